This is an optimization exercise on Yosys and OpenROAD, whose aim is small area and few clock cycles per item, not a production implementation. Where RTL was checked, it was by simulation tests only, not by an equivalence proof against the original. Runs are listed by start time; runs that overlapped did not see each other's results, and the first one shown may already differ from the original design. Not every run is shown, and edits may drop behaviour that the tests do not exercise. For runs 2, 3 and 5, only the layout was checked, not whether the RTL still works. Power figures rest on the tool's default switching activity, not on a simulated workload.

===== design.v =====
module fir_stream_filter #(
  parameter int TAPS       = 8,
  parameter int DATA_WIDTH = 16,
  parameter int COEF_WIDTH = 16,
  parameter int OUT_WIDTH  = 16,
  parameter int FRAC_BITS  = 15,
  parameter int ADDR_WIDTH = $clog2(TAPS)
) (
  input  logic                         clk,
  input  logic                         rst_n,
  input  logic                         in_valid,
  output logic                         in_ready,
  input  logic signed [DATA_WIDTH-1:0] in_data,
  output logic                         out_valid,
  input  logic                         out_ready,
  output logic signed [OUT_WIDTH-1:0]  out_data,
  output logic                         out_sat,
  input  logic                         coef_we,
  input  logic [ADDR_WIDTH-1:0]        coef_addr,
  input  logic signed [COEF_WIDTH-1:0] coef_wdata,
  input  logic                         coef_swap,
  input  logic                         flush
);
  localparam int ACC_WIDTH  = DATA_WIDTH + COEF_WIDTH + $clog2(TAPS);
  localparam int PROD_WIDTH = DATA_WIDTH + COEF_WIDTH;
  localparam int RND_WIDTH  = ACC_WIDTH + 1;
  localparam logic signed [RND_WIDTH-1:0] HALF    = RND_WIDTH'((64'(1) << FRAC_BITS) >> 1);
  localparam logic signed [RND_WIDTH-1:0] OUT_MAX = RND_WIDTH'((64'(1) << (OUT_WIDTH - 1)) - 64'(1));
  localparam logic signed [RND_WIDTH-1:0] OUT_MIN = ~OUT_MAX;
  logic signed [DATA_WIDTH-1:0] x           [TAPS];
  logic signed [COEF_WIDTH-1:0] shadow      [TAPS];
  logic signed [COEF_WIDTH-1:0] shadow_next [TAPS];
  logic signed [COEF_WIDTH-1:0] active      [TAPS];
  logic signed [PROD_WIDTH-1:0] prod        [TAPS];
  logic signed [ACC_WIDTH-1:0]  sum_comb;
  logic signed [ACC_WIDTH-1:0]  acc;
  logic signed [RND_WIDTH-1:0]  rounded;
  logic signed [RND_WIDTH-1:0]  shifted;
  logic                         s0_valid;
  logic                         s1_valid;
  logic                         s2_valid;
  logic                         adv;
  logic                         accept;
  assign adv          = !out_valid || out_ready;
  assign in_ready     = adv && !flush;
  assign accept       = in_valid && in_ready;
  always_comb begin
    for (int k = 0; k < TAPS; k++) begin
      shadow_next[k] = shadow[k];
      if (coef_we && (32'(coef_addr) == k)) begin
        shadow_next[k] = coef_wdata;
      end
    end
  end
  always_ff @(posedge clk or negedge rst_n) begin
    if (!rst_n) begin
      for (int k = 0; k < TAPS; k++) begin
        shadow[k] <= '0;
        active[k] <= '0;
      end
    end else begin
      for (int k = 0; k < TAPS; k++) begin
        shadow[k] <= shadow_next[k];
        if (coef_swap) begin
          active[k] <= shadow_next[k];
        end
      end
    end
  end
  always_ff @(posedge clk or negedge rst_n) begin
    if (!rst_n) begin
      for (int k = 0; k < TAPS; k++) x[k] <= '0;
      s0_valid <= 1'b0;
    end else if (flush) begin
      for (int k = 0; k < TAPS; k++) x[k] <= '0;
      s0_valid <= 1'b0;
    end else if (adv) begin
      s0_valid <= accept;
      if (accept) begin
        x[0] <= in_data;
        for (int k = 1; k < TAPS; k++) x[k] <= x[k-1];
      end
    end
  end
  always_ff @(posedge clk or negedge rst_n) begin
    if (!rst_n) begin
      for (int k = 0; k < TAPS; k++) prod[k] <= '0;
      s1_valid <= 1'b0;
    end else if (flush) begin
      s1_valid <= 1'b0;
    end else if (adv) begin
      s1_valid <= s0_valid;
      for (int k = 0; k < TAPS; k++) begin
        prod[k] <= PROD_WIDTH'(x[k]) * PROD_WIDTH'(active[k]);
      end
    end
  end
  always_comb begin
    sum_comb = '0;
    for (int k = 0; k < TAPS; k++) begin
      sum_comb = sum_comb + ACC_WIDTH'(prod[k]);
    end
  end
  always_ff @(posedge clk or negedge rst_n) begin
    if (!rst_n) begin
      acc      <= '0;
      s2_valid <= 1'b0;
    end else if (flush) begin
      s2_valid <= 1'b0;
    end else if (adv) begin
      acc      <= sum_comb;
      s2_valid <= s1_valid;
    end
  end
  assign rounded = RND_WIDTH'(acc) + HALF;
  assign shifted = rounded >>> FRAC_BITS;
  always_ff @(posedge clk or negedge rst_n) begin
    if (!rst_n) begin
      out_valid <= 1'b0;
      out_data  <= '0;
      out_sat   <= 1'b0;
    end else if (flush) begin
      out_valid <= 1'b0;
    end else if (adv) begin
      out_valid <= s2_valid;
      if (s2_valid) begin
        if (shifted > OUT_MAX) begin
          out_data <= OUT_WIDTH'(OUT_MAX);
          out_sat  <= 1'b1;
        end else if (shifted < OUT_MIN) begin
          out_data <= OUT_WIDTH'(OUT_MIN);
          out_sat  <= 1'b1;
        end else begin
          out_data <= OUT_WIDTH'(shifted);
          out_sat  <= 1'b0;
        end
      end
    end
  end
endmodule

===== run.sh =====
#!/bin/bash
# synth_recipe.tcl (not shown) runs the flow's synth.tcl, then flattens the netlist and writes it again
# the make line also repeats each setting of config.mk as NAME=value (left out here)
make -C /OpenROAD-flow-scripts/flow DESIGN_CONFIG=/design/flow/config.mk WORK_HOME=/design/flow/orfs CLKGATE_MAP_FILE= SYNTH_SCRIPT=/design/flow/synth_recipe.tcl finish

===== config.mk =====
export PLATFORM = sky130hd
export DESIGN_NAME = fir_stream_filter
export DESIGN_NICKNAME = fir_stream_filter
export VERILOG_FILES = /design/flow/design.v
export SDC_FILE = /design/flow/constraint.sdc
export NUM_CORES = 4
export LEC_CHECK = 0
export CAP_MARGIN = 20
export CORE_MARGIN = 2
export CORE_UTILIZATION = 40
export SLEW_MARGIN = 20

===== constraint.sdc =====
create_clock -name core_clock -period 7.5 [get_ports {clk}]
set_input_delay 1.5000 -clock core_clock [delete_from_list [all_inputs] [get_ports {clk}]]
set_output_delay 1.5000 -clock core_clock [all_outputs]
set_load 0.01 [all_outputs]

==> results of run 1 <==
-- worst paths after layout --
path,to,start,depth (start not counted)
max,prod[2][25]$_DFFE_PN0P_,active[2][7]$_DFFE_PN0P_,22
min,prod[7][21]$_DFFE_PN0P_,prod[7][21]$_DFFE_PN0P_,2
max reg2reg,prod[2][25]$_DFFE_PN0P_,active[2][7]$_DFFE_PN0P_,22
min reg2reg,prod[7][21]$_DFFE_PN0P_,prod[7][21]$_DFFE_PN0P_,2
max in group asynchronous,shadow[5][1]$_DFF_PN0_,rst_n,3
min in group asynchronous,active[0][8]$_DFFE_PN0P_,rst_n,1
-- report_power, final --
part	switching (mW)	internal, mW
combinational	10.4	7.48
sequential	1.62	4.51
clock	2.01	2.81
-- cells in the mapped netlist (29+ instances only) --
cell | number | share of area
and3_1 | 35 | 0.0020
nor2_1 | 184 | 0.0063
nand2_1 | 1390 | 0.048
nand3_1 | 54 | 0.0025
inv_1 | 2552 | 0.088
xnor2_1 | 209 | 0.017
a22o_1 | 129 | 0.010
clkbuf_1 | 448 | 0.015
ha_1 | 691 | 0.079
a21o_1 | 117 | 0.0081
xor2_1 | 100 | 0.0080
fa_1 | 2289 | 0.42
o21bai_1 | 31 | 0.0021
dfrtp_1 | 682 | 0.16
nor3_1 | 39 | 0.0018
and2_1 | 989 | 0.057
a31oi_1 | 29 | 0.0017
a21oi_1 | 210 | 0.0096
nand2b_1 | 55 | 0.0032
o21ai_0 | 328 | 0.015
mux2_2 | 250 | 0.026
-- tightest hold or removal path, cell delays in order, from the launching register on --
cell and delay, ns:
dfrtp_1 0.35, nand2_1 0.05, o21ai_0 0.06
-- registers in the layout (all words and copies together) (netlist names) --
register	count
acc	21
active	128
out_data	16
out_sat	1
out_valid	1
prod	256
s0_valid	1
s1_valid	1
s2_valid	1
shadow	128
x	128
-- metal layers --
layer / part of all wire / wire length (µm) / vias up / track usage
li1: - / - / 32851 / -
met1: 0.42 / 129800 / 38996 / 0.3104
met2: 0.47 / 146900 / 2206 / 0.3808
met3: 0.063 / 19720 / 511 / 0.03726
met4: 0.048 / 14900 / 10 / 0.1008
met5: 0.00022 / 69 / - / 0
-- what timing repair did --
| item | in CTS | in global routing |
|---|---|---|
| endpoints found under the setup margin | 0 | 2 |
| resized for setup | 0 | 3 |
| endpoints found under the hold margin | 0 | 0 |
-- logic make-up after synthesis --
kind of cell | after synthesis
compound gates | 1033
xor+xnor | 309
fa+ha+maj | 2980
buf+inv | 3019
flops | 682
mux | 257
simple gates | 2841
-- stage by stage --
stage | area [µm²] | std cells | utilization | setup slack [ns]
finish | 116700 | 14612 | 0.4305 | 0.4176
global placement | 113300 | 14412 | 0.4182 | 0.3406
CTS | 116600 | 14585 | 0.4303 | 0.2562
detailed placement | 113300 | 14412 | 0.4182 | 0.2728
floorplan | 109000 | 11121 | - | 1.143
global route | 116600 | 14593 | 0.4303 | 0.002466
-- area by class of cell --
cell class	count	share of cell area
clock inverter	47	0.005373
antenna	27	0.0005791
multi-input combinational	7420	0.6911
clock buffer	126	0.02264
sequential	682	0.1463
tap	3570	0.03829
timing repair buffer	188	0.01357
inverter	2552	0.08213
==> impl_metrics.tcl, run 1 <==
set metrics [dict create \
    antenna_found_initial 16 \
    synth.area.mux_share 0.02647 \
    drv_cap 0 \
    drt_iter0_drc 4497 \
    rsz0062_at_grt "no" \
    setup_viol 0 \
    gr-usage-all-layers 0.2343 \
    final_layout_size_suffix_gt1_frac 0.05538 \
    drc 0 \
    critPathLaunchType "flop" \
    yosysSeqAreaShare 0.1566 \
    hold_violations 0 \
    arrival_ns 7.68 \
    peakVddDrop_mv 0.7880 \
    synth-simple-area-share 0.1266 \
    place_hpwl_um 245200 \
    critPathBufInv 5 \
    synth_comb_area_leader "adder cells" \
    ys.warnings.count 6 \
    clk_pin_slew_ns 0.06 \
    async_flop_share 1.000 \
    power_mw 28.79 \
    crit_top_cell "fa_1" \
    fin_crit_sh 0.9443 \
    slew_viol_final 0 \
    die_x_um 526.0 \
    syn_inst 11121 \
    slew_headroom 0.2074 \
    status "complete, no violations" \
    max_stage_delay_ns 0.80 \
    finalCriticalPeriod_ns 7.082 \
    rows 191 \
    skew_ns 0.05401 \
    syn_to_final_growth_pct 7.042 \
    fp.dieArea_mm2 0.2767 \
    layout.nets 13959 \
    clockBufferDepth 3 \
    hold_ws_ns 0.4834 \
    cts-hold-fix-buffers 0 \
    tritoncts "done" \
    num_vias 74574 \
    ys_ff_latch 682 \
    routedWlPerCell_um 21.31 \
    cts_sinks 682 \
    synth_fa_ha_area_frac 0.4997 \
    avgSynthCellArea_um2 9.801 \
    nFillCells 26176 \
    gp_congestion 0.9138 \
    grt_pass1_vias 83593 \
    grt_max_degree 216 \
    root_buffer "clkbuf_16" \
    multiInputGateArea_mm2 0.08063 \
    ioPinCount 61 \
    critPathCaptureType "flop" \
    coreArea_mm2 0.2710 \
    insertion_delay_ns 0.76 \
    fmax_mhz 141.2 \
    slowest_stage "dfrtp_1" \
    regToRegSetupSlack_ns 0.42 \
    final_cell_mix "2551 x inv_1, 2289 x fa_1, 1390 x nand2_1" \
    powerDensity_mw_per_mm2 246.8 \
    htree_levels 3 \
    synthXorXnorAreaFrac 0.02483 \
    hp-class "reg2reg" \
    grt_overflow 0 \
    synth_enable_flop_cells 0 \
    synth.distinct_cells 85 \
    synth-compound-area-share 0.06169 \
    synthFlopType "dfrtp_1" \
    vias_per_cell 5.104 \
    numCtsBuffers 93 \
    grt_pass1_wl_um 498700 \
    post_cts_buffers 0 \
    drtAntennaViolNets 0 \
    drt_wl_total_um 311400 \
    cpLargestDelayFamily "adder cells" \
    syn-cell-area_mm2 0.1090 \
    p_leak_nw 59.90 \
    port_buffers 60 \
    final_common_cell "inv_1" \
    die_y_um 526.0 \
    start_util 0.4022 \
    drt_first_pass_iters 6 \
    regArea_mm2 0.01707 \
    worstMarginPinSlew_ns 1.189 \
    path_cells "nand2_1 > fa_1 > inv_1 > fa_1 > inv_1 > fa_1 > inv_1 > fa_1 > fa_1 > inv_1 > fa_1 > inv_1 > ha_1 > nand4_1 > nor2_1 > nand3_1 > nor3_1 > nor3_1 > o41ai_1 > a21boi_1 > xor2_1 > o21ai_0" \
    timing_worst_setup_path_type "reg2reg" \
    cp.required_ns 8.10 \
    path_max_fanout 17 \
    fin_tns_setup_ns 0 \
]
Testbench counts, summed over its fixed seeds: cycles 8,320, items 8,192.
--- run 2: outline of the changes from run 1 ---
design.v: 140 -> 1250 lines; modules unchanged: 0
  fir_stream_filter: edited, 140 -> 1242 lines, shown in part
  fir_fa: new, 4 lines
  fir_ha: new, 4 lines
==> module fir_stream_filter, changes in run 2, first 42 of 1356 lines <==
@@ -1,53 +1,41 @@
-module fir_stream_filter #(
-  parameter int TAPS       = 8,
-  parameter int DATA_WIDTH = 16,
-  parameter int COEF_WIDTH = 16,
-  parameter int OUT_WIDTH  = 16,
-  parameter int FRAC_BITS  = 15,
-  parameter int ADDR_WIDTH = $clog2(TAPS)
-) (
-  input  logic                         clk,
-  input  logic                         rst_n,
-  input  logic                         in_valid,
-  output logic                         in_ready,
-  input  logic signed [DATA_WIDTH-1:0] in_data,
-  output logic                         out_valid,
-  input  logic                         out_ready,
-  output logic signed [OUT_WIDTH-1:0]  out_data,
-  output logic                         out_sat,
-  input  logic                         coef_we,
-  input  logic [ADDR_WIDTH-1:0]        coef_addr,
-  input  logic signed [COEF_WIDTH-1:0] coef_wdata,
-  input  logic                         coef_swap,
-  input  logic                         flush
+module fir_stream_filter (
+  input  logic               clk,
+  input  logic               rst_n,
+  input  logic               in_valid,
+  output logic               in_ready,
+  input  logic signed [15:0] in_data,
+  output logic               out_valid,
+  input  logic               out_ready,
+  output logic signed [15:0] out_data,
+  output logic               out_sat,
+  input  logic               coef_we,
+  input  logic [2:0]         coef_addr,
+  input  logic signed [15:0] coef_wdata,
+  input  logic               coef_swap,
+  input  logic               flush
 );
-  localparam int ACC_WIDTH  = DATA_WIDTH + COEF_WIDTH + $clog2(TAPS);
-  localparam int PROD_WIDTH = DATA_WIDTH + COEF_WIDTH;
-  localparam int RND_WIDTH  = ACC_WIDTH + 1;
==> module fir_fa as of run 2 <==
module fir_fa (input logic a, input logic b, input logic c, output logic s, output logic co);
  assign s  = a ^ b ^ c;
  assign co = (a & b) | (a & c) | (b & c);
endmodule
==> module fir_ha as of run 2 <==
module fir_ha (input logic a, input logic b, output logic s, output logic co);
  assign s  = a ^ b;
  assign co = a & b;
endmodule
--- a/config.mk
+++ b/config.mk
@@ -7,5 +7,8 @@
 export LEC_CHECK = 0
+export ABC_AREA = 1
 export CAP_MARGIN = 20
 export CORE_MARGIN = 2
-export CORE_UTILIZATION = 40
+export CORE_UTILIZATION = 55
 export SLEW_MARGIN = 20
+export SYNTH_HIERARCHICAL = 1
+export SYNTH_MINIMUM_KEEP_SIZE = 0
==> run 2 against run 1 <==
Combinational power shrank 2%. Sequential share of layout area grew 6.6 points. Fmax grew 0.85%. Worst setup slack gained 0.060 ns. Critical endpoint is now rb_q[9]$_DFFE_PN_. Utilization grew 16 points. Register-to-register slack gained 0.06 ns. Largest cell class unchanged. Still clean on timing, DRC and antenna.
==> impl_metrics.tcl, run 2 <==
set metrics [dict create \
    die_x_um 335.8 \
    grt_overflow 0 \
    regToRegSetupSlack_ns 0.48 \
    drt_first_pass_iters 12 \
    rows 121 \
    grt_pass1_vias 44452 \
    slew_viol_final 0 \
    critPathLaunchType "flop" \
    insertion_delay_ns 0.74 \
    final_common_cell "fa_1" \
    ioPinCount 61 \
    grt_pass1_wl_um 337500 \
    drc 0 \
    htree_levels 2 \
    async_flop_share 0.05870 \
    syn-cell-area_mm2 0.06057 \
    die_y_um 335.8 \
    path_max_fanout 18 \
    synth.distinct_cells 41 \
    layout.nets 6319 \
    p_seq_frac 0.175 \
    ys_ff_latch 460 \
    p_switching_mw 11.66 \
    yosysSeqAreaShare 0.2258 \
    top_regs "active: 128 flops, shadow: 128 flops, x: 128 flops" \
    hold_ws_ns 0.3594 \
    yosysMostFrequentCell "fa_1" \
    switching_share 0.4784 \
    cts_sinks 460 \
    avgSynthCellArea_um2 11.87 \
    peakVddDrop_mv 0.8154 \
    syn_to_final_growth_pct 6.578 \
    drt_wl_total_um 242100 \
    slew_headroom 0.1939 \
    final_layout_size_suffix_gt1_frac 0.1300 \
    drv_cap 0 \
    critPathCaptureType "flop" \
    fp.dieArea_mm2 0.1128 \
    synth_comb_area_leader "adder cells" \
    grt_max_degree 57 \
    clockBufferDepth 3 \
    antenna_found_initial 10 \
    gp_congestion 1.034 \
    synth_largest_area_cell "fa_1" \
    hold_violations 0 \
    skew_ns 0.08890 \
    power_mw 24.36 \
    synth_fa_ha_area_frac 0.3745 \
    worstMarginPinSlew_ns 1.205 \
    post_cts_buffers 0 \
    cts-hold-fix-buffers 0 \
    nFillCells 9177 \
    fmax_mhz 142.4 \
    drtAntennaViolNets 0 \
    fin_tns_setup_ns 0 \
    place_hpwl_um 201400 \
    numCtsBuffers 53 \
    clockPowerShare 0.111 \
    synth-simple-area-share 0.03983 \
    p_int_mw 12.71 \
    vias_per_cell 6.794 \
    num_vias 44700 \
    gr-usage-all-layers 0.4345 \
    synth_enable_flop_cells 433 \
    cp.required_ns 7.89 \
    tritoncts "done" \
    synth.area.mux_share 0.001487 \
    comb_power_share 0.714 \
    root_buffer "clkbuf_16" \
    start_util 0.5556 \
    ys.warnings.count 19 \
    routedWlPerCell_um 36.80 \
    finalCriticalPeriod_ns 7.023 \
    status "complete, no violations" \
    synth_common_cells "1093 x fa_1, 1072 x xor2_1, 939 x o22ai_1" \
    rsz0062_at_grt "no" \
    hp-class "reg2reg" \
    clk_pin_slew_ns 0.07 \
    synth-compound-area-share 0.1477 \
    drt_iter0_drc 6621 \
    fin_crit_sh 0.9364 \
    powerDensity_mw_per_mm2 377.4 \
    p_leak_nw 33.27 \
    setup_viol 0 \
    syn_inst 5103 \
    cts_resized 0 \
    synthFlopType "edfxtp_1" \
    port_buffers 60 \
    synth_top_cell_area_share 0.3613 \
    synthXorXnorAreaFrac 0.1560 \
    synth_area_leaders "fa_1 36%, edfxtp_1 21%, xor2_1 16%, o22ai_1 9.7%, a31oi_4 2.0%" \
    arrival_ns 7.42 \
    coreArea_mm2 0.1090 \
    final_cell_mix "1093 x fa_1, 1072 x xor2_1, 939 x o22ai_1" \
    timing_worst_setup_path_type "reg2reg" \
]
[run 2: cell types whose count changed in the layout (fill, tap and decap cells not counted), moves of 433 or more]
cell / before / now
and2_1: 988 / 0
fa_1: 2289 / 1093
ha_1: 691 / 64
nand2_1: 1390 / 199
dfrtp_1: 679 / 26
edfxtp_1: 0 / 433
o22ai_1: 3 / 939
inv_1: 2551 / 267
xor2_1: 100 / 1072
[run 2: cell type report]
type	count	area, µm²	area share
Antenna cell	2	5.005	0.00007753
Clock buffer	63	1374	0.02128
Clock inverter	35	392.9	0.006086
Inverter	342	1409	0.02183
Multi-Input combinational cell	3978	43620	0.6757
Sequential cell	460	13680	0.2120
Tap cell	1414	1769	0.02741
Timing Repair Buffer	285	2302	0.03567
[run 2: cells by family after synthesis]
logic type / Yosys count
xor gates and xnor gates: 1079
DFF: 460
AOI/OAI and AO/OA: 1251
buffers and inverters: 673
and+or+nand+nor: 474
muxes: 8
other: 1
adders and majority gates: 1157
[run 2: stage by stage]
step	worst slack, ns	instances	util	area, µm²
4_1_cts	0.5653	6577	0.5921	64550
3_5_place_dp	0.6168	6479	0.5759	62780
3_3_place_gp	0.6607	6479	0.5759	62780
2_1_floorplan	1.442	5111	-	60600
6_report	0.4772	6579	0.5922	64550
5_1_grt	0.4024	6577	0.5921	64550
[run 2: critical path: stages, from the launching register on]
cell and delay [ns]:
dfrtp_1 0.42, nand2_4 0.18, inv_8 0.10, nand2_4 0.12, inv_2 0.25, a31oi_4 0.55, o22ai_1 0.16, xor2_1 0.21
fa_1 0.80, fa_1 0.59, fa_1 0.50, fa_1 0.44, fa_1 0.52, fa_1 0.47, fa_1 0.45, fa_1 0.51
fa_1 0.45
[run 2: power by group through the flow]
stage          logic (mW)  clock network [mW]  registers [mW]
5_1_grt              18.4                2.84            4.27
3_3_place_gp         16.9                   0            4.30
3_5_place_dp         17.2                   0            4.31
4_1_cts              17.2                2.75            4.25
6_report             17.4                2.71            4.26
2_1_floorplan        9.57                   0            4.19
[run 2: path summary, 6_finish.rpt]
check,from,endpoint,cells after the start
worst min register to register,shadow[4][0]$_DFFE_PP_,active[4][0]$_DFFE_PP_,0
min in group asynchronous,rst_n,sh_ok[3]$_DFF_PN0_,2
worst min-delay path,shadow[4][0]$_DFFE_PP_,active[4][0]$_DFFE_PP_,0
worst max register to register,h_ok[7]$_DFFE_PN0P_,rb_q[9]$_DFFE_PN_,16
max in group asynchronous,rst_n,swap_q$_DFF_PN0_,2
worst max-delay path,h_ok[7]$_DFFE_PN0P_,rb_q[9]$_DFFE_PN_,16
[run 2: metal layers]
layer | GRT usage | share of wire
met5 | 0 | 0.000054
met4 | 0.3512 | 0.10
met3 | 0.1009 | 0.11
met2 | 0.6126 | 0.42
met1 | 0.5762 | 0.37
[run 2: Yosys stat by module, one instance, submodules excluded]
module,cell area (µm²),cells,times used,flops+latches
fir_ha,12.51,1,31,0
fir_fa,20.02,1,1093,0
fir_stream_filter,38300,3979,1,460
==> inputs of run 3 (changes only) <==
--- a/design.v
+++ b/design.v
@@ -22,5 +22,4 @@
   logic        swap_q;            
-  logic [15:0] x [8];             
-  logic [7:0]  h_ok;              
-  logic        s0_valid;          
+  logic [15:0] x [7];             
+  logic [6:0]  h_ok;              
   logic [15:0] ce [8];            
@@ -31,3 +30,3 @@
   assign adv      = !out_valid || out_ready;
-  assign in_ready = adv && !flush;
+  assign in_ready = adv && !flush && !swap_q;
   assign accept   = in_valid && in_ready;
@@ -56,3 +55,3 @@
       x[0] <= in_data;
-      for (int k = 1; k < 8; k++) x[k] <= x[k-1];
+      for (int k = 1; k < 7; k++) x[k] <= x[k-1];
     end
@@ -60,12 +59,5 @@
   always_ff @(posedge clk or negedge rst_n) begin
-    if (!rst_n) begin
-      h_ok     <= '0;
-      s0_valid <= 1'b0;
-    end else if (flush) begin
-      h_ok     <= '0;
-      s0_valid <= 1'b0;
-    end else if (adv) begin
-      s0_valid <= accept;
-      if (accept) h_ok <= {h_ok[6:0], 1'b1};
-    end
+    if (!rst_n) h_ok <= '0;
+    else if (flush) h_ok <= '0;
+    else if (accept) h_ok <= {h_ok[5:0], 1'b1};
   end
@@ -76,5 +68,10 @@
       logic [7:0]  one, two;
-      assign ce[k] = (act_ok[k] && h_ok[k]) ? active[k] : 16'd0;
+      if (k == 0) begin : g_new
+        assign ce[k] = act_ok[k] ? active[k] : 16'd0;
+        assign xe = {in_data[15], in_data};
+      end else begin : g_old
+        assign ce[k] = (act_ok[k] && h_ok[k-1]) ? active[k] : 16'd0;
+        assign xe = {x[k-1][15], x[k-1]};
+      end
       assign cx = {ce[k], 1'b0};
-      assign xe = {x[k][15], x[k]};
       for (genvar j = 0; j < 8; j++) begin : g_dig
@@ -99,3 +96,3 @@
   always_ff @(posedge clk) begin
-    if (adv) begin
+    if (accept) begin
       ra_q <= row_a[34:L];
@@ -105,3 +102,2 @@
   end
-  assign hi_sum = ra_q + rb_q + (35-L)'(cl_q);
   assign fits   = (hi_sum[34-L:30-L] == 5'b00000) || (hi_sum[34-L:30-L] == 5'b11111);
@@ -112,3 +108,3 @@
     else if (flush) out_valid <= 1'b0;
-    else if (adv) out_valid <= s0_valid;
+    else if (adv) out_valid <= accept;
   end
@@ -1241,2 +1237,130 @@
   assign row_b = {1'b0, fc1090, fs1123, fs1122, fs1121, fs1120, fs1119, fs1118, fs1117, fs1116, fs1115, fs1114, fs1113, fs1112, fs1111, fs1110, fs1109, fs1108, fs1107, fs1106, fs1105, fs1104, fs1103, fs1102, fs1101, fs1100, fs1099, fs1098, fs1097, fs1096, fs1095, fs1094, fs1093, fs1092, fs1058};
+  logic [24:0] k_g, k_p;
+  logic [24:0] k_c;    
+  assign k_g = ra_q & rb_q;
+  assign k_p = ra_q ^ rb_q;
+  logic k_w0;
+  assign k_w0 = k_g[0] | (k_p[0] & cl_q);
+  logic k_w1;
+  assign k_w1 = k_g[1] | (k_p[1] & k_w0);
+  logic k_w2;
+  assign k_w2 = k_g[3] | (k_p[3] & k_g[2]);
+  logic k_w3;
+  assign k_w3 = k_p[3] & k_p[2];
+  logic k_w4;
+  assign k_w4 = k_g[5] | (k_p[5] & k_g[4]);
+  logic k_w5;
+  assign k_w5 = k_p[5] & k_p[4];
+  logic k_w6;
+  assign k_w6 = k_g[7] | (k_p[7] & k_g[6]);
+  logic k_w7;
+  assign k_w7 = k_p[7] & k_p[6];
+  logic k_w8;
+  assign k_w8 = k_g[9] | (k_p[9] & k_g[8]);
+  logic k_w9;
+  assign k_w9 = k_p[9] & k_p[8];
+  logic k_w10;
+  assign k_w10 = k_g[11] | (k_p[11] & k_g[10]);
+  logic k_w11;
+  assign k_w11 = k_p[11] & k_p[10];
+  logic k_w12;
+  assign k_w12 = k_g[13] | (k_p[13] & k_g[12]);
+  logic k_w13;
+  assign k_w13 = k_p[13] & k_p[12];
+  logic k_w14;
+  assign k_w14 = k_g[15] | (k_p[15] & k_g[14]);
+  logic k_w15;
+  assign k_w15 = k_p[15] & k_p[14];
+  logic k_w16;
+  assign k_w16 = k_g[17] | (k_p[17] & k_g[16]);
+  logic k_w17;
+  assign k_w17 = k_p[17] & k_p[16];
+  logic k_w18;
+  assign k_w18 = k_g[19] | (k_p[19] & k_g[18]);
+  logic k_w19;
+  assign k_w19 = k_p[19] & k_p[18];
+  logic k_w20;
+  assign k_w20 = k_g[21] | (k_p[21] & k_g[20]);
+  logic k_w21;
+  assign k_w21 = k_p[21] & k_p[20];
+  logic k_w22;
+  assign k_w22 = k_g[23] | (k_p[23] & k_g[22]);
+  logic k_w23;
+  assign k_w23 = k_p[23] & k_p[22];
+  logic k_w24;
+  assign k_w24 = k_w2 | (k_w3 & k_w1);
+  logic k_w25;
+  assign k_w25 = k_w6 | (k_w7 & k_w4);
+  logic k_w26;
+  assign k_w26 = k_w7 & k_w5;
+  logic k_w27;
+  assign k_w27 = k_w10 | (k_w11 & k_w8);
+  logic k_w28;
+  assign k_w28 = k_w11 & k_w9;
+  logic k_w29;
+  assign k_w29 = k_w14 | (k_w15 & k_w12);
+  logic k_w30;
+  assign k_w30 = k_w15 & k_w13;
+  logic k_w31;
+  assign k_w31 = k_w18 | (k_w19 & k_w16);
+  logic k_w32;
+  assign k_w32 = k_w19 & k_w17;
+  logic k_w33;
+  assign k_w33 = k_w22 | (k_w23 & k_w20);
+  logic k_w34;
+  assign k_w34 = k_w23 & k_w21;
+  logic k_w35;
+  assign k_w35 = k_w25 | (k_w26 & k_w24);
+  logic k_w36;
+  assign k_w36 = k_w29 | (k_w30 & k_w27);
+  logic k_w37;
+  assign k_w37 = k_w30 & k_w28;
+  logic k_w38;
+  assign k_w38 = k_w33 | (k_w34 & k_w31);
+  logic k_w39;
+  assign k_w39 = k_w34 & k_w32;
+  logic k_w40;
+  assign k_w40 = k_w36 | (k_w37 & k_w35);
+  logic k_w41;
+  assign k_w41 = k_w38 | (k_w39 & k_w40);
+  logic k_w42;
+  assign k_w42 = k_w27 | (k_w28 & k_w35);
+  logic k_w43;
+  assign k_w43 = k_w31 | (k_w32 & k_w40);
+  logic k_w44;
+  assign k_w44 = k_w4 | (k_w5 & k_w24);
+  logic k_w45;
+  assign k_w45 = k_w8 | (k_w9 & k_w35);
+  logic k_w46;
+  assign k_w46 = k_w12 | (k_w13 & k_w42);
+  logic k_w47;
+  assign k_w47 = k_w16 | (k_w17 & k_w40);
+  logic k_w48;
+  assign k_w48 = k_w20 | (k_w21 & k_w43);
+  logic k_w49;
+  assign k_w49 = k_g[2] | (k_p[2] & k_w1);
+  logic k_w50;
+  assign k_w50 = k_g[4] | (k_p[4] & k_w24);
+  logic k_w51;
+  assign k_w51 = k_g[6] | (k_p[6] & k_w44);
+  logic k_w52;
+  assign k_w52 = k_g[8] | (k_p[8] & k_w35);
+  logic k_w53;
+  assign k_w53 = k_g[10] | (k_p[10] & k_w45);
+  logic k_w54;
+  assign k_w54 = k_g[12] | (k_p[12] & k_w42);
+  logic k_w55;
+  assign k_w55 = k_g[14] | (k_p[14] & k_w46);
+  logic k_w56;
+  assign k_w56 = k_g[16] | (k_p[16] & k_w40);
+  logic k_w57;
+  assign k_w57 = k_g[18] | (k_p[18] & k_w47);
+  logic k_w58;
+  assign k_w58 = k_g[20] | (k_p[20] & k_w43);
+  logic k_w59;
+  assign k_w59 = k_g[22] | (k_p[22] & k_w48);
+  logic k_w60;
+  assign k_w60 = k_g[24] | (k_p[24] & k_w41);
+  assign k_c = {k_w41, k_w59, k_w48, k_w58, k_w43, k_w57, k_w47, k_w56, k_w40, k_w55, k_w46, k_w54, k_w42, k_w53, k_w45, k_w52, k_w35, k_w51, k_w44, k_w50, k_w24, k_w49, k_w1, k_w0, cl_q};
+  assign hi_sum = k_p ^ k_c;
 endmodule
==> run 3 against run 2 <==
Critical path depth down 1. Area after synthesis down 1.9%. Sequential cell count down 18. Utilization up 0.29 points. Worst setup slack worse by 0.18 ns. Register-to-register slack worse by 0.18 ns. Die area down 1.9%. Critical path type unchanged. Critical endpoint is now rb_q[8]$_DFFE_PP_. Largest cell class unchanged.
==> impl_metrics.tcl, run 3 <==
set metrics [dict create \
    ys.warnings.count 19 \
    drt_first_pass_iters 6 \
    synth_common_cells "1102 x fa_1, 1071 x xor2_1, 949 x o22ai_1" \
    clockPowerShare 0.131 \
    comb_power_share 0.681 \
    slew_headroom 0.2077 \
    clk_pin_slew_ns 0.07 \
    status "complete, no violations" \
    num_vias 43319 \
    top_regs "active: 128 flops, shadow: 128 flops, x: 112 flops" \
    grt_max_degree 95 \
    tritoncts "done" \
    setup_viol 0 \
    p_switching_mw 9.761 \
    synth_enable_flop_cells 417 \
    fin_tns_setup_ns 0 \
    power_mw 21.93 \
    cp.required_ns 7.94 \
    htree_levels 2 \
    post_cts_buffers 0 \
    hold_violations 0 \
    yosysMostFrequentCell "fa_1" \
    critPathLaunchType "flop" \
    syn_to_final_growth_pct 7.192 \
    max_stage_delay_ns 0.92 \
    drv_cap 0 \
    final_cell_mix "1102 x fa_1, 1071 x xor2_1, 949 x o22ai_1" \
    avgSynthCellArea_um2 12.01 \
    r2r_end "rb_q[8]$_DFFE_PP_" \
    grt_pass1_vias 44442 \
    port_buffers 60 \
    final_common_cell "fa_1" \
    synthFlopType "edfxtp_1" \
    drtAntennaViolNets 0 \
    drc 0 \
    hp-class "reg2reg" \
    hold-path-endpoint "active[0][4]$_DFFE_PP_" \
    root_buffer "clkbuf_16" \
    yosysSeqAreaShare 0.2212 \
    placed_cells 6298 \
    gp_congestion 1.060 \
    ioPinCount 61 \
    cts_sinks 442 \
    rsz0062_at_grt "no" \
    die_y_um 332.7 \
    grt_overflow 0 \
    crit_top_cell "fa_1" \
    p_int_mw 12.17 \
    synth_largest_area_cell "fa_1" \
    finalCriticalPeriod_ns 7.200 \
    cpLargestDelayFamily "adder cells" \
    fp.dieArea_mm2 0.1107 \
    clockBufferDepth 3 \
    switching_share 0.4451 \
    cts-hold-fix-buffers 0 \
    p_leak_nw 31.90 \
    numCtsBuffers 55 \
    async_flop_share 0.05656 \
    path_cells "nand2_4 > nor2_2 > inv_1 > a31oi_2 > o22ai_1 > xor2_1 > fa_1 > fa_1 > fa_1 > fa_1 > fa_1 > fa_1 > fa_1 > fa_1 > fa_1" \
    insertion_delay_ns 0.70 \
    ys_ff_latch 442 \
    drt_wl_total_um 228700 \
    regToRegSetupSlack_ns 0.30 \
    start_util 0.5552 \
    peakVddDrop_mv 0.6714 \
    rows 120 \
    p_seq_frac 0.188 \
    worstMarginPinSlew_ns 1.185 \
    synth.distinct_cells 50 \
    timing.rr.start "h_ok[0]$_DFFE_PN0P_" \
    post-route-util 0.5951 \
    critPathBufInv 1 \
    powerDensity_mw_per_mm2 344.2 \
    r2r_cells 15 \
    final_layout_size_suffix_gt1_frac 0.1154 \
    timing_worst_setup_path_type "reg2reg" \
    routedWlPerCell_um 35.69 \
    skew_ns 0.02976 \
    synth_top_cell_area_share 0.3712 \
    die_x_um 332.7 \
    fin_crit_sh 0.9600 \
    layout.nets 6160 \
    critPathCaptureType "flop" \
    grt_pass1_wl_um 326700 \
    cts_resized 0 \
    antenna_found_initial 1 \
    vias_per_cell 6.759 \
    path_max_fanout 16 \
    placed_cell_area_mm2 0.06175 \
    finish.instance_area_mm2 0.06370 \
    hold_depth 0 \
    slew_viol_final 0 \
    slowest_stage "a31oi_2" \
    syn_inst 4947 \
    fmax_mhz 138.9 \
    arrival_ns 7.64 \
    place_hpwl_um 188200 \
    coreArea_mm2 0.1071 \
    syn-cell-area_mm2 0.05943 \
    synth_area_leaders "fa_1 37%, edfxtp_1 21%, xor2_1 16%, o22ai_1 10%, xor2_4 1.9%" \
    stdcell_count 6409 \
    gr-usage-all-layers 0.4202 \
    drt_iter0_drc 6651 \
    hp-start "shadow[0][4]$_DFFE_PP_" \
]
==> run 3: worst max-delay path by stage <==
stage | from | end | slack [ns] | cells past startpoint
4_1_cts | h_ok[0]$_DFFE_PN0P_ | rb_q[8]$_DFFE_PP_ | 0.26 | 15
6_report | h_ok[0]$_DFFE_PN0P_ | rb_q[8]$_DFFE_PP_ | 0.30 | 15
3_5_place_dp | in_data[7] | cl_q$_DFFE_PP_ | 0.004 | 17
5_1_grt | h_ok[0]$_DFFE_PN0P_ | rb_q[8]$_DFFE_PP_ | 0.16 | 15
2_1_floorplan | in_data[1] | rb_q[8]$_DFFE_PP_ | 0.80 | 13
3_3_place_gp | in_data[7] | cl_q$_DFFE_PP_ | 0.02 | 17
==> run 3: per-module statistics from Yosys (local to each module, per instance) <==
module | copies in the design | cells inside | cell area [µm²] | flops+latches
fir_ha | 31 | 1 | 12.51 | 0
fir_fa | 1093 | 1 | 20.02 | 0
fir_stream_filter | 1 | 3823 | 37160 | 442
==> run 3: power by group through the flow <==
stage | clock (mW) | sequential (mW) | combinational [mW]
after floorplan | 0 | 4.11 | 9.53
after global placement | 0 | 4.16 | 14.2
after detailed placement | 0 | 4.17 | 14.8
after CTS | 2.90 | 4.12 | 14.9
after global routing | 2.99 | 4.14 | 16.6
final | 2.87 | 4.12 | 14.9
==> run 3: cell families after synthesis <==
kind of cell | count (synthesis) | synth area share
AOI/OAI and AO/OA | 1135 | 0.1255
xor gates and xnor gates | 1124 | 0.1800
adders and majority gates | 1166 | 0.3847
buffers and inverters | 669 | 0.05366
DFF | 442 | 0.2212
muxes | 7 | 0.001326
other | 1 | 0.00006310
and+or+nand+nor | 403 | 0.03356
==> run 3: area by class of cell <==
class	count	area, µm²
diodes	7	17.52
clock buffers	67	1463
clock inverters	37	440.4
fillers	8967	43350
inverters	298	1154
multi-input cells	3844	43230
flip-flops and latches	442	13150
well taps	1403	1755
repair buffers	311	2497
==> run 3: routing by layer <==
layer  vias up  wire length [µm]  global-route usage
li1      17119                 -                   -
met1     22149             80680              0.5386
met2      3309             99840              0.6196
met3       742             23040             0.07958
met4         0             25170              0.3566
met5         -                 0                   0
==> run 3: per-stage QoR <==
step | hold slack (ns) | worst slack [ns]
floorplan | 0.4003 | 0.7978
global placement | 0.4005 | 0.02331
detailed placement | 0.4045 | 0.004143
CTS | 0.4023 | 0.2630
global route | 0.4122 | 0.1640
finish | 0.4060 | 0.3001
==> inputs of run 4 (changes only) <==
--- a/design.v
+++ b/design.v
@@ -22,4 +22,5 @@
   logic        swap_q;            
-  logic [15:0] x [7];             
-  logic [6:0]  h_ok;              
+  logic [15:0] x [8];             
+  logic [7:0]  h_ok;              
+  logic        s0_valid;          
   logic [15:0] ce [8];            
@@ -30,3 +31,3 @@
   assign adv      = !out_valid || out_ready;
-  assign in_ready = adv && !flush && !swap_q;
+  assign in_ready = adv && !flush;
   assign accept   = in_valid && in_ready;
@@ -55,3 +56,3 @@
       x[0] <= in_data;
-      for (int k = 1; k < 7; k++) x[k] <= x[k-1];
+      for (int k = 1; k < 8; k++) x[k] <= x[k-1];
     end
@@ -59,5 +60,12 @@
   always_ff @(posedge clk or negedge rst_n) begin
-    if (!rst_n) h_ok <= '0;
-    else if (flush) h_ok <= '0;
-    else if (accept) h_ok <= {h_ok[5:0], 1'b1};
+    if (!rst_n) begin
+      h_ok     <= '0;
+      s0_valid <= 1'b0;
+    end else if (flush) begin
+      h_ok     <= '0;
+      s0_valid <= 1'b0;
+    end else if (adv) begin
+      s0_valid <= accept;
+      if (accept) h_ok <= {h_ok[6:0], 1'b1};
+    end
   end
@@ -68,10 +76,5 @@
       logic [7:0]  one, two;
-      if (k == 0) begin : g_new
-        assign ce[k] = act_ok[k] ? active[k] : 16'd0;
-        assign xe = {in_data[15], in_data};
-      end else begin : g_old
-        assign ce[k] = (act_ok[k] && h_ok[k-1]) ? active[k] : 16'd0;
-        assign xe = {x[k-1][15], x[k-1]};
-      end
+      assign ce[k] = (act_ok[k] && h_ok[k]) ? active[k] : 16'd0;
       assign cx = {ce[k], 1'b0};
+      assign xe = {x[k][15], x[k]};
       for (genvar j = 0; j < 8; j++) begin : g_dig
@@ -96,3 +99,3 @@
   always_ff @(posedge clk) begin
-    if (accept) begin
+    if (adv) begin
       ra_q <= row_a[34:L];
@@ -108,3 +111,3 @@
     else if (flush) out_valid <= 1'b0;
-    else if (adv) out_valid <= accept;
+    else if (adv) out_valid <= s0_valid;
   end
==> run 4 against run 3 <==
Still clean. Synthesized cell count grew 0.69%. First-iteration DRC count shrank 2.4%. Worst setup slack gained 0.032 ns. Routed wire length is essentially flat. Hold slack lost 0.0087 ns. Fmax grew 0.45%. Die area grew 0.59%. Sequential share of layout area grew 0.75 points. Critical endpoint is now rb_q[9]$_DFFE_PN_. Largest power group unchanged.
==> impl_metrics.tcl, run 4 <==
set metrics [dict create \
    die_x_um 333.7 \
    p_leak_nw 32.31 \
    synth_largest_area_cell "fa_1" \
    yosysSeqAreaShare 0.2288 \
    tritoncts "done" \
    synthXorXnorAreaFrac 0.1805 \
    synth-compound-area-share 0.1228 \
    comb_power_share 0.658 \
    max_stage_delay_ns 0.87 \
    root_buffer "clkbuf_16" \
    synth_area_leaders "fa_1 37%, edfxtp_1 22%, xor2_1 16%, o22ai_1 10%, xor2_4 1.9%" \
    start_util 0.5561 \
    drt_first_pass_iters 6 \
    fin_crit_sh 0.9557 \
    clk_pin_slew_ns 0.07 \
    rows 120 \
    power_mw 20.52 \
    syn_to_final_growth_pct 6.988 \
    ioPinCount 61 \
    synth_fa_ha_area_frac 0.3824 \
    final_common_cell "fa_1" \
    drt_wl_total_um 228800 \
    async_flop_share 0.05870 \
    layout.nets 6166 \
    r2r_cells 15 \
    timing_worst_setup_path_type "reg2reg" \
    placed_cells 6303 \
    gr-usage-all-layers 0.4191 \
    syn_inst 4981 \
    die_y_um 333.7 \
    switching_share 0.4447 \
    synth_comb_area_leader "adder cells" \
    p_int_mw 11.40 \
    critPathLaunchType "flop" \
    finalCriticalPeriod_ns 7.168 \
    regArea_mm2 0.01368 \
    clockBufferDepth 3 \
    critPathBufInv 1 \
    path_cells "nand2_2 > nor2_2 > inv_1 > a31oi_2 > a21oi_1 > xor2_1 > fa_1 > fa_1 > fa_1 > fa_1 > fa_1 > fa_1 > fa_1 > fa_1 > fa_1" \
    synth_enable_flop_cells 433 \
    port_buffers 60 \
    top_regs "active: 128 flops, shadow: 128 flops, x: 128 flops" \
    skew_ns 0.05086 \
    path_max_fanout 13 \
    avgSynthCellArea_um2 12.00 \
    antenna_found_initial 1 \
    final_cell_mix "1102 x fa_1, 1070 x xor2_1, 966 x o22ai_1" \
    p_seq_frac 0.202 \
    synthFlopType "edfxtp_1" \
    drc 0 \
    drv_cap 0 \
    synth.distinct_cells 41 \
    cp.required_ns 7.95 \
    cts-hold-fix-buffers 0 \
    slew_viol_final 0 \
    numCtsBuffers 56 \
    routedWlPerCell_um 35.71 \
    multiInputGateArea_mm2 0.04313 \
    final_layout_size_suffix_gt1_frac 0.1113 \
    worstSetupStartpoint "act_ok[0]$_DFFE_PN0P_" \
    fp.dieArea_mm2 0.1114 \
    drtAntennaViolNets 0 \
    grt_pass1_vias 43922 \
    p_switching_mw 9.126 \
    status "complete, no violations" \
    powerDensity_mw_per_mm2 320.9 \
    grt_max_degree 72 \
    hp-class "reg2reg" \
    clockPowerShare 0.140 \
    rsz0062_at_grt "no" \
    synth_top_cell_area_share 0.3690 \
    antennaDiodeCount 0 \
    syn-cell-area_mm2 0.05979 \
    critPathCaptureType "flop" \
    drt_iter0_drc 6494 \
    grt_overflow 0 \
    stdcell_count 6407 \
    cts_sinks 460 \
    crit_path_end "rb_q[9]$_DFFE_PN_" \
    coreArea_mm2 0.1075 \
    ys.warnings.count 19 \
    num_vias 43134 \
    ys_ff_latch 460 \
    slowest_stage "a31oi_2" \
    place_hpwl_um 189800 \
    cts_resized 0 \
    fmax_mhz 139.5 \
    r2r_end "rb_q[9]$_DFFE_PN_" \
    timing.rr.start "act_ok[0]$_DFFE_PN0P_" \
    regToRegSetupSlack_ns 0.33 \
    peakVddDrop_mv 0.5998 \
    arrival_ns 7.62 \
    yosysMostFrequentCell "fa_1" \
    insertion_delay_ns 0.73 \
    hold_violations 0 \
    cpLargestDelayFamily "adder cells" \
    slew_headroom 0.2795 \
    vias_per_cell 6.732 \
    grt_pass1_wl_um 325700 \
    fin_tns_setup_ns 0 \
    post-route-util 0.5950 \
    nFillCells 8925 \
    synth_common_cells "1102 x fa_1, 1070 x xor2_1, 966 x o22ai_1" \
    gp_congestion 1.027 \
    path_depth 15 \
    synth.area.mux_share 0.001507 \
    htree_levels 2 \
    setup_viol 0 \
    worstMarginPinSlew_ns 1.076 \
    post_cts_buffers 0 \
    synth-simple-area-share 0.03120 \
    crit_top_cell "fa_1" \
]
==> run 4: modules after synthesis (local to each module, per instance) <==
| module | times used | cell area (µm²) | flip-flops and latches | cells |
|---|---|---|---|---|
| fir_stream_filter | 1 | 37520 | 460 | 3857 |
| fir_ha | 31 | 12.51 | 0 | 1 |
| fir_fa | 1093 | 20.02 | 0 | 1 |
==> run 4: worst min path at each step <==
stage / from / end / slack [ns] / depth (start not counted)
floorplan: shadow[0][0]$_DFFE_PP_ / active[0][0]$_DFFE_PP_ / 0.40 / 0
global placement: shadow[5][0]$_DFFE_PP_ / active[5][0]$_DFFE_PP_ / 0.40 / 0
detailed placement: shadow[0][12]$_DFFE_PP_ / active[0][12]$_DFFE_PP_ / 0.40 / 0
CTS: shadow[4][9]$_DFFE_PP_ / active[4][9]$_DFFE_PP_ / 0.40 / 0
global route: shadow[4][1]$_DFFE_PP_ / active[4][1]$_DFFE_PP_ / 0.41 / 0
finish: shadow[4][9]$_DFFE_PP_ / active[4][9]$_DFFE_PP_ / 0.40 / 0
==> run 4: logic make-up (layout without fill, tap and decap cells) <==
logic type	count (synthesis)	in the layout
AO/OA/AOI/OAI	1132	1132
AND/OR/NAND/NOR	399	399
other	1	9
multiplexers	8	8
XOR/XNOR	1130	1130
flip-flops	460	460
buffers and inverters	685	700
adder cells (fa/ha/maj)	1166	1166
==> run 4: worst reg2reg max path, stage by stage, from the launching register on <==
cell	delay (ns)
dfrtp_1	0.36
nand2_2	0.22
nor2_2	0.40
inv_1	0.17
a31oi_2	0.87
a21oi_1	0.17
xor2_1	0.46
fa_1	0.50
fa_1	0.47
fa_1	0.58
fa_1	0.44
fa_1	0.52
fa_1	0.44
fa_1	0.40
fa_1	0.52
fa_1	0.42
==> run 4: area by class of cell <==
type	instances	share of cell area
multi-input combinational	3844	0.6743
sequential	460	0.2139
timing repair buffer	291	0.03670
tap	1403	0.02744
clock buffer	67	0.02320
inverter	305	0.01805
clock inverter	37	0.006455
==> run 4: power by group through the flow <==
stage | registers (mW) | logic [mW] | clock network (mW)
floorplan | 4.10 | 8.44 | 0
global placement | 4.18 | 13.0 | 0
detailed placement | 4.18 | 13.3 | 0
CTS | 4.13 | 13.4 | 2.92
global route | 4.15 | 14.8 | 3.01
finish | 4.14 | 13.5 | 2.88
==> run 4: metal layers <==
layer  share of wire  vias up  track usage
li1                -    17124            -
met1            0.35    22118       0.5395
met2            0.44     3211       0.6184
met3            0.11      679      0.08854
met4            0.10        2       0.3357
met5        0.000052        -            0
==> run 4: metrics by stage <==
step	cell area, µm²	hold slack (ns)	setup WS [ns]
floorplan	59820	0.4003	1.399
detailed placement	62060	0.4045	0.3568
CTS	63960	0.3965	0.3589
global placement	62060	0.4005	0.4728
finish	63970	0.3973	0.3322
global route	63970	0.4104	0.1194
Testbench counts for the RTL of run 4, summed over its fixed seeds: cycles 8,256, items 8,192.
==> inputs of run 5 (changes only) <==
--- a/design.v
+++ b/design.v
@@ -19,8 +19,5 @@
   logic [15:0] active [8];
-  logic [7:0]  sh_ok, act_ok;     
-  logic [7:0]  sh_ok_next;
   logic        swap_q;            
-  logic [15:0] x [8];             
-  logic [7:0]  h_ok;              
-  logic        s0_valid;          
+  logic [15:0] xn [7];            
+  logic [6:0]  h_ok;              
   logic [15:0] ce [8];            
@@ -31,10 +28,7 @@
   assign adv      = !out_valid || out_ready;
-  assign in_ready = adv && !flush;
+  assign in_ready = adv && !flush && !swap_q;
   assign accept   = in_valid && in_ready;
-  always_comb begin
-    for (int k = 0; k < 8; k++) sh_ok_next[k] = sh_ok[k] || (coef_we && coef_addr == 3'(k));
-  end
   always_ff @(posedge clk) begin
     for (int k = 0; k < 8; k++) begin
-      if (coef_we && coef_addr == 3'(k)) shadow[k] <= coef_wdata;
+      if (!rst_n || (coef_we && coef_addr == 3'(k))) shadow[k] <= rst_n ? coef_wdata : 16'd0;
       if (swap_q) active[k] <= shadow[k];
@@ -43,11 +37,4 @@
   always_ff @(posedge clk or negedge rst_n) begin
-    if (!rst_n) begin
-      sh_ok  <= '0;
-      act_ok <= '0;
-      swap_q <= 1'b0;
-    end else begin
-      sh_ok  <= sh_ok_next;
-      swap_q <= coef_swap;
-      if (swap_q) act_ok <= sh_ok;
-    end
+    if (!rst_n) swap_q <= 1'b1;
+    else swap_q <= coef_swap;
   end
@@ -55,4 +42,4 @@
     if (accept) begin
-      x[0] <= in_data;
-      for (int k = 1; k < 8; k++) x[k] <= x[k-1];
+      xn[0] <= ~in_data;
+      for (int k = 1; k < 7; k++) xn[k] <= xn[k-1];
     end
@@ -60,12 +47,5 @@
   always_ff @(posedge clk or negedge rst_n) begin
-    if (!rst_n) begin
-      h_ok     <= '0;
-      s0_valid <= 1'b0;
-    end else if (flush) begin
-      h_ok     <= '0;
-      s0_valid <= 1'b0;
-    end else if (adv) begin
-      s0_valid <= accept;
-      if (accept) h_ok <= {h_ok[6:0], 1'b1};
-    end
+    if (!rst_n) h_ok <= '0;
+    else if (flush) h_ok <= '0;
+    else if (accept) h_ok <= {h_ok[5:0], 1'b1};
   end
@@ -76,5 +56,10 @@
       logic [7:0]  one, two;
-      assign ce[k] = (act_ok[k] && h_ok[k]) ? active[k] : 16'd0;
+      if (k == 0) begin : g_new
+        assign ce[k] = active[k];
+        assign xe = {in_data[15], in_data};
+      end else begin : g_old
+        assign ce[k] = h_ok[k-1] ? active[k] : 16'd0;
+        assign xe = ~{xn[k-1][15], xn[k-1]};
+      end
       assign cx = {ce[k], 1'b0};
-      assign xe = {x[k][15], x[k]};
       for (genvar j = 0; j < 8; j++) begin : g_dig
@@ -99,3 +84,3 @@
   always_ff @(posedge clk) begin
-    if (adv) begin
+    if (accept) begin
       ra_q <= row_a[34:L];
@@ -111,3 +96,3 @@
     else if (flush) out_valid <= 1'b0;
-    else if (adv) out_valid <= s0_valid;
+    else if (adv) out_valid <= accept;
   end
==> run 5 against run 4 <==
Still clean on timing, DRC and antenna. First-iteration DRC count is 0.49% lower. Critical path depth is 3 higher. Register-to-register slack better by 0.17 ns. Combinational power is about 30% higher. Utilization is 0.45 points higher. Clock skew is 0.016 ns lower. Hold slack better by 0.0071 ns.
==> impl_metrics.tcl, run 5 <==
set metrics [dict create \
    ys_ff_latch 426 \
    syn-cell-area_mm2 0.05667 \
    critPathLaunchType "flop" \
    async_flop_share 0.02113 \
    avgSynthCellArea_um2 11.55 \
    cp.required_ns 7.91 \
    drc 0 \
    synth_top_cell_area_share 0.3893 \
    clk_pin_slew_ns 0.06 \
    finalCriticalPeriod_ns 6.999 \
    start_util 0.5554 \
    ys.warnings.count 19 \
    top_regs "active: 128 flops, shadow: 128 flops, xn: 112 flops" \
    die_y_um 325.0 \
    ioPinCount 61 \
    final_cell_mix "1102 x fa_1, 1064 x xor2_1, 965 x o22ai_1" \
    routedWlPerCell_um 34.90 \
    hold_ws_ns 0.4044 \
    num_vias 42319 \
    slew_viol_final 0 \
    clockBufferDepth 3 \
    drt_wl_total_um 219100 \
    vias_per_cell 6.741 \
    skew_ns 0.03441 \
    stdcell_count 6278 \
    synthFlopType "edfxtp_1" \
    nFillCells 8577 \
    critPathCaptureType "flop" \
    finish.instance_area_mm2 0.06117 \
    drtAntennaViolNets 0 \
    synth_enable_flop_cells 417 \
    setup_viol 0 \
    numCtsBuffers 51 \
    gp_congestion 1.037 \
    fin_crit_sh 0.9332 \
    drt_first_pass_iters 8 \
    post-route-util 0.5995 \
    root_buffer "clkbuf_16" \
    final_layout_size_suffix_gt1_frac 0.09330 \
    path_max_fanout 14 \
    cts_sinks 426 \
    antenna_found_initial 0 \
    synth_area_leaders "fa_1 39%, edfxtp_1 22%, xor2_1 16%, o22ai_1 11%, nand2_1 2.4%" \
    grt_pass1_wl_um 313800 \
    rsz0062_at_grt "no" \
    cts-hold-fix-buffers 0 \
    synth_largest_area_cell "fa_1" \
    grt_max_degree 113 \
    final_common_cell "fa_1" \
    tritoncts "done" \
    powerDensity_mw_per_mm2 407.3 \
    port_buffers 60 \
    grt_overflow 0 \
    status "complete, no violations" \
    slew_headroom 0.2164 \
    worstMarginPinSlew_ns 1.174 \
    coreArea_mm2 0.1020 \
    placed_cell_area_mm2 0.05933 \
    die_x_um 325.0 \
    arrival_ns 7.41 \
    rows 117 \
    timing_worst_setup_path_type "reg2reg" \
    gr-usage-all-layers 0.4200 \
    fmax_mhz 142.9 \
    yosysSeqAreaShare 0.2249 \
    p_leak_nw 30.86 \
    hp-class "reg2reg" \
    grt_pass1_vias 43095 \
    synth_common_cells "1102 x fa_1, 1064 x xor2_1, 965 x o22ai_1" \
    syn_to_final_growth_pct 7.937 \
    peakVddDrop_mv 0.8128 \
    drv_cap 0 \
    post_cts_buffers 0 \
    placed_cells 6181 \
    hold_violations 0 \
    layout.nets 6074 \
    syn_inst 4906 \
    insertion_delay_ns 0.69 \
    fp.dieArea_mm2 0.1056 \
    yosysMostFrequentCell "fa_1" \
    htree_levels 2 \
    drt_iter0_drc 6462 \
    synth.distinct_cells 40 \
    cts_resized 0 \
    place_hpwl_um 181400 \
]
## run 5: power breakdown
part / switching (mW) / leakage (nW) / internal, mW
sequential: 0.245 / 4.10 / 4.37
clock: 1.17 / 0.901 / 1.63
combinational: 9.67 / 25.9 / 7.85
total: 11.1 / 30.9 / 13.8
## run 5: layout make-up
| type | instances | area, µm² | share of cell area |
|---|---|---|---|
| Inverter | 148 | 610.6 | 0.009981 |
| Antenna cell | 1 | 2.502 | 0.00004091 |
| Clock buffer | 60 | 1360 | 0.02223 |
| Clock inverter | 36 | 480.5 | 0.007854 |
| Sequential cell | 426 | 12750 | 0.2085 |
| Multi-Input combinational cell | 3885 | 41370 | 0.6763 |
| Timing Repair Buffer | 354 | 2883 | 0.04713 |
| Tap cell | 1368 | 1712 | 0.02798 |
## run 5: path summary, 6_finish.rpt
| kind | from | end | slack [ns] | depth (start not counted) |
|---|---|---|---|---|
| worst min register to register | shadow[6][0]$_DFFE_PP_ | active[6][0]$_DFFE_PP_ | 0.40 | 0 |
| min in group asynchronous | rst_n | out_valid$_DFFE_PN0P_ | 1.24 | 2 |
| worst min-delay path | shadow[6][0]$_DFFE_PP_ | active[6][0]$_DFFE_PP_ | 0.40 | 0 |
| worst max-delay path | h_ok[4]$_DFFE_PN0P_ | cl_q$_DFFE_PP_ | 0.50 | 18 |
| max in group asynchronous | rst_n | swap_q$_DFF_PN1_ | 5.94 | 2 |
| worst max register to register | h_ok[4]$_DFFE_PN0P_ | cl_q$_DFFE_PP_ | 0.50 | 18 |
## run 5: per-layer routing
layer | up-vias | part of all wire | track usage | wire (µm)
li1 | 16920 | - | - | -
met1 | 21559 | 0.35 | 0.5473 | 77430
met2 | 3209 | 0.44 | 0.6185 | 95970
met3 | 631 | 0.11 | 0.08604 | 23960
met4 | 0 | 0.099 | 0.3264 | 21740
met5 | - | 0 | 0 | 0
## run 5: cell families (layout without fill, tap and decap cells)
logic type	Yosys count	in the layout	synth area share
adders and majority gates	1166	1166	0.4034
AOI/OAI and AO/OA	1143	1143	0.1268
xor gates and xnor gates	1068	1068	0.1650
buffers and inverters	603	598	0.04559
and+or+nand+nor	499	499	0.03415
DFF	426	426	0.2249
other	1	10	0.00006617
## run 5: per-module statistics from Yosys (local to each module, per instance)
module,cell area [µm²],flip-flops and latches,cells inside,times used
fir_ha,12.51,0,1,31
fir_stream_filter,34410,426,3782,1
fir_fa,20.02,0,1,1093
## run 5: metrics by stage
stage / worst slack (ns) / TNS (ns) / total power, mW
after floorplan: 0.8298 / 0 / 16.37
after global placement: 0.03148 / 0 / 21.64
final: 0.5006 / 0 / 24.92
after detailed placement: -0.04298 / -0.05169 / 22.26
after global routing: 0.3548 / 0 / 27.30
after CTS: 0.6613 / 0 / 25.04
## run 5: critical path, stage by stage, from the launching register on
cell       delay (ns)
dfrtp_1          0.74
nand2_1          0.32
nand2_1          0.16
a22o_1           0.56
o22ai_1          0.17
xor2_1           0.19
ha_1             0.46
fa_1             0.55
fa_1             0.66
fa_1             0.49
fa_1             0.47
fa_1             0.39
fa_1             0.51
fa_1             0.42
ha_1             0.30
nand2_1          0.10
nor2_1           0.06
nand3_1          0.08
o2111ai_1        0.10
==> inputs of run 6 (changes only) <==
--- a/design.v
+++ b/design.v
@@ -21,3 +21,3 @@
   logic [15:0] xn [7];            
-  logic [6:0]  h_ok;              
+  logic [2:0]  clr;               
   logic [15:0] ce [8];            
@@ -28,3 +28,3 @@
   assign adv      = !out_valid || out_ready;
-  assign in_ready = adv && !flush && !swap_q;
+  assign in_ready = adv && !flush && !swap_q && clr == 3'd0;
   assign accept   = in_valid && in_ready;
@@ -41,4 +41,4 @@
   always_ff @(posedge clk) begin
-    if (accept) begin
-      xn[0] <= ~in_data;
+    if (accept || clr != 3'd0) begin
+      xn[0] <= (clr != 3'd0) ? 16'hffff : ~in_data;
       for (int k = 1; k < 7; k++) xn[k] <= xn[k-1];
@@ -47,5 +47,5 @@
   always_ff @(posedge clk or negedge rst_n) begin
-    if (!rst_n) h_ok <= '0;
-    else if (flush) h_ok <= '0;
-    else if (accept) h_ok <= {h_ok[5:0], 1'b1};
+    if (!rst_n) clr <= 3'd7;
+    else if (flush) clr <= 3'd7;
+    else if (clr != 3'd0) clr <= clr - 3'd1;
   end
@@ -60,3 +60,3 @@
       end else begin : g_old
-        assign ce[k] = h_ok[k-1] ? active[k] : 16'd0;
+        assign ce[k] = active[k];
         assign xe = ~{xn[k-1][15], xn[k-1]};
--- a/config.mk
+++ b/config.mk
@@ -8,6 +8,9 @@
 export ABC_AREA = 1
-export CAP_MARGIN = 20
+export CAP_MARGIN = 10
 export CORE_MARGIN = 2
 export CORE_UTILIZATION = 55
-export SLEW_MARGIN = 20
+export CTS_BUF_LIST = sky130_fd_sc_hd__clkbuf_16
+export CTS_CLUSTER_DIAMETER = 100
+export CTS_CLUSTER_SIZE = 25
+export SLEW_MARGIN = 10
 export SYNTH_HIERARCHICAL = 1
==> run 6 against run 5 <==
First-iteration DRC count decreased by 8.1%. Critical path type unchanged. Cell area decreased by 1.4%. Synthesized cell count increased by 0.16%. Highest routed layer unchanged. Non-clock buffer count increased by 3.
==> impl_metrics.tcl, run 6 <==
set metrics [dict create \
    synth_enable_flop_cells 417 \
    slew_headroom 0.2297 \
    timing_worst_setup_path_type "reg2reg" \
    synth_largest_area_cell "fa_1" \
    yosysMostFrequentCell "fa_1" \
    hold_violations 0 \
    grt_pass1_wl_um 311900 \
    setup_viol 0 \
    cts_resized 0 \
    synth_common_cells "1102 x fa_1, 1008 x xor2_1, 938 x o22ai_1" \
    cp.required_ns 7.87 \
    hold_ws_ns 0.4022 \
    place_hpwl_um 183900 \
    slowest_stage "fa_1" \
    cts-hold-fix-buffers 0 \
    root_buffer "clkbuf_16" \
    synth-compound-area-share 0.1335 \
    busiest_layer "met2" \
    vias_per_cell 6.703 \
    rows 117 \
    port_buffers 60 \
    fin_tns_setup_ns 0 \
    grt_pass1_vias 41847 \
    critPathLaunchType "flop" \
    avgSynthCellArea_um2 11.55 \
    synthFlopType "edfxtp_1" \
    cts_sinks 422 \
    fin_crit_sh 0.9232 \
    final_layout_size_suffix_gt1_frac 0.09675 \
    ioPinCount 61 \
    max_stage_delay_ns 0.83 \
    hp-class "reg2reg" \
    final_common_cell "fa_1" \
    start_util 0.5561 \
    finish.instance_area_mm2 0.06034 \
    ys_ff_latch 422 \
    clk_pin_slew_ns 0.09 \
    yosysSeqAreaShare 0.2230 \
    worstMarginPinSlew_ns 1.155 \
    numCtsBuffers 36 \
    grt_overflow 0 \
    critPathBufInv 1 \
    rsz0062_at_grt "no" \
    skew_ns 0.04369 \
    gr-usage-all-layers 0.4210 \
    top_regs "active: 128 flops, shadow: 128 flops, xn: 112 flops" \
    clockBufferDepth 3 \
    ys.warnings.count 19 \
    fmax_mhz 144.4 \
    path_max_fanout 22 \
    die_y_um 325.2 \
    htree_levels 2 \
    synthXorXnorAreaFrac 0.1564 \
    gp_congestion 1.021 \
    synth.area.mux_share 0 \
    drt_first_pass_iters 6 \
    cpLargestDelayFamily "adder cells" \
    drc 0 \
    grt_max_degree 81 \
    insertion_delay_ns 0.65 \
    syn_to_final_growth_pct 6.342 \
    grtUsageMet3 0.07360 \
    crit_top_cell "fa_1" \
    synth.distinct_cells 41 \
    syn_inst 4914 \
    drv_cap 0 \
    coreArea_mm2 0.1020 \
    placed_cell_area_mm2 0.05905 \
    synth_fa_ha_area_frac 0.4033 \
    drtAntennaViolNets 0 \
    tritoncts "done" \
    drt_iter0_drc 5940 \
    synth_area_leaders "fa_1 39%, edfxtp_1 22%, xor2_1 16%, o22ai_1 10%, clkbuf_1 1.7%" \
    layout.nets 6022 \
    slew_viol_final 0 \
    async_flop_share 0.01185 \
    status "complete, no violations" \
    routedWlPerCell_um 35.38 \
    grt_util_met1 0.5592 \
    die_x_um 325.2 \
    drt_wl_total_um 219500 \
    grt_use_met2 0.6152 \
    syn-cell-area_mm2 0.05674 \
    path_cells "buf_4 > nand2_1 > nand2_1 > o22ai_1 > xor2_1 > fa_1 > fa_1 > fa_1 > fa_1 > fa_1 > fa_1 > fa_1 > fa_1 > fa_1" \
    critPathCaptureType "flop" \
    post_cts_buffers 0 \
    synth_comb_area_leader "adder cells" \
    synth_top_cell_area_share 0.3888 \
    arrival_ns 7.29 \
    antenna_found_initial 1 \
    finalCriticalPeriod_ns 6.924 \
    final_cell_mix "1102 x fa_1, 1008 x xor2_1, 938 x o22ai_1" \
    fp.dieArea_mm2 0.1058 \
    synth-simple-area-share 0.03314 \
    num_vias 41598 \
]
run 6: cell count changes in the layout (fill, tap and decap cells not counted), sizes merged, moves of 43 or more:
cell	delta
clkinv	-52
xor2	-56
nor2	+87
a22o	-43
a21oi	+44
a211oi	+49
inv	+43
nand2	-117
run 6: cell type report:
type	instances	area, µm²
fill	8565	41690
timing repair buffer	357	2868
tap	1368	1712
sequential	422	12660
clock inverter	26	369.1
antenna	1	2.502
multi-input combinational	3855	41280
clock buffer	37	925.9
inverter	140	525.5
run 6: worst paths after layout:
check / startpoint / to / cells past startpoint / slack [ns]
worst max-delay path: active[6][5]$_DFFE_PP_ / rb_q[8]$_DFFE_PP_ / 14 / 0.58
worst min-delay path: shadow[6][10]$_DFFE_PP_ / active[6][10]$_DFFE_PP_ / 0 / 0.40
worst max register to register: active[6][5]$_DFFE_PP_ / rb_q[8]$_DFFE_PP_ / 14 / 0.58
worst min register to register: shadow[6][10]$_DFFE_PP_ / active[6][10]$_DFFE_PP_ / 0 / 0.40
max in group asynchronous: rst_n / clr[2]$_DFFE_PN1P_ / 2 / 5.97
min in group asynchronous: rst_n / out_valid$_DFFE_PN0P_ / 2 / 1.22
run 6: cells by family (layout without fill, tap and decap cells):
| logic type | Yosys count | after routing |
|---|---|---|
| and+or+nand+nor | 469 | 469 |
| xor gates and xnor gates | 1013 | 1013 |
| buffers and inverters | 645 | 560 |
| DFF | 422 | 422 |
| other | 1 | 10 |
| AOI/OAI and AO/OA | 1196 | 1196 |
| adders and majority gates | 1168 | 1168 |
run 6: through the flow:
step	setup slack [ns]	std cells	utilization
CTS	0.6060	6205	0.5914
finish	0.5761	6206	0.5914
detailed placement	-0.001542	6142	0.5787
global placement	0.008333	6142	0.5787
floorplan	0.8215	4922	-
global route	0.4012	6205	0.5914
run 6: Yosys stat by module (local to each module, per instance):
module | flip-flops and latches | area (µm²) | copies in the design | cells inside
fir_fa | 0 | 20.02 | 1093 | 1
fir_stream_filter | 422 | 34480 | 1 | 3790
fir_ha | 0 | 12.51 | 31 | 1
run 6: worst reg2reg max path, delay by kind of cell, from the launching register on:
family	cells	cell delay, ns
DFF	1	0.36
adders and majority gates	9	4.65
AOI/OAI and AO/OA	1	0.20
and+or+nand+nor	2	0.80
xor gates and xnor gates	1	0.20
buffers and inverters	1	0.44
run 6: metal layers:
| layer | part of all wire | up-vias |
|---|---|---|
| met5 | 0 | - |
| met4 | 0.10 | 0 |
| met3 | 0.10 | 567 |
| met2 | 0.44 | 2916 |
| met1 | 0.36 | 21349 |
| li1 | - | 16766 |
Testbench counts for the RTL of run 6, summed over its fixed seeds: cycles 8,256, items 8,192.
Power of run 6 is not shown: default switching activity piles up to over one toggle a cycle in this logic, so the estimate is an artifact.
==> inputs of run 7 (changes only) <==
--- a/design.v
+++ b/design.v
@@ -23,2 +23,3 @@
   logic [15:0] ce [8];            
+  logic [15:0] wcode;             
   logic [16:0] pp [8][8];         
@@ -30,5 +31,11 @@
   assign accept   = in_valid && in_ready;
+  always_comb begin
+    for (int j = 0; j < 8; j++) begin
+      wcode[2*j+1] = coef_wdata[2*j+1];
+      wcode[2*j]   = (j == 0) ? coef_wdata[0] : coef_wdata[2*j] ^ coef_wdata[2*j-1];
+    end
+  end
   always_ff @(posedge clk) begin
     for (int k = 0; k < 8; k++) begin
-      if (!rst_n || (coef_we && coef_addr == 3'(k))) shadow[k] <= rst_n ? coef_wdata : 16'd0;
+      if (!rst_n || (coef_we && coef_addr == 3'(k))) shadow[k] <= rst_n ? wcode : 16'd0;
       if (swap_q) active[k] <= shadow[k];
@@ -66,4 +73,4 @@
         assign ng[k][j] = cx[2*j+2];
-        assign one[j] = cx[2*j+1] ^ cx[2*j];
-        assign two[j] = (cx[2*j+2] ^ cx[2*j+1]) & ~one[j];
+        assign one[j] = cx[2*j+1];
+        assign two[j] = (cx[2*j+2] ^ cx[2*j]) & ~one[j];
         for (genvar i = 0; i < 17; i++) begin : g_bit
==> run 7 against run 6 <==
Clock-buffer cell count is 8 lower. Sequential cell count did not move. Critical path depth down 2. First-iteration DRC count is 16% higher. Via count up 1.2%. Global-route usage rose by 3.6 points. Area after synthesis fell by 0.46%. Cell count fell by 1.7%.
==> impl_metrics.tcl, run 7 <==
set metrics [dict create \
    grt_pass1_vias 41880 \
    critPathLaunchType "flop" \
    cts_sinks 422 \
    routedWlPerCell_um 39.32 \
    synthFlopType "edfxtp_1" \
    drc 0 \
    gp_congestion 1.109 \
    skew_ns 0.03589 \
    final_cell_mix "1102 x fa_1, 1064 x xor2_1, 932 x o22ai_1" \
    yosysMostFrequentCell "fa_1" \
    synth_largest_area_cell "fa_1" \
    drt_wl_total_um 240000 \
    fin_crit_sh 0.9130 \
    status "complete, no violations" \
    layout.nets 5921 \
    worstSetupStartpoint "active[4][11]$_DFFE_PP_" \
    worstMarginPinSlew_ns 1.269 \
    grt_max_degree 61 \
    rsz0062_at_grt "no" \
    syn_inst 4808 \
    port_buffers 60 \
    async_flop_share 0.01185 \
    synth_area_leaders "fa_1 39%, edfxtp_1 22%, xor2_1 16%, o22ai_1 10%, clkbuf_1 1.6%" \
    syn_to_final_growth_pct 6.169 \
    numCtsBuffers 28 \
    rows 117 \
    die_y_um 324.5 \
    gr-usage-all-layers 0.4571 \
    post_cts_buffers 0 \
    synth_common_cells "1102 x fa_1, 1064 x xor2_1, 932 x o22ai_1" \
    synth_enable_flop_cells 417 \
    antenna_found_initial 13 \
    synth_top_cell_area_share 0.3906 \
    final_layout_size_suffix_gt1_frac 0.09575 \
    insertion_delay_ns 0.69 \
    stdcell_count 6103 \
    ys.warnings.count 19 \
    yosysSeqAreaShare 0.2240 \
    hp-class "reg2reg" \
    vias_per_cell 6.899 \
    fmax_mhz 146.0 \
    path_max_fanout 16 \
    coreArea_mm2 0.1019 \
    setup_viol 0 \
    arrival_ns 7.28 \
    num_vias 42102 \
    grt_pass1_wl_um 333200 \
    finalCriticalPeriod_ns 6.848 \
    root_buffer "clkbuf_16" \
    clk_pin_slew_ns 0.10 \
    top_regs "active: 128 flops, shadow: 128 flops, xn: 112 flops" \
    timing_worst_setup_path_type "reg2reg" \
    timing.rr.start "active[4][11]$_DFFE_PP_" \
    clockBufferDepth 3 \
    tritoncts "done" \
    die_x_um 324.5 \
    syn-cell-area_mm2 0.05648 \
    cts-hold-fix-buffers 0 \
    grt_overflow 0 \
    place_hpwl_um 198900 \
    critPathCaptureType "flop" \
    drtAntennaViolNets 0 \
    ioPinCount 61 \
    placed_cells 6049 \
    avgSynthCellArea_um2 11.75 \
    drt_iter0_drc 6892 \
    htree_levels 1 \
    fp.dieArea_mm2 0.1053 \
    cts_resized 0 \
    hp-start "shadow[0][12]$_DFFE_PP_" \
    final_common_cell "fa_1" \
    drt_first_pass_iters 6 \
    ys_ff_latch 422 \
    slew_viol_final 0 \
    synth.distinct_cells 46 \
    start_util 0.5544 \
    drv_cap 0 \
    cp.required_ns 7.93 \
    hold_violations 0 \
    slew_headroom 0.1506 \
]
run 7: layout make-up:
class / instances / area, µm²
fill: 8642 / 41920
multi-input combinational: 3708 / 40970
sequential: 422 / 12660
timing repair buffer: 355 / 2878
tap: 1368 / 1712
inverter: 196 / 735.7
clock buffer: 29 / 725.7
clock inverter: 21 / 279.0
antenna: 4 / 10.01
run 7: metal layers:
layer,vias up,routed length (µm),GRT usage
met4,14,16750,0.2384
met5,-,211,0
met2,3482,99980,0.6479
met1,21639,87720,0.6091
li1,16328,-,-
met3,639,35310,0.1789
run 7: path summary, 6_finish.rpt:
path                                                 to  slack, ns  cells past startpoint
worst min register to register  active[0][12]$_DFFE_PP_       0.41                      0
worst max-delay path                  rb_q[9]$_DFFE_PP_       0.65                     12
worst min-delay path            active[0][12]$_DFFE_PP_       0.41                      0
min in group asynchronous         out_valid$_DFFE_PN0P_       1.15                      1
max in group asynchronous            clr[0]$_DFFE_PN1P_       5.99                      1
worst max register to register        rb_q[9]$_DFFE_PP_       0.65                     12
run 7: Yosys stat by module, one instance, submodules excluded:
module             copies in the design  flip-flops and latches  cells
fir_fa                             1093                       0      1
fir_stream_filter                     1                     422   3684
fir_ha                               31                       0      1
run 7: cells by family (layout without fill, tap and decap cells):
family	Yosys count	count (layout)	synth area share
buffers and inverters	686	601	0.05261
DFF	422	422	0.2240
adders and majority gates	1168	1168	0.4052
xor gates and xnor gates	1069	1069	0.1658
and+or+nand+nor	266	266	0.01945
AOI/OAI and AO/OA	1196	1196	0.1329
other	1	13	0.00006639
run 7: worst max-delay path, stage by stage, from the launching register on:
cell and delay (ns):
edfxtp_1 0.76, o21ai_2 0.81, o22ai_1 0.17, xor2_1 0.20, fa_1 0.47, fa_1 0.57, fa_1 0.74, fa_1 0.53
fa_1 0.55, fa_1 0.45, fa_1 0.40, fa_1 0.51, fa_1 0.40
run 7: metrics by stage:
step / area, µm² / setup TNS [ns] / setup slack [ns] / hold slack [ns] / util
final: 59970 / 0 / 0.6523 / 0.4106 / 0.5886
after global routing: 59960 / 0 / 0.5198 / 0.4113 / 0.5885
after CTS: 59960 / 0 / 0.6975 / 0.4053 / 0.5885
after detailed placement: 58950 / -0.007681 / -0.007681 / 0.4045 / 0.5786
after global placement: 58950 / 0 / 0.02427 / 0.4005 / 0.5786
after floorplan: 56510 / 0 / 0.7782 / 0.4003 / -
Testbench counts for the RTL of run 7, summed over its fixed seeds: cycles 8,256, items 8,192.
Power of run 7 is left out for the same reason.
==> inputs of run 8 (changes only) <==
==> flow/run.sh (new file) <==
#!/bin/bash
set -o pipefail
export BUFFER_PORTS_ARGS="-buffer_cell sky130_fd_sc_hd__buf_1"
export REMOVE_ABC_BUFFERS=1
bash standard.sh > standard.log 2>&1
==> standard.sh (new file) <==
#!/bin/bash
# synth_recipe.tcl (not shown) runs the flow's synth.tcl, then flattens the netlist and writes it again
# the make line also repeats each setting of config.mk as NAME=value (left out here)
make -C /OpenROAD-flow-scripts/flow DESIGN_CONFIG=/design/flow/config.mk WORK_HOME=/design/flow/orfs CLKGATE_MAP_FILE= SYNTH_SCRIPT=/design/flow/synth_recipe.tcl "${@:-finish}"
--- a/config.mk
+++ b/config.mk
@@ -14,2 +14,4 @@
 export CTS_CLUSTER_SIZE = 25
+export GPL_TIMING_DRIVEN = 0
+export SETUP_SLACK_MARGIN = 0.1
 export SLEW_MARGIN = 10
removed: run.sh
==> run 8 against run 7 <==
Hold slack about the same. Clock-buffer cell count unchanged. First-iteration DRC count increased by 0.13%. Still clean. Critical endpoint unchanged. Routed wire length increased by 0.82%. Utilization decreased by 1.2 points. Global-route usage increased by 0.12 points. Cell area decreased by 2.0%.
==> impl_metrics.tcl, run 8 <==
set metrics [dict create \
    synth_area_leaders "fa_1 39%, edfxtp_1 22%, xor2_1 16%, o22ai_1 10%, clkbuf_1 1.6%" \
    path_max_fanout 16 \
    syn_to_final_growth_pct 4.054 \
    die_y_um 324.5 \
    final_layout_size_suffix_gt1_frac 0.05235 \
    synth_common_cells "1102 x fa_1, 1064 x xor2_1, 932 x o22ai_1" \
    vias_per_cell 7.088 \
    antenna_found_initial 3 \
    cpLargestDelayFamily "adder cells" \
    drc 0 \
    drt_first_pass_iters 8 \
    routedWlPerCell_um 41.17 \
    post-place-ws_ns -0.3249 \
    timing_worst_setup_path_type "reg2reg" \
    rows 117 \
    port_buffers 60 \
    routed.top_layer "met5" \
    num_vias 41656 \
    final_common_cell "fa_1" \
    met1_length_um 86640 \
    syn_inst 4808 \
    setup_viol 0 \
    tritoncts "done" \
    avgSynthCellArea_um2 11.75 \
    dr_wl_met3_um 37990 \
    hold_violations 0 \
    crit_top_cell "fa_1" \
    finish.instance_area_mm2 0.05877 \
    ys.warnings.count 19 \
    slew_viol_final 0 \
    root_buffer "clkbuf_16" \
    layout.nets 5697 \
    synth_top_cell_area_share 0.3906 \
    hold_ws_ns 0.4107 \
    max_stage_delay_ns 0.85 \
    fin_ws_ns 0.1550 \
    clockBufferDepth 3 \
    worstMarginPinSlew_ns 1.427 \
    placed_cell_area_mm2 0.05732 \
    htree_levels 1 \
    critPathBufInv 0 \
    synthFlopType "edfxtp_1" \
    arrival_ns 7.76 \
    numCtsBuffers 29 \
    path_cells "o21ai_2 > a21oi_1 > xor2_1 > fa_1 > fa_1 > fa_1 > fa_1 > fa_1 > fa_1 > fa_1 > fa_1 > fa_1" \
    synth_largest_area_cell "fa_1" \
    clk_pin_slew_ns 0.11 \
    drv_cap 0 \
    regToRegSetupSlack_ns 0.15 \
    rsz0062_at_grt "no" \
    gp_congestion 1.055 \
    grt_overflow 0 \
    fin_crit_sh 0.9793 \
    route.met2.wl_um 101600 \
    slowest_stage "o21ai_2" \
    grt_pass1_wl_um 334800 \
    die_x_um 324.5 \
    yosysSeqAreaShare 0.2240 \
    critPathCaptureType "flop" \
    place_hpwl_um 190300 \
    drt_wl_total_um 241900 \
    grt_max_degree 65 \
    status "complete, no violations" \
    skew_ns 0.03532 \
    ioPinCount 61 \
    yosysMostFrequentCell "fa_1" \
    critPathLaunchType "flop" \
    fp.dieArea_mm2 0.1053 \
    grt_pass1_vias 41607 \
    cp.required_ns 7.92 \
    drtAntennaViolNets 0 \
    cts_sinks 422 \
    async_flop_share 0.01185 \
    gr-usage-all-layers 0.4584 \
    finalCriticalPeriod_ns 7.345 \
    synth_enable_flop_cells 417 \
    syn-cell-area_mm2 0.05648 \
    synth.distinct_cells 46 \
    fmax_mhz 136.1 \
    insertion_delay_ns 0.70 \
    coreArea_mm2 0.1019 \
    drt_iter0_drc 6901 \
    slew_headroom 0.04857 \
    top_regs "active: 128 flops, shadow: 128 flops, xn: 112 flops" \
    hp-class "reg2reg" \
    fin_tns_setup_ns 0 \
    final_cell_mix "1102 x fa_1, 1064 x xor2_1, 932 x o22ai_1" \
    start_util 0.5544 \
    ys_ff_latch 422 \
]
[run 8: per-module statistics from Yosys, one instance, submodules excluded]
module	flip-flops and latches	cells	area, µm²
fir_ha	0	1	12.51
fir_fa	0	1	20.02
fir_stream_filter	422	3684	34210
[run 8: area by class of cell]
type,instances,area [µm²]
clock buffer,29,725.7
fill,8651,43120
clock inverter,23,331.6
antenna,1,2.502
multi-input combinational,3708,40990
sequential,422,12660
tap,1368,1712
inverter,196,738.2
timing repair buffer,130,1612
[run 8: routing by layer]
| layer | GRT usage | up-vias |
|---|---|---|
| li1 | - | 15857 |
| met1 | 0.6019 | 21549 |
| met2 | 0.6594 | 3554 |
| met3 | 0.1977 | 688 |
| met4 | 0.2021 | 8 |
| met5 | 0.02763 | - |
[run 8: worst paths after layout]
| kind | startpoint | end | cells past startpoint |
|---|---|---|---|
| worst min register to register | shadow[0][6]$_DFFE_PP_ | active[0][6]$_DFFE_PP_ | 0 |
| max in group asynchronous | rst_n | out_valid$_DFFE_PN0P_ | 1 |
| worst max-delay path | active[1][3]$_DFFE_PP_ | rb_q[9]$_DFFE_PP_ | 12 |
| worst max register to register | active[1][3]$_DFFE_PP_ | rb_q[9]$_DFFE_PP_ | 12 |
| min in group asynchronous | rst_n | out_valid$_DFFE_PN0P_ | 1 |
| worst min-delay path | shadow[0][6]$_DFFE_PP_ | active[0][6]$_DFFE_PP_ | 0 |
[run 8: worst reg2reg max path, delay by kind of cell (launching register included)]
kind | cells | cell delay (ns)
flip-flops | 1 | 0.72
AO/OA/AOI/OAI | 2 | 1.04
XOR/XNOR | 1 | 0.73
adder cells (fa/ha/maj) | 9 | 4.57
[run 8: repair_timing]
item,4_1_cts,5_1_grt
setup buffers,2,5
setup endpoints to repair,6,15
resized for setup,0,2
hold buffers,0,0
[run 8: cells by family after synthesis]
kind of cell / share of synthesized area
flip-flops: 0.2240
adder cells (fa/ha/maj): 0.4052
XOR/XNOR: 0.1658
AND/OR/NAND/NOR: 0.01945
buffers and inverters: 0.05261
other: 0.00006639
AO/OA/AOI/OAI: 0.1329
[run 8: stage by stage]
stage / cells / util
final: 5877 / 0.5768
after global routing: 5876 / 0.5768
after CTS: 5859 / 0.5732
after detailed placement: 5805 / 0.5626
after global placement: 5754 / 0.5517
after floorplan: 4326 / -
Power of run 8 is left out for the same reason.
==> inputs of run 9 (changes only) <==
--- a/config.mk
+++ b/config.mk
@@ -11,5 +11,5 @@
 export CORE_UTILIZATION = 55
-export CTS_BUF_LIST = sky130_fd_sc_hd__clkbuf_16
-export CTS_CLUSTER_DIAMETER = 100
-export CTS_CLUSTER_SIZE = 25
+export CTS_BUF_LIST = sky130_fd_sc_hd__clkbuf_8
+export CTS_CLUSTER_DIAMETER = 60
+export CTS_CLUSTER_SIZE = 12
 export GPL_TIMING_DRIVEN = 0
==> run 9 against run 8 <==
Die area did not move. Worst setup slack lost 0.041 ns. Hold slack about the same. Sequential share of layout area is essentially flat. Still clean on timing, DRC and antenna.
==> impl_metrics.tcl, run 9 <==
set metrics [dict create \
    status "complete, no violations" \
    max_stage_delay_ns 1.30 \
    ys.warnings.count 19 \
    fin_crit_sh 0.9848 \
    final_cell_mix "1102 x fa_1, 1064 x xor2_1, 932 x o22ai_1" \
    synth.distinct_cells 46 \
    hp-class "reg2reg" \
    ioPinCount 61 \
    ys_ff_latch 422 \
    port_buffers 60 \
    tritoncts "done" \
    stdcell_count 5923 \
    vias_per_cell 7.037 \
    slowest_stage "edfxtp_1" \
    start_util 0.5544 \
    die_y_um 324.5 \
    insertion_delay_ns 0.81 \
    place_hpwl_um 190300 \
    cpLargestDelayFamily "adder cells" \
    yosysMostFrequentCell "fa_1" \
    r2r_end "rb_q[8]$_DFFE_PP_" \
    drt_iter0_drc 6377 \
    cts-hold-fix-buffers 0 \
    slew_viol_final 0 \
    syn-cell-area_mm2 0.05648 \
    post-route-util 0.5772 \
    root_buffer "clkbuf_8" \
    routedWlPerCell_um 40.91 \
    regArea_mm2 0.01266 \
    layout.nets 5725 \
    critPathBufInv 0 \
    syn_inst 4808 \
    syn_to_final_growth_pct 4.127 \
    clk_pin_slew_ns 0.09 \
    path_depth 13 \
    antenna_found_initial 3 \
    regToRegSetupSlack_ns 0.11 \
    numCtsBuffers 56 \
    crit_path_end "rb_q[8]$_DFFE_PP_" \
    grt_max_degree 65 \
    crit_top_cell "fa_1" \
    multiInputGateArea_mm2 0.04099 \
    worstMarginPinSlew_ns 1.417 \
    synth_largest_area_cell "fa_1" \
    clockBufferDepth 3 \
    top_regs "active: 128 flops, shadow: 128 flops, xn: 112 flops" \
    die_x_um 324.5 \
    setup_viol 0 \
    htree_levels 2 \
    post-place-ws_ns -0.3249 \
    rows 117 \
    path_cells "a21oi_1 > o21ai_4 > o22ai_1 > xor2_1 > fa_1 > fa_1 > fa_1 > fa_1 > fa_1 > fa_1 > fa_1 > fa_1 > fa_1" \
    drtAntennaViolNets 0 \
    critPathLaunchType "flop" \
    final_common_cell "fa_1" \
    drv_cap 0 \
    nFillCells 8687 \
    async_flop_share 0.01185 \
    path_max_fanout 21 \
    finalCriticalPeriod_ns 7.386 \
    drt_wl_total_um 242300 \
    placed_cells 5805 \
    yosysSeqAreaShare 0.2240 \
    critPathCaptureType "flop" \
    grt_pass1_vias 41872 \
    timing_worst_setup_path_type "reg2reg" \
    fp.dieArea_mm2 0.1053 \
    timing.rr.start "active[4][7]$_DFFE_PP_" \
    grt_pass1_wl_um 335700 \
    r2r_cells 13 \
    cp.required_ns 8.01 \
    rsz0062_at_grt "no" \
    avgSynthCellArea_um2 11.75 \
    gp_congestion 1.055 \
    slew_headroom 0.05504 \
    drc 0 \
    fin_ws_ns 0.1139 \
    final_layout_size_suffix_gt1_frac 0.06044 \
    synth_common_cells "1102 x fa_1, 1064 x xor2_1, 932 x o22ai_1" \
    hold_violations 0 \
    worstSetupStartpoint "active[4][7]$_DFFE_PP_" \
    synth_top_cell_area_share 0.3906 \
    coreArea_mm2 0.1019 \
    num_vias 41682 \
    arrival_ns 7.89 \
    synth_area_leaders "fa_1 39%, edfxtp_1 22%, xor2_1 16%, o22ai_1 10%, clkbuf_1 1.6%" \
    cts_sinks 422 \
    fmax_mhz 135.4 \
    drt_first_pass_iters 6 \
    gr-usage-all-layers 0.4607 \
    synthFlopType "edfxtp_1" \
    skew_ns 0.04375 \
    synth_enable_flop_cells 417 \
    grt_overflow 0 \
]
[run 9: kinds of logic after synthesis]
family | count (synthesis) | synth area share
compound gates | 1196 | 0.1329
buf+inv | 686 | 0.05261
simple gates | 266 | 0.01945
other cells | 1 | 0.00006639
fa+ha+maj | 1168 | 0.4052
flops | 422 | 0.2240
xor+xnor | 1069 | 0.1658
[run 9: what timing repair did]
action	in CTS	in global routing
resized for setup	0	1
setup buffers	2	6
endpoints found under the setup margin	7	16
[run 9: layout make-up]
class                           count  area share
Tap cell                         1368     0.02910
Sequential cell                   422      0.2152
Timing Repair Buffer              131     0.02776
Clock buffer                       56     0.01310
Inverter                          196     0.01255
Antenna cell                        5   0.0002127
Clock inverter                     37    0.005106
Multi-Input combinational cell   3708      0.6970
[run 9: Yosys stat by module, one instance, submodules excluded]
| module | flops+latches | cell area (µm²) | times used | cells inside |
|---|---|---|---|---|
| fir_fa | 0 | 20.02 | 1093 | 1 |
| fir_ha | 0 | 12.51 | 31 | 1 |
| fir_stream_filter | 422 | 34210 | 1 | 3684 |
[run 9: worst min path at each step]
stage                                  startpoint                       to  slack [ns]  cells after the start
after floorplan            shadow[0][0]$_DFFE_PP_   active[0][0]$_DFFE_PP_        0.40                      0
after global placement     shadow[7][3]$_DFFE_PP_   active[7][3]$_DFFE_PP_        0.40                      0
after detailed placement   shadow[0][6]$_DFFE_PP_   active[0][6]$_DFFE_PP_        0.40                      0
after CTS                 shadow[0][10]$_DFFE_PP_  active[0][10]$_DFFE_PP_        0.42                      0
after global routing       shadow[4][4]$_DFFE_PP_   active[4][4]$_DFFE_PP_        0.42                      0
final                     shadow[0][10]$_DFFE_PP_  active[0][10]$_DFFE_PP_        0.41                      0
[run 9: worst register-to-register path: stages (launching register included)]
cell,delay (ns)
edfxtp_1,1.30
a21oi_1,0.32
o21ai_4,0.41
o22ai_1,0.17
xor2_1,0.22
fa_1,0.48
fa_1,0.52
fa_1,0.62
fa_1,0.60
fa_1,0.43
fa_1,0.50
fa_1,0.42
fa_1,0.51
fa_1,0.58
[run 9: routing by layer]
metal  vias up  track usage  routed length, µm
met5         -            0                 17
met3       697       0.2223              38720
met1     21537       0.5889              86590
li1      15941            -                  -
met4         2       0.2199              15190
met2      3505       0.6577             101800
[run 9: through the flow]
| stage | TNS [ns] | cell area [µm²] | hold slack [ns] |
|---|---|---|---|
| after floorplan | 0 | 54280 | 0.4003 |
| after global placement | -111.83 | 56210 | 0.4001 |
| after detailed placement | -2.540 | 57320 | 0.4045 |
| after CTS | 0 | 58420 | 0.4162 |
| after global routing | 0 | 58800 | 0.4222 |
| final | 0 | 58810 | 0.4108 |
Power of run 9 is left out for the same reason.
## Run 10: large edit since run 9, in outline
design.v: 1369 -> 1372 lines; modules unchanged: 2
  fir_stream_filter: edited, 1361 -> 1364 lines, shown in part
==> module fir_stream_filter, changes in run 10, first 16 of 2253 lines <==
@@ -72,3 +72,7 @@
       for (genvar j = 0; j < 8; j++) begin : g_dig
-        assign ng[k][j] = cx[2*j+2];
+        if (j < 6) begin : g_fold
+          assign ng[k][j] = cx[2*j+2] & ~(one[j] & xe[0]);
+        end else begin : g_keep
+          assign ng[k][j] = cx[2*j+2];
+        end
         assign one[j] = cx[2*j+1];
@@ -77,3 +81,3 @@
           if (i == 0) begin : g_lsb
-            assign pp[k][j][i] = (one[j] & xe[i]) ^ cx[2*j+2];
+            assign pp[k][j][i] = (j < 6) ? (one[j] & xe[i]) : ((one[j] & xe[i]) ^ cx[2*j+2]);
           end else begin : g_mid
@@ -105,9 +109,9 @@
   end
--- a/flow/run.sh
+++ b/flow/run.sh
@@ -4,2 +4,3 @@
 export REMOVE_ABC_BUFFERS=1
+export CTS_ARGS="-sink_clustering_enable -repair_clock_nets -sink_clustering_size 25 -sink_clustering_max_diameter 100 -buf_list sky130_fd_sc_hd__clkbuf_16 -dont_use_dummy_load"
 bash standard.sh > standard.log 2>&1
--- a/config.mk
+++ b/config.mk
@@ -11,7 +11,7 @@
 export CORE_UTILIZATION = 55
-export CTS_BUF_LIST = sky130_fd_sc_hd__clkbuf_8
-export CTS_CLUSTER_DIAMETER = 60
-export CTS_CLUSTER_SIZE = 12
+export CTS_BUF_LIST = sky130_fd_sc_hd__clkbuf_16
+export CTS_CLUSTER_DIAMETER = 100
+export CTS_CLUSTER_SIZE = 25
 export GPL_TIMING_DRIVEN = 0
-export SETUP_SLACK_MARGIN = 0.1
+export SETUP_SLACK_MARGIN = 0.3
 export SLEW_MARGIN = 10
==> run 10 against run 9 <==
Still clean. Cell count decreased by 0.61%. Highest routed layer unchanged. Sequential share of layout area is 0.17 points higher. Fmax up 0.85%. First-iteration DRC count is 9.4% higher. Register-to-register slack better by 0.21 ns. Critical endpoint is now ra_q[4]$_DFFE_PP_. Utilization decreased by 0.28 points. Die area decreased by 0.38%.
==> impl_metrics.tcl, run 10 <==
set metrics [dict create \
    status "complete, no violations" \
    ys_ff_latch 422 \
    ioPinCount 61 \
    drt_first_pass_iters 6 \
    path_cells "buf_1 > clkinvlp_4 > o22ai_1 > xor2_1 > fa_1 > fa_1 > fa_2 > fa_1 > fa_1 > fa_1 > fa_1 > fa_1 > fa_1" \
    syn_to_final_growth_pct 3.727 \
    fp.dieArea_mm2 0.1049 \
    start_util 0.5538 \
    fmax_mhz 136.5 \
    async_flop_share 0.01185 \
    yosysMostFrequentCell "fa_1" \
    gp_congestion 1.155 \
    rows 117 \
    synth_area_leaders "fa_1 39%, edfxtp_1 22%, xor2_1 16%, o22ai_1 10%, clkbuf_1 1.8%" \
    clk_pin_slew_ns 0.10 \
    cts_sinks 422 \
    vias_per_cell 7.108 \
    fin_crit_sh 0.9765 \
    port_buffers 60 \
    synth_top_cell_area_share 0.3921 \
    numCtsBuffers 25 \
    insertion_delay_ns 0.65 \
    layout.nets 5718 \
    clockBufferDepth 3 \
    routedWlPerCell_um 41.49 \
    gr-usage-all-layers 0.4653 \
    slew_viol_final 0 \
    worstMarginPinSlew_ns 1.391 \
    top_regs "active: 128 flops, shadow: 128 flops, xn: 112 flops" \
    cp.required_ns 7.80 \
    critPathLaunchType "primary input" \
    coreArea_mm2 0.1016 \
    grt_pass1_wl_um 329600 \
    grt_pass1_vias 40260 \
    critPathCaptureType "flop" \
    drt_iter0_drc 6974 \
    crit_top_cell "fa_1" \
    yosysSeqAreaShare 0.2249 \
    setup_viol 0 \
    skew_ns 0.06976 \
    synth.distinct_cells 46 \
    syn_inst 4813 \
    post-place-ws_ns -0.3214 \
    final_common_cell "fa_1" \
    hold_violations 0 \
    place_hpwl_um 186300 \
    post-route-util 0.5745 \
    drt_wl_total_um 244200 \
    finalCriticalPeriod_ns 7.324 \
    cts-hold-fix-buffers 0 \
    tritoncts "done" \
    path_max_fanout 12 \
    drtAntennaViolNets 0 \
    hp-class "reg2reg" \
    slew_headroom 0.07264 \
    drv_cap 0 \
    slowest_stage "fa_2" \
    timing_worst_setup_path_type "in2reg" \
    ys.warnings.count 19 \
    syn-cell-area_mm2 0.05627 \
    fin_ws_ns 0.1764 \
    drc 0 \
    final_cell_mix "1101 x fa_1, 1016 x xor2_1, 937 x o22ai_1" \
    final_layout_size_suffix_gt1_frac 0.05813 \
    synth_largest_area_cell "fa_1" \
    root_buffer "clkbuf_16" \
    htree_levels 1 \
    rsz0062_at_grt "yes" \
    die_x_um 323.8 \
    grt_overflow 0 \
    synth_enable_flop_cells 417 \
    num_vias 41842 \
    arrival_ns 7.62 \
    grt_max_degree 59 \
    max_stage_delay_ns 0.71 \
    antenna_found_initial 10 \
    nFillCells 8649 \
    die_y_um 323.8 \
    synthFlopType "edfxtp_1" \
    synth_common_cells "1102 x fa_1, 1016 x xor2_1, 937 x o22ai_1" \
    avgSynthCellArea_um2 11.69 \
]
-- run 10: changes by cell type after synthesis, sizes merged, moves of 29 or more --
cell,change
xor2,-48
nand2,-42
clkinv,+35
nor2,+90
inv,-29
-- run 10: per-layer routing --
| metal | wire length (µm) | part of all wire | track usage |
|---|---|---|---|
| met3 | 38200 | 0.16 | 0.1977 |
| met5 | 80 | 0.00033 | 0 |
| met1 | 86150 | 0.35 | 0.6067 |
| met4 | 21810 | 0.089 | 0.3041 |
| met2 | 98000 | 0.40 | 0.6330 |
-- run 10: kinds of logic (layout without fill, tap and decap cells) --
| group | Yosys count | count (layout) | share of synthesized area |
|---|---|---|---|
| buffers and inverters | 692 | 378 | 0.05281 |
| and+or+nand+nor | 314 | 314 | 0.02273 |
| other | 1 | 21 | 0.00006665 |
| xor gates and xnor gates | 1021 | 1021 | 0.1589 |
| adders and majority gates | 1167 | 1167 | 0.4065 |
| AOI/OAI and AO/OA | 1196 | 1196 | 0.1340 |
| DFF | 422 | 422 | 0.2249 |
-- run 10: critical path, delay by kind of cell --
family	cells	cell delay, ns
buf+inv	2	0.71
compound gates	1	0.28
fa+ha+maj	9	4.97
xor+xnor	1	0.13
-- run 10: per-stage QoR --
stage          TNS [ns]  area, µm²  std cells  hold slack, ns
2_1_floorplan         0      54080       4331          0.4003
3_3_place_gp     -95.14      56020       5759          0.4000
3_5_place_dp     -2.116      56530       5778          0.4045
4_1_cts               0      57660       5828          0.4114
5_1_grt               0      58330       5875          0.4167
6_report              0      58360       5887          0.4095
-- run 10: area by class of cell --
cell class              count  area (µm²)  share of cell area
inverters                 202       770.7             0.01321
flip-flops and latches    422       12660              0.2169
diodes                     12       30.03           0.0005145
repair buffers            151        1499             0.02568
multi-input cells        3707       41070              0.7037
clock buffers              25       625.6             0.01072
well taps                1368        1712             0.02933
-- run 10: timing repair --
action,4_1_cts,5_1_grt
setup buffers,25,42
gates resized for setup,29,17
endpoints found under the setup margin,19,19
pin swaps,0,0
-- run 10: final timing paths --
path,from,end,slack (ns),depth (start not counted)
max,in_data[4],ra_q[4]$_DFFE_PP_,0.18,13
min,shadow[0][7]$_DFFE_PP_,active[0][7]$_DFFE_PP_,0.41,0
max reg2reg,active[1][3]$_DFFE_PP_,rb_q[8]$_DFFE_PP_,0.32,13
min reg2reg,shadow[0][7]$_DFFE_PP_,active[0][7]$_DFFE_PP_,0.41,0
max in group asynchronous,rst_n,out_valid$_DFFE_PN0P_,6.04,1
min in group asynchronous,rst_n,out_valid$_DFFE_PN0P_,0.96,1
-- run 10: Yosys stat by module, one instance, submodules excluded --
module	flops+latches	cell area, µm²	copies in the design
fir_stream_filter	422	34010	1
fir_fa	0	20.02	1093
fir_ha	0	12.51	30
Testbench counts for the RTL of run 10, summed over its fixed seeds: cycles 8,256, items 8,192.
Power of run 10 is left out for the same reason.
==> inputs of run 11 (changes only) <==
--- a/flow/run.sh
+++ b/flow/run.sh
@@ -1,2 +1,8 @@
 #!/bin/bash
+# The standard layout (standard.sh, its own synthesis included), with three changes to
+# how the layout is made: the port buffers are the smallest buffer cell instead of a delay
+# cell; the buffers that ABC put in during synthesis are removed at floorplan, so that only
+# the resizer's repairs after placement buffer the design; and clock tree synthesis inserts
+# no dummy loads. The flow's full output goes to standard.log; ORFS writes each step's log
+# under orfs/logs/.
 set -o pipefail
--- a/config.mk
+++ b/config.mk
@@ -14,4 +14,2 @@
 export CTS_CLUSTER_SIZE = 25
-export GPL_TIMING_DRIVEN = 0
-export SETUP_SLACK_MARGIN = 0.3
 export SLEW_MARGIN = 10
==> run 11 against run 10 <==
Still clean on timing, DRC and antenna. First-iteration DRC count up 2.3%. Worst setup slack better by 0.52 ns. Register-to-register slack better by 0.38 ns. Via count up 0.36%. Clock-buffer cell count is 5 higher. Die area unchanged. Cell area is 0.63% higher. Critical path depth fell by 1. Routed wire length is 0.68% higher. Area after synthesis stayed put. Cell count rose by 2.8%. Utilization up 0.36 points. Critical path type is now reg2reg.
==> impl_metrics.tcl, run 11 <==
set metrics [dict create \
    max_stage_delay_ns 0.82 \
    synth_top_cell_area_share 0.3921 \
    synth_enable_flop_cells 417 \
    ys_ff_latch 422 \
    drc 0 \
    cts_sinks 422 \
    drt_first_pass_iters 6 \
    vias_per_cell 6.940 \
    worstMarginPinSlew_ns 1.318 \
    grt_overflow 0 \
    setup_viol 0 \
    die_x_um 323.8 \
    die_y_um 323.8 \
    ys.warnings.count 19 \
    busiest_layer "met2" \
    grt_util_met1 0.6232 \
    final_common_cell "fa_1" \
    avgSynthCellArea_um2 11.69 \
    hold_ws_ns 0.4159 \
    insertion_delay_ns 0.71 \
    slew_headroom 0.1204 \
    fin_crit_sh 0.9072 \
    grt_use_met2 0.6616 \
    synth_common_cells "1102 x fa_1, 1016 x xor2_1, 937 x o22ai_1" \
    cpLargestDelayFamily "adder cells" \
    fin_tns_setup_ns 0 \
    htree_levels 1 \
    final_layout_size_suffix_gt1_frac 0.08776 \
    yosysSeqAreaShare 0.2249 \
    yosysMostFrequentCell "fa_1" \
    skew_ns 0.06227 \
    routedWlPerCell_um 40.64 \
    nFillCells 8800 \
    port_buffers 60 \
    critPathBufInv 0 \
    drv_cap 0 \
    crit_top_cell "fa_1" \
    tritoncts "done" \
    grt_max_degree 102 \
    syn_to_final_growth_pct 4.376 \
    clockBufferDepth 3 \
    top_regs "active: 128 flops, shadow: 128 flops, xn: 112 flops" \
    path_max_fanout 11 \
    timing_worst_setup_path_type "reg2reg" \
    start_util 0.5538 \
    clk_pin_slew_ns 0.10 \
    grt_pass1_vias 41305 \
    synth_largest_area_cell "fa_1" \
    synthFlopType "edfxtp_1" \
    syn_inst 4813 \
    antenna_found_initial 12 \
    regArea_mm2 0.01266 \
    hold_violations 0 \
    root_buffer "clkbuf_16" \
    hp-class "reg2reg" \
    slew_viol_final 0 \
    gp_congestion 1.082 \
    gr-usage-all-layers 0.4731 \
    fp.dieArea_mm2 0.1049 \
    arrival_ns 7.21 \
    synth_area_leaders "fa_1 39%, edfxtp_1 22%, xor2_1 16%, o22ai_1 10%, clkbuf_1 1.8%" \
    cts_resized 0 \
    place_hpwl_um 200600 \
    rsz0062_at_grt "no" \
    status "complete, no violations" \
    cts-hold-fix-buffers 0 \
    critPathLaunchType "flop" \
    layout.nets 5883 \
    path_cells "o21ai_2 > o22ai_1 > xor2_1 > fa_1 > fa_1 > fa_1 > fa_1 > fa_1 > fa_1 > fa_1 > fa_1 > fa_1" \
    slowest_stage "o21ai_2" \
    cp.required_ns 7.90 \
    final_cell_mix "1102 x fa_1, 1016 x xor2_1, 937 x o22ai_1" \
    ioPinCount 61 \
    numCtsBuffers 30 \
    rows 117 \
    drtAntennaViolNets 0 \
    fmax_mhz 147.0 \
    multiInputGateArea_mm2 0.04070 \
    drt_wl_total_um 245900 \
    coreArea_mm2 0.1016 \
    num_vias 41992 \
    grtUsageMet3 0.1632 \
    grt_pass1_wl_um 336400 \
    critPathCaptureType "flop" \
    post_cts_buffers 0 \
    drt_iter0_drc 7136 \
    async_flop_share 0.01185 \
    syn-cell-area_mm2 0.05627 \
    synth.distinct_cells 46 \
    finalCriticalPeriod_ns 6.804 \
]
[run 11: cell counts after synthesis]
No cell type changed its count.
[run 11: layout make-up]
class / instances / share of cell area
Antenna cell: 11 / 0.0004687
Tap cell: 1368 / 0.02915
Inverter: 202 / 0.01291
Sequential cell: 422 / 0.2155
Clock buffer: 30 / 0.01278
Multi-Input combinational cell: 3707 / 0.6930
Timing Repair Buffer: 311 / 0.03615
[run 11: worst paths after layout]
check	startpoint	endpoint	slack (ns)	cells after the start
max	active[7][7]$_DFFE_PP_	rb_q[9]$_DFFE_PP_	0.70	12
min	shadow[1][2]$_DFFE_PP_	active[1][2]$_DFFE_PP_	0.42	0
max reg2reg	active[7][7]$_DFFE_PP_	rb_q[9]$_DFFE_PP_	0.70	12
min reg2reg	shadow[1][2]$_DFFE_PP_	active[1][2]$_DFFE_PP_	0.42	0
max in group asynchronous	rst_n	out_valid$_DFFE_PN0P_	6.15	1
min in group asynchronous	rst_n	out_valid$_DFFE_PN0P_	0.89	1
[run 11: per-stage QoR]
| step | instances | cell area (µm²) | setup WS, ns | utilization |
|---|---|---|---|---|
| 2_1_floorplan | 4331 | 54080 | 0.9453 | - |
| 3_3_place_gp | 6010 | 57950 | 0.3713 | 0.5704 |
| 3_5_place_dp | 6010 | 57950 | 0.3262 | 0.5704 |
| 4_1_cts | 6040 | 58700 | 0.7468 | 0.5778 |
| 5_1_grt | 6046 | 58720 | 0.5764 | 0.5779 |
| 6_report | 6051 | 58730 | 0.6959 | 0.5781 |
[run 11: logic make-up (layout without fill, tap and decap cells)]
group / count (synthesis) / after routing / synth area share
fa+ha+maj: 1167 / 1167 / 0.4065
simple gates: 314 / 314 / 0.02273
xor+xnor: 1021 / 1021 / 0.1589
compound gates: 1196 / 1196 / 0.1340
flops: 422 / 422 / 0.2249
buf+inv: 692 / 543 / 0.05281
other cells: 1 / 20 / 0.00006665
[run 11: per-layer routing]
| layer | vias to the layer above | part of all wire |
|---|---|---|
| li1 | 16244 | - |
| met2 | 3396 | 0.41 |
| met1 | 21599 | 0.36 |
| met3 | 747 | 0.14 |
| met4 | 6 | 0.088 |
| met5 | - | 0.00015 |
[run 11: modules after synthesis (local to each module, per instance)]
| module | times used | flip-flops and latches |
|---|---|---|
| fir_stream_filter | 1 | 422 |
| fir_fa | 1093 | 0 |
| fir_ha | 30 | 0 |
Power of run 11 is left out for the same reason.
==> inputs of run 12 (changes only) <==
==> flow/run.sh (replaced) <==
#!/bin/bash
set -o pipefail
export BUFFER_PORTS_ARGS="-buffer_cell sky130_fd_sc_hd__buf_1"
export REMOVE_ABC_BUFFERS=1
export CTS_ARGS="-sink_clustering_enable -repair_clock_nets -sink_clustering_size 25 -sink_clustering_max_diameter 100 -buf_list sky130_fd_sc_hd__clkbuf_16 -dont_use_dummy_load"
bash standard.sh > standard.log 2>&1
--- a/config.mk
+++ b/config.mk
@@ -14,2 +14,4 @@
 export CTS_CLUSTER_SIZE = 25
+export GPL_TIMING_DRIVEN = 0
+export SETUP_SLACK_MARGIN = 0.2
 export SLEW_MARGIN = 10
==> run 12 against run 11 <==
Still clean on timing, DRC and antenna. Via count fell by 1.4%. Cell area fell by 1.2%. Clock skew grew 0.020 ns. Routed wire length decreased by 1.5%. Critical endpoint is now rb_q[4]$_DFFE_PP_.
==> impl_metrics.tcl, run 12 <==
set metrics [dict create \
    path_max_fanout 15 \
    stdcell_count 5863 \
    synth_top_cell_area_share 0.3921 \
    rsz0062_at_grt "no" \
    r2r_end "rb_q[4]$_DFFE_PP_" \
    ys_ff_latch 422 \
    syn-cell-area_mm2 0.05627 \
    drt_wl_total_um 242200 \
    setup_viol 0 \
    yosysSeqAreaShare 0.2249 \
    slew_viol_final 0 \
    multiInputGateArea_mm2 0.04101 \
    slew_headroom 0.04815 \
    cts_sinks 422 \
    worstSetupStartpoint "in_data[5]" \
    gr-usage-all-layers 0.4609 \
    nFillCells 8683 \
    layout.nets 5697 \
    regToRegSetupSlack_ns 0.20 \
    cts-hold-fix-buffers 0 \
    grt_overflow 0 \
    root_buffer "clkbuf_16" \
    htree_levels 1 \
    synth.distinct_cells 46 \
    num_vias 41385 \
    cp.required_ns 7.84 \
    final_common_cell "fa_1" \
    synth_common_cells "1102 x fa_1, 1016 x xor2_1, 937 x o22ai_1" \
    hp-start "shadow[5][10]$_DFFE_PP_" \
    clk_pin_slew_ns 0.10 \
    regArea_mm2 0.01266 \
    ioPinCount 61 \
    drt_iter0_drc 6689 \
    start_util 0.5538 \
    tritoncts "done" \
    final_cell_mix "1102 x fa_1, 1016 x xor2_1, 937 x o22ai_1" \
    numCtsBuffers 25 \
    placed_cells 5778 \
    top_regs "active: 128 flops, shadow: 128 flops, xn: 112 flops" \
    arrival_ns 7.76 \
    antenna_found_initial 13 \
    drtAntennaViolNets 0 \
    timing.rr.start "active[0][1]$_DFFE_PP_" \
    worstMarginPinSlew_ns 1.428 \
    hp-class "reg2reg" \
    coreArea_mm2 0.1016 \
    finalCriticalPeriod_ns 7.423 \
    crit_path_end "rb_q[4]$_DFFE_PP_" \
    synthFlopType "edfxtp_1" \
    die_y_um 323.8 \
    ys.warnings.count 19 \
    critPathLaunchType "primary input" \
    grt_pass1_vias 40042 \
    synth_largest_area_cell "fa_1" \
    timing_worst_setup_path_type "in2reg" \
    r2r_cells 12 \
    gp_congestion 1.155 \
    hold_violations 0 \
    rows 117 \
    vias_per_cell 7.059 \
    drt_first_pass_iters 8 \
    insertion_delay_ns 0.66 \
    clockBufferDepth 3 \
    syn_to_final_growth_pct 3.138 \
    grt_max_degree 59 \
    place_hpwl_um 186300 \
    die_x_um 323.8 \
    yosysMostFrequentCell "fa_1" \
    critPathCaptureType "flop" \
    synth_enable_flop_cells 417 \
    port_buffers 60 \
    avgSynthCellArea_um2 11.69 \
    routedWlPerCell_um 41.30 \
    post-route-util 0.5712 \
    fp.dieArea_mm2 0.1049 \
    drv_cap 0 \
    status "complete, no violations" \
    synth_area_leaders "fa_1 39%, edfxtp_1 22%, xor2_1 16%, o22ai_1 10%, clkbuf_1 1.8%" \
    fmax_mhz 134.7 \
    final_layout_size_suffix_gt1_frac 0.05283 \
    syn_inst 4813 \
    grt_pass1_wl_um 327100 \
    skew_ns 0.08182 \
    async_flop_share 0.01185 \
    drc 0 \
    fin_crit_sh 0.9898 \
]
==> run 12: cell types whose count changed in the layout (fill, tap and decap cells not counted), sizes merged <==
cell,previous run,this run
inv,166,165
diode,11,9
buf,310,128
clkbuf,31,27
clkinvlp,0,2
clkinv,36,35
==> run 12: routing by layer <==
layer  wire length (µm)  global-route usage
met5                 70            0.001389
met4              20540              0.2866
met3              36480              0.1898
met2              98060              0.6318
met1              87010              0.6068
==> run 12: layout make-up <==
| class | instances | share of cell area |
|---|---|---|
| timing repair buffer | 130 | 0.02141 |
| sequential | 422 | 0.2181 |
| tap | 1368 | 0.02950 |
| multi-input combinational | 3707 | 0.7066 |
| clock buffer | 25 | 0.01078 |
| antenna | 9 | 0.0003881 |
| inverter | 202 | 0.01320 |
==> run 12: metrics by stage <==
stage | setup slack, ns | hold slack (ns) | area, µm² | setup TNS [ns]
after floorplan | 0.9453 | 0.4003 | 54080 | 0
final | 0.07663 | 0.4084 | 58030 | 0
after global placement | -0.8937 | 0.4000 | 56020 | -95.14
after global routing | 0.1962 | 0.4171 | 58020 | 0
after CTS | 0.1998 | 0.4114 | 57370 | 0
after detailed placement | -0.3214 | 0.4045 | 56530 | -2.116
==> run 12: how the worst min path moves through the flow <==
stage                              endpoint  slack (ns)  depth (start not counted)
floorplan            active[0][0]$_DFFE_PP_        0.40                          0
global placement     active[6][1]$_DFFE_PP_        0.40                          0
detailed placement   active[0][0]$_DFFE_PP_        0.40                          0
CTS                  active[0][7]$_DFFE_PP_        0.41                          0
global route        active[0][15]$_DFFE_PP_        0.42                          0
finish              active[5][10]$_DFFE_PP_        0.41                          0
==> run 12: modules after synthesis (local to each module, per instance) <==
module | cells | copies in the design
fir_stream_filter | 3690 | 1
fir_fa | 1 | 1093
fir_ha | 1 | 30
==> run 12: worst max-delay path, stage by stage <==
cell and delay, ns:
buf_1 0.14, inv_1 0.50, o22ai_1 0.22, xor2_1 0.20, fa_1 0.49, fa_1 0.58
fa_1 0.79, fa_1 0.48, fa_1 0.69, fa_1 0.59, fa_1 0.43, fa_1 0.53
fa_1 0.60
==> run 12: kinds of logic (layout without fill, tap and decap cells) <==
| family | after synthesis | count (layout) | share of synthesized area |
|---|---|---|---|
| AO/OA/AOI/OAI | 1196 | 1196 | 0.1340 |
| adder cells (fa/ha/maj) | 1167 | 1167 | 0.4065 |
| XOR/XNOR | 1021 | 1021 | 0.1589 |
| buffers and inverters | 692 | 357 | 0.05281 |
| flip-flops | 422 | 422 | 0.2249 |
| AND/OR/NAND/NOR | 314 | 314 | 0.02273 |
| other | 1 | 18 | 0.00006665 |
==> run 12: timing repair <==
item | in CTS | in global routing
endpoints found under the setup margin | 13 | 25
resized for setup | 13 | 21
pin swaps | 0 | 0
setup buffers | 11 | 35
gates cloned | 0 | 0
Power of run 12 is left out for the same reason.
==> inputs of run 13 (changes only) <==
--- a/config.mk
+++ b/config.mk
@@ -8,3 +8,3 @@
 export ABC_AREA = 1
-export CAP_MARGIN = 10
+export CAP_MARGIN = 5
 export CORE_MARGIN = 2
@@ -15,4 +15,4 @@
 export GPL_TIMING_DRIVEN = 0
-export SETUP_SLACK_MARGIN = 0.2
-export SLEW_MARGIN = 10
+export SETUP_SLACK_MARGIN = 0.3
+export SLEW_MARGIN = 5
 export SYNTH_HIERARCHICAL = 1
==> run 13 against run 12 <==
Still clean. Register-to-register slack improved by 0.13 ns. Global-route usage increased by 0.26 points. Die area unchanged. Highest routed layer unchanged.
==> impl_metrics.tcl, run 13 <==
set metrics [dict create \
    hold_violations 0 \
    grt_pass1_wl_um 329300 \
    async_flop_share 0.01185 \
    syn_inst 4813 \
    drt_first_pass_iters 6 \
    synth.distinct_cells 46 \
    layout.nets 5711 \
    synthFlopType "edfxtp_1" \
    syn-cell-area_mm2 0.05627 \
    skew_ns 0.08046 \
    hp-class "reg2reg" \
    hold_ws_ns 0.3876 \
    arrival_ns 7.54 \
    gr-usage-all-layers 0.4635 \
    synth_largest_area_cell "fa_1" \
    final_cell_mix "1101 x fa_1, 1016 x xor2_1, 937 x o22ai_1" \
    path_max_fanout 15 \
    slew_viol_final 0 \
    final_common_cell "fa_1" \
    fin_crit_sh 0.9578 \
    clk_pin_slew_ns 0.10 \
    stdcell_count 5874 \
    cts-hold-fix-buffers 0 \
    top_regs "active: 128 flops, shadow: 128 flops, xn: 112 flops" \
    start_util 0.5538 \
    routedWlPerCell_um 41.53 \
    hold_depth 0 \
    die_y_um 323.8 \
    fin_tns_setup_ns 0 \
    grt_pass1_vias 40306 \
    avgSynthCellArea_um2 11.69 \
    regToRegSetupSlack_ns 0.33 \
    hp-start "shadow[1][5]$_DFFE_PP_" \
    synth_area_leaders "fa_1 39%, edfxtp_1 22%, xor2_1 16%, o22ai_1 10%, clkbuf_1 1.8%" \
    cts_sinks 422 \
    vias_per_cell 7.084 \
    clockBufferDepth 3 \
    tritoncts "done" \
    drc 0 \
    coreArea_mm2 0.1016 \
    r2r_cells 13 \
    critPathCaptureType "flop" \
    worstMarginPinSlew_ns 1.411 \
    num_vias 41611 \
    status "complete, no violations" \
    rsz0062_at_grt "yes" \
    r2r_end "rb_q[4]$_DFFE_PP_" \
    numCtsBuffers 26 \
    placed_cells 5778 \
    grt_overflow 0 \
    hold-path-endpoint "active[1][5]$_DFFE_PP_" \
    cp.required_ns 7.86 \
    yosysSeqAreaShare 0.2249 \
    finalCriticalPeriod_ns 7.184 \
    critPathLaunchType "primary input" \
    place_hpwl_um 186700 \
    drtAntennaViolNets 0 \
    timing_worst_setup_path_type "in2reg" \
    setup_viol 0 \
    nFillCells 8683 \
    fin_ws_ns 0.3163 \
    antenna_found_initial 10 \
    fmax_mhz 139.2 \
    ioPinCount 61 \
    ys.warnings.count 19 \
    slew_headroom 0.05816 \
    rows 117 \
    fp.dieArea_mm2 0.1049 \
    timing.rr.start "active[6][9]$_DFFE_PP_" \
    ys_ff_latch 422 \
    post-place-ws_ns -0.3028 \
    grt_max_degree 59 \
    synth_top_cell_area_share 0.3921 \
    final_layout_size_suffix_gt1_frac 0.05600 \
    port_buffers 60 \
    synth_common_cells "1102 x fa_1, 1016 x xor2_1, 937 x o22ai_1" \
    drv_cap 0 \
    insertion_delay_ns 0.68 \
    drt_iter0_drc 6781 \
    die_x_um 323.8 \
    synth_enable_flop_cells 417 \
    yosysMostFrequentCell "fa_1" \
    gp_congestion 1.155 \
    drt_wl_total_um 244000 \
    root_buffer "clkbuf_16" \
    syn_to_final_growth_pct 3.514 \
    htree_levels 1 \
]
[run 13: cell counts after synthesis]
Identical to the previous run, type by type.
[run 13: per-layer routing]
| layer | vias to the layer above | wire length, µm | track usage |
|---|---|---|---|
| met5 | - | 201 | 0.01204 |
| met4 | 6 | 22050 | 0.3044 |
| met3 | 749 | 37470 | 0.1953 |
| met2 | 3523 | 97690 | 0.6270 |
| met1 | 21432 | 86570 | 0.6070 |
| li1 | 15901 | - | - |
[run 13: through the flow]
stage	utilization	area [µm²]
floorplan	-	54080
global placement	0.5514	56020
detailed placement	0.5565	56540
CTS	0.5663	57530
global route	0.5731	58230
finish	0.5733	58240
[run 13: how the worst max path moves through the flow]
stage                     cells past startpoint                  end  slack (ns)              startpoint
final                                        13    ra_q[4]$_DFFE_PP_        0.32              in_data[5]
after detailed placement                     13    rb_q[4]$_DFFE_PP_       -0.30              in_data[4]
after global routing                         13    rb_q[8]$_DFFE_PP_        0.27  active[3][7]$_DFFE_PP_
after global placement                        3  xn[6][15]$_DFFE_PP_       -0.89        swap_q$_DFF_PN1_
after CTS                                    12    rb_q[8]$_DFFE_PP_        0.28  active[4][5]$_DFFE_PP_
after floorplan                              12   rb_q[10]$_DFFE_PP_        0.95              in_data[4]
[run 13: cells by family (layout without fill, tap and decap cells)]
group,count (synthesis),after routing,synth area share
AND/OR/NAND/NOR,314,314,0.02273
buffers and inverters,692,371,0.05281
AO/OA/AOI/OAI,1196,1196,0.1340
adder cells (fa/ha/maj),1167,1167,0.4065
other,1,15,0.00006665
XOR/XNOR,1021,1021,0.1589
flip-flops,422,422,0.2249
[run 13: area by class of cell]
cell class              count  area (µm²)  share of cell area
well taps                1368        1712             0.02939
multi-input cells        3707       41010              0.7041
clock buffers              26       650.6             0.01117
flip-flops and latches    422       12660              0.2173
inverters                 202       769.5             0.01321
repair inverters            1       5.005          0.00008593
diodes                      6       15.01           0.0002578
repair buffers            142        1425             0.02447
[run 13: critical path, cell delays in order]
cell and delay [ns]:
buf_1 0.14, inv_1 0.48, o22ai_1 0.21, xor2_1 0.19, fa_1 0.49, fa_1 0.59
fa_2 0.71, fa_1 0.44, fa_1 0.66, fa_1 0.59, fa_1 0.44, fa_1 0.47
fa_1 0.60
[run 13: what timing repair did]
action,in CTS,in global routing
setup buffers,20,40
setup endpoints to repair,15,27
resized for setup,18,21
gates cloned,0,1
[run 13: per-module statistics from Yosys (local to each module, per instance)]
module             cells  area, µm²  flops+latches
fir_fa                 1      20.02              0
fir_stream_filter   3690      34010            422
fir_ha                 1      12.51              0
Power of run 13 is left out for the same reason.

-- port drivers added, routing unchanged --
No port has a modelled driver above. Below, the same layouts with a new extraction and two added sets of constraints.
Step 1 sets driving cells, clkbuf_16 on the clock port and buf_2 on the other inputs (assumed; they add their load-dependent delay and slew).
Step 2 moves the port delays by t, midway between the first and last clock arrival at a register: inputs arrive t later, outputs are due t later. That takes back most of the time a late clock gives input paths.
Slacks: no drivers / after step 1 / after step 2; pairs: no drivers / after step 1.
run | t, ns | setup WS [ns] | worst data-port slew with drivers (ns) | pins driven straight from the clock port
run 1 | 0.826 | 0.418 / 0.418 / 0.418 | 0.07 | 1
run 2 | 0.771 | 0.477 / 0.477 / 0.477 | 0.09 | 1
run 3 | 0.758 | 0.300 / 0.300 / -0.067 | 0.05 | 1
run 4 | 0.786 | 0.332 / 0.332 / 0.332 | 0.08 | 1
run 5 | 0.744 | 0.501 / 0.501 / -0.073 | 0.03 | 1
run 6 | 0.706 | 0.576 / 0.576 / -0.063 | 0.04 | 1
run 7 | 0.751 | 0.652 / 0.652 / -0.046 | 0.04 | 1
run 8 | 0.769 | 0.155 / 0.155 / -0.423 | 0.07 | 1
run 9 | 0.867 | 0.114 / 0.114 / -0.420 | 0.07 | 1
run 10 | 0.702 | 0.176 / 0.231 / -0.470 | 0.04 | 1
run 11 | 0.754 | 0.696 / 0.696 / 0.235 | 0.04 | 1
run 12 | 0.703 | 0.077 / 0.134 / -0.569 | 0.04 | 1
run 13 | 0.716 | 0.316 / 0.330 / -0.344 | 0.04 | 1
Met with ideal ports but missed after step 2: setup timing in 9 of these runs. The setup slack of run 7, which loses most, moves by 0.000 ns with the drivers and by -0.698 ns with both steps.
